What follows belongs to an exercise in optimizing a design on an open flow for small area and a short achievable clock period; a production flow would make more cautious choices. In this exercise RTL edits were held to simulation tests only and were not proved equivalent to the original. Runs are listed by start time; runs that overlapped did not see each other's results, and the first one shown may already differ from the original design. Not every run is shown, and edits may drop behaviour that the tests do not exercise. The flow treats the clock pin as an ideal source, which a real chip does not have. Power figures rest on the tool's default switching activity, not on a simulated workload.

## flow/config.mk

```make
export PLATFORM = sky130hd
export DESIGN_NAME = y86_regfile
export DESIGN_NICKNAME = y86_regfile
export VERILOG_FILES = /design/flow/design.v
export SDC_FILE = /design/flow/constraint.sdc
export NUM_CORES = 8
export LEC_CHECK = 0
export CAP_MARGIN = 20
export CORE_MARGIN = 2
export CORE_UTILIZATION = 25
export SETUP_SLACK_MARGIN = 0.3
export SLEW_MARGIN = 20
```

## flow/constraint.sdc

```tcl
create_clock -name core_clock -period 9.0 [get_ports {clk}]
set_input_delay 1.8000 -clock core_clock [delete_from_list [all_inputs] [get_ports {clk}]]
set_output_delay 1.8000 -clock core_clock [all_outputs]
set_load 0.01 [all_outputs]
```

## flow/design.v

```verilog
package y86_regfile_pkg;
  localparam logic [3:0] I_HALT   = 4'h0;
  localparam logic [3:0] I_NOP    = 4'h1;
  localparam logic [3:0] I_RRMOVQ = 4'h2;
  localparam logic [3:0] I_IRMOVQ = 4'h3;
  localparam logic [3:0] I_RMMOVQ = 4'h4;
  localparam logic [3:0] I_MRMOVQ = 4'h5;
  localparam logic [3:0] I_OPQ    = 4'h6;
  localparam logic [3:0] I_JXX    = 4'h7;
  localparam logic [3:0] I_CALL   = 4'h8;
  localparam logic [3:0] I_RET    = 4'h9;
  localparam logic [3:0] I_PUSHQ  = 4'hA;
  localparam logic [3:0] I_POPQ   = 4'hB;
  localparam logic [3:0] REG_RSP  = 4'h4;
  localparam logic [3:0] REG_NONE = 4'hF;
  typedef enum logic {
    ST_RUN  = 1'b0,
    ST_HALT = 1'b1
  } halt_state_e;
  function automatic logic icode_valid(input logic [3:0] ic);
    icode_valid = (ic <= I_POPQ);
  endfunction
endpackage
module y86_reg_select
(
  input  logic [3:0] i_icode,
  input  logic       i_cond,
  input  logic [3:0] i_ra,
  input  logic [3:0] i_rb,
  output logic [3:0] o_src_a,
  output logic [3:0] o_src_b,
  output logic [3:0] o_dst_e,
  output logic [3:0] o_dst_m
);
  always_comb begin
    o_src_a = y86_regfile_pkg::REG_NONE;
    o_src_b = y86_regfile_pkg::REG_NONE;
    o_dst_e = y86_regfile_pkg::REG_NONE;
    o_dst_m = y86_regfile_pkg::REG_NONE;
    case (i_icode)
      y86_regfile_pkg::I_RRMOVQ: begin
        o_src_a = i_ra;
        o_dst_e = i_cond ? i_rb : y86_regfile_pkg::REG_NONE;
      end
      y86_regfile_pkg::I_IRMOVQ: o_dst_e = i_rb;
      y86_regfile_pkg::I_RMMOVQ: begin
        o_src_a = i_ra;
        o_src_b = i_rb;
      end
      y86_regfile_pkg::I_MRMOVQ: begin
        o_src_b = i_rb;
        o_dst_m = i_ra;
      end
      y86_regfile_pkg::I_OPQ: begin
        o_src_a = i_ra;
        o_src_b = i_rb;
        o_dst_e = i_rb;
      end
      y86_regfile_pkg::I_CALL: begin
        o_src_b = y86_regfile_pkg::REG_RSP;
        o_dst_e = y86_regfile_pkg::REG_RSP;
      end
      y86_regfile_pkg::I_RET: begin
        o_src_a = y86_regfile_pkg::REG_RSP;
        o_src_b = y86_regfile_pkg::REG_RSP;
        o_dst_e = y86_regfile_pkg::REG_RSP;
      end
      y86_regfile_pkg::I_PUSHQ: begin
        o_src_a = i_ra;
        o_src_b = y86_regfile_pkg::REG_RSP;
        o_dst_e = y86_regfile_pkg::REG_RSP;
      end
      y86_regfile_pkg::I_POPQ: begin
        o_src_a = y86_regfile_pkg::REG_RSP;
        o_src_b = y86_regfile_pkg::REG_RSP;
        o_dst_e = y86_regfile_pkg::REG_RSP;
        o_dst_m = i_ra;
      end
      default: ;
    endcase
  end
endmodule
module y86_regfile
#(
  parameter int WIDTH = 64,
  parameter int NREG  = 15    
) (
  input  logic                    clk,
  input  logic                    rst_n,
  input  logic [3:0]              icode,
  input  logic                    cond,
  input  logic [3:0]              rA,
  input  logic [3:0]              rB,
  input  logic [WIDTH-1:0]        valE,
  input  logic [WIDTH-1:0]        valM,
  input  logic                    wb_en,
  input  logic                    hlt,
  output logic signed [WIDTH-1:0] valA,
  output logic signed [WIDTH-1:0] valB,
  output logic                    halted,
  output logic [WIDTH-1:0]        r0,
  output logic [WIDTH-1:0]        r1,
  output logic [WIDTH-1:0]        r2,
  output logic [WIDTH-1:0]        r3,
  output logic [WIDTH-1:0]        r4,
  output logic [WIDTH-1:0]        r5,
  output logic [WIDTH-1:0]        r6,
  output logic [WIDTH-1:0]        r7,
  output logic [WIDTH-1:0]        r8,
  output logic [WIDTH-1:0]        r9,
  output logic [WIDTH-1:0]        r10,
  output logic [WIDTH-1:0]        r11,
  output logic [WIDTH-1:0]        r12,
  output logic [WIDTH-1:0]        r13,
  output logic [WIDTH-1:0]        r14
);
  logic [WIDTH-1:0] r_regs [NREG];
  y86_regfile_pkg::halt_state_e      r_state;
  y86_regfile_pkg::halt_state_e      w_state_next;
  logic [3:0]       w_src_a;
  logic [3:0]       w_src_b;
  logic [3:0]       w_dst_e;
  logic [3:0]       w_dst_m;
  logic             w_commit;
  logic [WIDTH-1:0] w_val_a;
  logic [WIDTH-1:0] w_val_b;
  logic [WIDTH-1:0] w_tap [15];
  y86_reg_select u_sel (
    .i_icode (icode),
    .i_cond  (cond),
    .i_ra    (rA),
    .i_rb    (rB),
    .o_src_a (w_src_a),
    .o_src_b (w_src_b),
    .o_dst_e (w_dst_e),
    .o_dst_m (w_dst_m)
  );
  assign w_commit = wb_en && (r_state == y86_regfile_pkg::ST_RUN) && y86_regfile_pkg::icode_valid(icode);
  always_comb begin
    w_state_next = r_state;
    if (r_state == y86_regfile_pkg::ST_RUN && (hlt || (wb_en && icode == y86_regfile_pkg::I_HALT)))
      w_state_next = y86_regfile_pkg::ST_HALT;
  end
  always_ff @(posedge clk or negedge rst_n) begin
    if (!rst_n) r_state <= y86_regfile_pkg::ST_RUN;
    else        r_state <= w_state_next;
  end
  assign halted = (r_state == y86_regfile_pkg::ST_HALT);
  always_ff @(posedge clk or negedge rst_n) begin
    if (!rst_n) begin
      for (int k = 0; k < NREG; k++) r_regs[k] <= '0;
    end else if (w_commit) begin
      for (int k = 0; k < NREG; k++) begin
        if (w_dst_m == 4'(k))      r_regs[k] <= valM;
        else if (w_dst_e == 4'(k)) r_regs[k] <= valE;
      end
    end
  end
  always_comb begin
    w_val_a = '0;
    w_val_b = '0;
    for (int k = 0; k < NREG; k++) begin
      if (w_src_a == 4'(k)) w_val_a = r_regs[k];
      if (w_src_b == 4'(k)) w_val_b = r_regs[k];
    end
  end
  assign valA = w_val_a;
  assign valB = w_val_b;
  always_comb begin
    for (int j = 0; j < 15; j++) w_tap[j] = '0;
    for (int k = 0; k < NREG; k++) w_tap[k] = r_regs[k];
  end
  assign r0  = w_tap[0];
  assign r1  = w_tap[1];
  assign r2  = w_tap[2];
  assign r3  = w_tap[3];
  assign r4  = w_tap[4];
  assign r5  = w_tap[5];
  assign r6  = w_tap[6];
  assign r7  = w_tap[7];
  assign r8  = w_tap[8];
  assign r9  = w_tap[9];
  assign r10 = w_tap[10];
  assign r11 = w_tap[11];
  assign r12 = w_tap[12];
  assign r13 = w_tap[13];
  assign r14 = w_tap[14];
endmodule
```

## flow/run.sh

```bash
#!/bin/bash
# synth_recipe.tcl (not shown) runs the flow's synth.tcl, then flattens the netlist and writes it again
# the make line also repeats each setting of config.mk as NAME=value (left out here)
make -C /OpenROAD-flow-scripts/flow DESIGN_CONFIG=/design/flow/config.mk WORK_HOME=/design/flow/orfs CLKGATE_MAP_FILE= SYNTH_SCRIPT=/design/flow/synth_recipe.tcl finish
```

==> results of run 1 <==
-- layout make-up --
class                   instances  area, µm²
multi-input cells            4968      34800
flip-flops and latches        961      24000
repair buffers               1522      14900
well taps                    3202       4010
diodes                         58        145
clock buffers                 170       3490
clock inverters                56        858
inverters                      69        264
fillers                     24800     161000
-- worst max-delay path by stage --
stage	slack, ps	endpoint	cells past startpoint
after floorplan	3310	valB[5]	8
after global placement	150	valA[56]	11
after detailed placement	500	valB[1]	10
after CTS	470	valB[1]	10
after global routing	350	valA[42]	9
final	210	valA[42]	9
-- layout by cell type, fill, tap and decap left out, types with 67 or more instances in the layout --
| cell type | count |
|---|---|
| dfrtp_1 | 961 |
| a222oi_1 | 139 |
| o211ai_1 | 67 |
| o21ai_0 | 889 |
| mux2_2 | 327 |
| buf_4 | 280 |
| a22oi_1 | 75 |
| o22ai_1 | 108 |
| a21oi_1 | 477 |
| mux2i_1 | 806 |
| nor2_1 | 317 |
| clkbuf_16 | 122 |
| inv_1 | 67 |
| clkdlybuf4s50_1 | 1193 |
| nand2_1 | 881 |
-- kinds of logic (layout without fill, tap and decap cells) --
kind of cell | count (synthesis) | after routing | share of synthesized area (%)
AOI/OAI and AO/OA | 2281 | 2281 | 23.5
and+or+nand+nor | 1457 | 1457 | 9.82
muxes | 1230 | 1230 | 22.0
DFF | 961 | 961 | 39.2
buffers and inverters | 827 | 1817 | 5.45
other | 0 | 58 | 0
-- power groups by stage --
stage | logic (mW) | registers [mW] | clock network, mW
3_3_place_gp | 1.66 | 4.56 | 0
3_5_place_dp | 1.68 | 4.56 | 0
5_1_grt | 1.79 | 4.49 | 5.66
4_1_cts | 1.68 | 4.48 | 5.50
6_report | 1.76 | 4.49 | 5.50
2_1_floorplan | 0.626 | 4.52 | 0
-- registers in the layout, summed over array words and instances, names as in the netlist --
register	flops
r_state	1
r_regs	960
-- worst max-delay path: stages --
cell and delay [ps]:
clkdlybuf4s50_1 1010, nand2_1 670, and4_4 740, buf_4 400
buf_4 240, a22oi_1 200, o22ai_1 100, o21ai_0 950
clkdlybuf4s50_1 750
-- per-layer routing --
layer / up-vias / wire length [µm] / global-route usage (%)
met2: 7391 / 214000 / 58.3
met3: 2021 / 81100 / 21.0
met5: - / 635 / 0.560
li1: 26900 / - / -
met1: 35600 / 185000 / 46.2
met4: 50 / 45300 / 26.9
-- stage by stage --
step	hold WS, ps	total power, mW
5_1_grt	560	11.9
3_5_place_dp	519	6.24
2_1_floorplan	534	5.15
3_3_place_gp	506	6.22
6_report	537	11.8
4_1_cts	533	11.7
-- Yosys cell counts (9+ instances only) --
cell | number | area, µm²
nand2_1 | 901 | 3380
o221ai_1 | 62 | 543
o211ai_1 | 67 | 503
mux2_2 | 327 | 3680
a221oi_1 | 66 | 578
nand2b_1 | 20 | 125
a311oi_1 | 40 | 350
o22ai_1 | 108 | 676
inv_1 | 69 | 259
a22oi_1 | 75 | 563
buf_4 | 9 | 67.6
nor2_1 | 334 | 1250
clkbuf_1 | 550 | 2060
nor4_1 | 10 | 62.6
dfrtp_1 | 961 | 24000
a31oi_1 | 14 | 87.6
and3_1 | 25 | 156
a222oi_1 | 139 | 1390
a32oi_1 | 19 | 166
a2111oi_0 | 11 | 96.3
buf_1 | 70 | 263
o2bb2ai_1 | 33 | 289
mux4_2 | 41 | 923
a211o_1 | 12 | 105
a21o_1 | 15 | 113
nand4_1 | 18 | 113
mux2_4 | 56 | 841
buf_2 | 122 | 611
nor2b_1 | 11 | 68.8
nand3_1 | 49 | 245
o21ai_0 | 896 | 4480
a221o_1 | 36 | 360
o22a_1 | 18 | 158
nor3_1 | 27 | 135
o21ai_1 | 18 | 90.1
a21oi_1 | 484 | 2420
a22o_1 | 36 | 315
a211oi_1 | 53 | 398
nand3b_1 | 10 | 75.1
mux2i_1 | 806 | 8070
==> flow_metrics.env, run 1 <==
export IMPL_syn_area_mm2=0.0613
export IMPL_r2r_end="r_regs[4][18]$_DFFE_PN0P_"
export IMPL_fin_ws_ps=213
export IMPL_num_rows=181
export IMPL_cts_resized_gates=0
export IMPL_place_area_mm2=0.0780
export IMPL_die_w_um=499
export IMPL_reg2reg_depth=4
export IMPL_cts_tree="built"
export IMPL_fmax_mhz=114
export IMPL_grt_overflow=0
export IMPL_wl_per_cell_um=47.8
export IMPL_seqPwrFrac_pct=38.2
export IMPL_gp_congestion=0.969
export IMPL_outcome="no timing/DRC/antenna violations"
export IMPL_clk_latency_ps=830
export IMPL_rrSetupSlack_ps=5530
export IMPL_critPathKind="in -> out"
export IMPL_ios=1234
export IMPL_p_int_mw=8.16
export IMPL_vias=72000
export IMPL_dr_pass1_iters=17
export IMPL_layoutNonFillerInstCount=11000
export IMPL_drive_gt1_share_pct=14.3
export IMPL_syn_nets=6901
export IMPL_ys_types=78
export IMPL_p_clk_share_pct=46.8
export IMPL_holdPathEnd="r_regs[8][24]$_DFFE_PN0P_"
export IMPL_switching_share_pct=30.6
export IMPL_slew_limit_headroom_pct=14.2
export IMPL_hold_start="r_regs[8][24]$_DFFE_PN0P_"
export IMPL_ys_flop_type="dfrtp_1"
export IMPL_setup_viol=0
export IMPL_comb_power_share_pct=15.0
export IMPL_grt_pass1_vias=66500
export IMPL_cp_arrival_ps=6990
export IMPL_cts_path_max_buffers=3
export IMPL_clk_pin_slew_worst_paths_ps=60
export IMPL_syn_instance_count=6756
export IMPL_reg2reg_from="r_state$_DFFE_PN0P_"
export IMPL_io_buffer_count=1233
export IMPL_start_kind="input port"
export IMPL_finish_net_count=7787
export IMPL_route_detailed_drc=0
export IMPL_fin_setup_tns_ps=0
export IMPL_slew_viol_final=0
export IMPL_p_switching_mw=3.59
export IMPL_antenna_found_initial=83
export IMPL_setup_worst_path_start="icode[3]"
export IMPL_cts_buffers=120
export IMPL_initial_core_util_pct=25.2
export IMPL_die_area_mm2=0.249
export IMPL_place_ws_ps=496
export IMPL_yosysWarnings=4
export IMPL_rsz0062_at_grt="no"
export IMPL_fin_skew_ps=29.3
export IMPL_ant_nets=0
export IMPL_via_per_inst=6.55
export IMPL_seq_area_frac_synth_pct=39.2
export IMPL_ctsHtreeMaxLevel=3
export IMPL_ctsHoldBuffers=0
export IMPL_core_area_mm2=0.244
export IMPL_utilization_pct=33.9
export IMPL_die_h_um=499
export IMPL_async_flop_share_pct=100
export IMPL_power_leakage_nw=34.4
export IMPL_required_ps=7200
export IMPL_hold_path_class="reg -> reg"
export IMPL_area_delta_synth_final_pct=34.5
export IMPL_design_area_mm2=0.0825
export IMPL_ir_drop_v=0.000178
export IMPL_hold_viol_final=0
export IMPL_hold_path_depth=2
export IMPL_drv_cap=0
export IMPL_timing_final_crit_share_pct=97.6
export IMPL_cts_sinks=961
export IMPL_syn_mean_instance_area_um2=9.08
export IMPL_wl_mm=526
export IMPL_drt_iter0_drc=14000
export IMPL_hpwl_mm=373
export IMPL_period_needed_ps=8790
export IMPL_track_usage_pct=40.4
export IMPL_power_density_mw_per_mm2=142
export IMPL_synth_edf_count=0
export IMPL_crit_path_end_kind="primary output"
export IMPL_post_cts_buffers=0
export IMPL_path_max_fanout=42
export IMPL_grt_max_degree=160
export IMPL_tightest_slew_ps=1280
export IMPL_grt_pass1_wl_mm=678
export IMPL_root_buffer="clkbuf_16"
export IMPL_dp_cells=10700
export IMPL_synth_seq_cells=961
==> inputs of run 2 (changes only) <==
==> flow/design.v (replaced) <==
package y86_regfile_pkg;
  localparam logic [3:0] I_HALT   = 4'h0;
  localparam logic [3:0] I_NOP    = 4'h1;
  localparam logic [3:0] I_RRMOVQ = 4'h2;
  localparam logic [3:0] I_IRMOVQ = 4'h3;
  localparam logic [3:0] I_RMMOVQ = 4'h4;
  localparam logic [3:0] I_MRMOVQ = 4'h5;
  localparam logic [3:0] I_OPQ    = 4'h6;
  localparam logic [3:0] I_JXX    = 4'h7;
  localparam logic [3:0] I_CALL   = 4'h8;
  localparam logic [3:0] I_RET    = 4'h9;
  localparam logic [3:0] I_PUSHQ  = 4'hA;
  localparam logic [3:0] I_POPQ   = 4'hB;
  localparam logic [3:0] REG_RSP  = 4'h4;
  localparam logic [3:0] REG_NONE = 4'hF;
  typedef enum logic {
    ST_RUN  = 1'b0,
    ST_HALT = 1'b1
  } halt_state_e;
  function automatic logic icode_valid(input logic [3:0] ic);
    icode_valid = (ic <= I_POPQ);
  endfunction
endpackage
module y86_reg_select
(
  input  logic [3:0]  i_icode,
  input  logic        i_cond,
  input  logic [3:0]  i_ra,
  input  logic [3:0]  i_rb,
  output logic [14:0] o_dst_e,    
  output logic [14:0] o_dst_m,    
  output logic        o_use_m     
);
  logic e_rb, e_rsp, m_ra;
  always_comb begin
    e_rb  = 1'b0; e_rsp = 1'b0;
    m_ra  = 1'b0;
    case (i_icode)
      y86_regfile_pkg::I_RRMOVQ: begin e_rb = i_cond; end
      y86_regfile_pkg::I_IRMOVQ: begin e_rb = 1'b1; end
      y86_regfile_pkg::I_MRMOVQ: begin m_ra = 1'b1; end
      y86_regfile_pkg::I_OPQ:    begin e_rb = 1'b1; end
      y86_regfile_pkg::I_CALL:   begin e_rsp = 1'b1; end
      y86_regfile_pkg::I_RET:    begin e_rsp = 1'b1; end
      y86_regfile_pkg::I_PUSHQ:  begin e_rsp = 1'b1; end
      y86_regfile_pkg::I_POPQ:   begin e_rsp = 1'b1; m_ra = 1'b1; end
      default: ;
    endcase
  end
  always_comb begin
    for (int k = 0; k < 15; k++) begin
      o_dst_e[k] = (e_rb && i_rb == 4'(k)) || (e_rsp && y86_regfile_pkg::REG_RSP == 4'(k));
      o_dst_m[k] = (m_ra && i_ra == 4'(k));
    end
  end
  assign o_use_m = m_ra;
endmodule
module y86_read_select
(
  input  logic [3:0]  i_icode,
  input  logic [3:0]  i_ra,
  input  logic [3:0]  i_rb,
  output logic [14:0] o_sel_a,    
  output logic [14:0] o_sel_b     
);
  logic a_ra, a_rsp, b_rb, b_rsp;
  always_comb begin
    a_ra  = 1'b0; a_rsp = 1'b0;
    b_rb  = 1'b0; b_rsp = 1'b0;
    case (i_icode)
      y86_regfile_pkg::I_RRMOVQ: begin a_ra = 1'b1; end
      y86_regfile_pkg::I_RMMOVQ: begin a_ra = 1'b1; b_rb = 1'b1; end
      y86_regfile_pkg::I_MRMOVQ: begin b_rb = 1'b1; end
      y86_regfile_pkg::I_OPQ:    begin a_ra = 1'b1; b_rb = 1'b1; end
      y86_regfile_pkg::I_CALL:   begin b_rsp = 1'b1; end
      y86_regfile_pkg::I_RET:    begin a_rsp = 1'b1; b_rsp = 1'b1; end
      y86_regfile_pkg::I_PUSHQ:  begin a_ra = 1'b1; b_rsp = 1'b1; end
      y86_regfile_pkg::I_POPQ:   begin a_rsp = 1'b1; b_rsp = 1'b1; end
      default: ;
    endcase
  end
  always_comb begin
    for (int k = 0; k < 15; k++) begin
      o_sel_a[k] = (a_ra && i_ra == 4'(k)) || (a_rsp && y86_regfile_pkg::REG_RSP == 4'(k));
      o_sel_b[k] = (b_rb && i_rb == 4'(k)) || (b_rsp && y86_regfile_pkg::REG_RSP == 4'(k));
    end
  end
endmodule
module y86_regfile
#(
  parameter int WIDTH = 64,
  parameter int NREG  = 15,   
  parameter int NRSEL = 4     
) (
  input  logic                    clk,
  input  logic                    rst_n,
  input  logic [3:0]              icode,
  input  logic                    cond,
  input  logic [3:0]              rA,
  input  logic [3:0]              rB,
  input  logic [WIDTH-1:0]        valE,
  input  logic [WIDTH-1:0]        valM,
  input  logic                    wb_en,
  input  logic                    hlt,
  output logic signed [WIDTH-1:0] valA,
  output logic signed [WIDTH-1:0] valB,
  output logic                    halted,
  output logic [WIDTH-1:0]        r0,
  output logic [WIDTH-1:0]        r1,
  output logic [WIDTH-1:0]        r2,
  output logic [WIDTH-1:0]        r3,
  output logic [WIDTH-1:0]        r4,
  output logic [WIDTH-1:0]        r5,
  output logic [WIDTH-1:0]        r6,
  output logic [WIDTH-1:0]        r7,
  output logic [WIDTH-1:0]        r8,
  output logic [WIDTH-1:0]        r9,
  output logic [WIDTH-1:0]        r10,
  output logic [WIDTH-1:0]        r11,
  output logic [WIDTH-1:0]        r12,
  output logic [WIDTH-1:0]        r13,
  output logic [WIDTH-1:0]        r14
);
  localparam int RSP = 4;
  logic             r_halted;
  logic [NREG-1:0]  r_valid;
  logic [WIDTH-1:0] r_inv  [NREG];    
  logic [WIDTH-1:0] w_regs [NREG];    
  logic             w_commit, w_use_m;
  logic [14:0]      w_dst_e, w_dst_m;
  logic [14:0]      w_sel_a [NRSEL];
  logic [14:0]      w_sel_b [NRSEL];
  logic [NREG-1:0]  w_we, w_hold;
  logic             w_rsp_m, w_rsp_e;
  logic [WIDTH-1:0] w_wdata;
  logic [WIDTH-1:0] w_val_a, w_val_b;
  y86_reg_select u_sel (
    .i_icode (icode),
    .i_cond  (cond),
    .i_ra    (rA),
    .i_rb    (rB),
    .o_dst_e (w_dst_e),
    .o_dst_m (w_dst_m),
    .o_use_m (w_use_m)
  );
  assign w_commit = wb_en && !r_halted;
  always_ff @(posedge clk or negedge rst_n) begin
    if (!rst_n) r_halted <= 1'b0;
    else if (hlt || (wb_en && icode == y86_regfile_pkg::I_HALT)) r_halted <= 1'b1;
  end
  assign halted = r_halted;
  always_comb begin
    for (int k = 0; k < NREG; k++) begin
      w_we[k]   = w_commit && (w_dst_m[k] || w_dst_e[k]);
      w_hold[k] = !w_we[k];
    end
    w_rsp_m = w_commit && w_dst_m[RSP];
    w_rsp_e = w_commit && w_dst_e[RSP] && !w_dst_m[RSP];
  end
  always_ff @(posedge clk or negedge rst_n) begin
    if (!rst_n) r_valid <= '0;
    else        r_valid <= r_valid | w_we;
  end
  for (genvar b = 0; b < WIDTH; b++) begin : g_wd
    y86_rf_mux2 u_wd (.i_s(w_use_m), .i_a(valE[b]), .i_b(valM[b]), .o_y(w_wdata[b]));
  end
  for (genvar k = 0; k < NREG; k++) begin : g_reg
    logic [WIDTH-1:0] w_next_inv;
    for (genvar b = 0; b < WIDTH; b++) begin : g_bit
      y86_rf_gate u_gate (.i_s(r_inv[k][b]), .i_empty(!r_valid[k]), .o_d(w_regs[k][b]));
      if (k == RSP) begin : g_rsp
        y86_rf_wmux3 u_wmux (
          .i_we_m(w_rsp_m), .i_val_m(valM[b]),
          .i_we_e(w_rsp_e), .i_val_e(valE[b]),
          .i_hold(w_hold[k]), .i_cur(w_regs[k][b]),
          .o_next_inv(w_next_inv[b])
        );
      end else begin : g_gen
        y86_rf_wmux2 u_wmux (
          .i_we(w_we[k]), .i_val(w_wdata[b]),
          .i_hold(w_hold[k]), .i_cur(w_regs[k][b]),
          .o_next_inv(w_next_inv[b])
        );
      end
    end
    always_ff @(posedge clk) r_inv[k] <= w_next_inv;
  end
  for (genvar q = 0; q < NRSEL; q++) begin : g_rsel
    y86_read_select u_rsel (
      .i_icode (icode),
      .i_ra    (rA),
      .i_rb    (rB),
      .o_sel_a (w_sel_a[q]),
      .o_sel_b (w_sel_b[q])
    );
  end
  for (genvar b = 0; b < WIDTH; b++) begin : g_rd
    logic [NREG-1:0] w_col;
    for (genvar k = 0; k < NREG; k++) begin : g_col
      assign w_col[k] = w_regs[k][b];
    end
    y86_rf_rmux15 u_rd_a (.i_sel(w_sel_a[b / (WIDTH / NRSEL)]), .i_d(w_col), .o_q(w_val_a[b]));
    y86_rf_rmux15 u_rd_b (.i_sel(w_sel_b[b / (WIDTH / NRSEL)]), .i_d(w_col), .o_q(w_val_b[b]));
  end
  assign valA = w_val_a;
  assign valB = w_val_b;
  assign r0  = w_regs[0];
  assign r1  = w_regs[1];
  assign r2  = w_regs[2];
  assign r3  = w_regs[3];
  assign r4  = w_regs[4];
  assign r5  = w_regs[5];
  assign r6  = w_regs[6];
  assign r7  = w_regs[7];
  assign r8  = w_regs[8];
  assign r9  = w_regs[9];
  assign r10 = w_regs[10];
  assign r11 = w_regs[11];
  assign r12 = w_regs[12];
  assign r13 = w_regs[13];
  assign r14 = w_regs[14];
endmodule
module y86_rf_gate (
  input  logic i_s,        
  input  logic i_empty,
  output logic o_d
);
  assign o_d = ~(i_s | i_empty);
endmodule
module y86_rf_mux2 (
  input  logic i_s,
  input  logic i_a,
  input  logic i_b,
  output logic o_y
);
  assign o_y = i_s ? i_b : i_a;
endmodule
module y86_rf_wmux2 (
  input  logic i_we,
  input  logic i_val,
  input  logic i_hold,
  input  logic i_cur,
  output logic o_next_inv
);
  assign o_next_inv = ~((i_we & i_val) | (i_hold & i_cur));
endmodule
module y86_rf_wmux3 (
  input  logic i_we_m,
  input  logic i_val_m,
  input  logic i_we_e,
  input  logic i_val_e,
  input  logic i_hold,
  input  logic i_cur,
  output logic o_next_inv
);
  assign o_next_inv = ~((i_we_m & i_val_m) | (i_we_e & i_val_e) | (i_hold & i_cur));
endmodule
module y86_rf_aoi3 (
  input  logic [2:0] i_sel,
  input  logic [2:0] i_d,
  output logic       o_n
);
  assign o_n = ~(|(i_sel & i_d));
endmodule
module y86_rf_rmux15 (
  input  logic [14:0] i_sel,
  input  logic [14:0] i_d,
  output logic        o_q
);
  logic [4:0] w_n;
  for (genvar g = 0; g < 5; g++) begin : g_grp
    y86_rf_aoi3 u_aoi (.i_sel(i_sel[3*g +: 3]), .i_d(i_d[3*g +: 3]), .o_n(w_n[g]));
  end
  assign o_q = ~(&w_n);
endmodule
==> flow/flow/run.sh (new file) <==
#!/bin/bash
# Layout flow: the standard ORFS flow (standard.sh, unchanged synthesis script) with
# three extra ORFS settings:
#   ABC_LOAD_IN_FF=1   ABC maps each small cell module for a light load, so the one-gate
#                      modules of the register array are not upsized before placement
#                      (the resizer still sizes them for timing later).
#   BUFFER_PORTS_ARGS  every input and output port still gets its own buffer, but a
#                      buf_1 rather than the resizer's default pick (a 10 um2 delay cell).
#   PLACE_PINS_ARGS    pins may sit one routing track apart instead of two, so the
#                      1234 ports fit around a die sized for 50% utilization.
# The make output goes to standard.log; ORFS writes each step's full log under orfs/logs.
set -euo pipefail
bash standard.sh \
  ABC_LOAD_IN_FF=1 \
  "BUFFER_PORTS_ARGS=-buffer_cell sky130_fd_sc_hd__buf_1" \
  "PLACE_PINS_ARGS=-min_distance 1 -min_distance_in_tracks" \
  finish > standard.log 2>&1
==> flow/standard.sh (new file) <==
#!/bin/bash
# synth_recipe.tcl (not shown) runs the flow's synth.tcl, then flattens the netlist and writes it again
# the make line also repeats each setting of config.mk as NAME=value (left out here)
make -C /OpenROAD-flow-scripts/flow DESIGN_CONFIG=/design/flow/config.mk WORK_HOME=/design/flow/orfs CLKGATE_MAP_FILE= SYNTH_SCRIPT=/design/flow/synth_recipe.tcl "${@:-finish}"
--- a/flow/config.mk
+++ b/flow/config.mk
@@ -8,5 +8,9 @@
 export CAP_MARGIN = 20
 export CORE_MARGIN = 2
-export CORE_UTILIZATION = 25
-export SETUP_SLACK_MARGIN = 0.3
+export CORE_UTILIZATION = 50
+export CTS_BUF_LIST = sky130_fd_sc_hd__clkbuf_8
+export CTS_CLUSTER_DIAMETER = 50
+export CTS_CLUSTER_SIZE = 12
+export SETUP_SLACK_MARGIN = 3.5
 export SLEW_MARGIN = 20
+export SYNTH_HIERARCHICAL = 1
removed: flow/run.sh
==> run 2 against run 1 <==
Net effect: combinational power decreased by 62%; die area is 66% lower; fmax rose by 52%; via count decreased by 23%.
==> flow_metrics.env, run 2 <==
export IMPL_outcome="no timing/DRC/antenna violations"
export IMPL_syn_instance_count=4218
export IMPL_critPathKind="reg -> out"
export IMPL_ctsHtreeMaxLevel=3
export IMPL_grt_overflow=0
export IMPL_tightest_slew_ps=1280
export IMPL_wl_met2_mm=99.1
export IMPL_rsz0062_at_grt="yes"
export IMPL_cp_top_family="buffers and inverters"
export IMPL_area_delta_synth_final_pct=30.5
export IMPL_slew_limit_headroom_pct=14.6
export IMPL_die_w_um=292
export IMPL_totalPowerFinal_mw=8.74
export IMPL_final_common_cell="buf_1"
export IMPL_num_fill_cells=7231
export IMPL_finish_net_count=5969
export IMPL_place_ws_ps=2590
export IMPL_fin_skew_ps=37.6
export IMPL_top_layer_used="met5"
export IMPL_reg2reg_depth=5
export IMPL_path_cells="clkinv_2 > buf_4 > nor2_1 > a222oi_1 > nand3_1 > buf_2"
export IMPL_core_area_mm2=0.0820
export IMPL_clk_latency_ps=810
export IMPL_slew_viol_final=0
export IMPL_grt_pass1_vias=48900
export IMPL_syn_mean_instance_area_um2=9.81
export IMPL_antenna_found_initial=8
export IMPL_drive_gt1_share_pct=12.2
export IMPL_num_rows=105
export IMPL_die_area_mm2=0.0851
export IMPL_layoutNonFillerInstCount=6991
export IMPL_largest_register_ffs=960
export IMPL_ys_top_cells_by_count="nor2_1 (1090), dfxtp_1 (960), a22oi_1 (896)"
export IMPL_max_flop_register="r_inv"
export IMPL_route_detailed_drc=0
export IMPL_synth_edf_count=0
export IMPL_yosys_area_top_type_share_pct=46.4
export IMPL_cts_path_max_buffers=3
export IMPL_drt_iter0_drc=14500
export IMPL_final_seq_area_mm2=0.0196
export IMPL_async_flop_share_pct=1.64
export IMPL_yosysMostFrequentCell="nor2_1"
export IMPL_path_max_fanout=65
export IMPL_synth_top_area_cell="dfxtp_1"
export IMPL_via_per_inst=7.90
export IMPL_syn_area_mm2=0.0414
export IMPL_cp_arrival_ps=3970
export IMPL_required_ps=7200
export IMPL_dp_cells=6675
export IMPL_yosysWarnings=14
export IMPL_dr_pass1_iters=17
export IMPL_wl_met1_mm=84.2
export IMPL_clk_pin_slew_worst_paths_ps=80
export IMPL_synth_seq_cells=976
export IMPL_fin_setup_tns_ps=0
export IMPL_timing_final_crit_share_pct=64.1
export IMPL_gp_congestion=1.05
export IMPL_period_needed_ps=5770
export IMPL_design_area_mm2=0.0540
export IMPL_cpPeakStageDelay_ps=1060
export IMPL_setup_viol=0
export IMPL_initial_core_util_pct=50.5
export IMPL_synthTopCellsByArea="dfxtp_1 (46%), a222oi_1 (17%), a22oi_1 (16%)"
export IMPL_reg_largest_list="r_inv (960), r_valid (15), r_halted (1)"
export IMPL_power_leakage_nw=19.7
export IMPL_start_kind="register"
export IMPL_critical_path_buf_inv_count=3
export IMPL_ios=1234
export IMPL_fmax_mhz=173
export IMPL_fin_ws_ps=3230
export IMPL_crit_path_top_delay_cell="a222oi_1"
export IMPL_place_area_mm2=0.0490
export IMPL_die_h_um=292
export IMPL_grt_max_degree=66
export IMPL_ys_flop_type="dfxtp_1"
export IMPL_wl_per_cell_um=37.3
export IMPL_ctsHoldBuffers=0
export IMPL_drv_cap=0
export IMPL_hpwl_mm=160
export IMPL_io_buffer_count=1233
export IMPL_root_buffer="clkbuf_8"
export IMPL_hold_path_class="reg -> reg"
export IMPL_route_met3_wl_mm=52.3
export IMPL_track_usage_pct=56.6
export IMPL_power_density_mw_per_mm2=162
export IMPL_hold_viol_final=0
export IMPL_cp_depth=6
export IMPL_seq_area_frac_synth_pct=47.4
export IMPL_cts_tree="built"
export IMPL_ys_types=43
export IMPL_cts_sinks=976
export IMPL_hold_path_depth=1
export IMPL_ir_drop_v=0.000134
export IMPL_vias=55200
export IMPL_cts_buffers=116
export IMPL_grt_pass1_wl_mm=356
export IMPL_wl_mm=261
export IMPL_ant_nets=0
export IMPL_syn_nets=4363
export IMPL_multi_input_area_mm2=0.0227
export IMPL_crit_path_end_kind="primary output"
export IMPL_layout_common_cells="buf_1 (1182), nor2_1 (1035), dfxtp_1 (960), a22oi_1 (896), a222oi_1 (704)"
## run 2: metrics by stage
step	util (%)	hold WS (ps)
after detailed placement	59.8	503
after global routing	65.9	555
after floorplan	-	533
after global placement	59.8	492
final	65.9	517
after CTS	64.2	522
## run 2: logic make-up (layout without fill, tap and decap cells)
group,count (synthesis),in the layout,synth area share [%]
muxes,64,64,1.74
buffers and inverters,40,1735,0.484
other,0,7,0
and+or+nand+nor,1477,1478,15.8
AOI/OAI and AO/OA,1661,1661,34.6
DFF,976,976,47.4
## run 2: routing by layer
layer | up-vias | GRT usage [%]
li1 | 21300 | -
met2 | 6339 | 77.2
met3 | 1764 | 31.9
met5 | - | 3.01
met4 | 16 | 37.0
met1 | 25800 | 67.1
## run 2: layout make-up
type | count | share of cell area (%)
antenna | 7 | 0.0324
clock buffer | 129 | 3.29
clock inverter | 79 | 1.67
inverter | 28 | 0.250
multi-input combinational | 3203 | 42.0
sequential | 976 | 36.3
tap | 1070 | 2.48
timing repair buffer | 1499 | 13.9
## run 2: power breakdown
part           internal (mW)  switching, mW
Clock                   1.84           1.85
Sequential              4.37         0.0140
Combinational          0.176          0.487
Total                   6.39           2.35
## run 2: what timing repair did
item / CTS / global route
setup buffers: 33 / 51
gates cloned: 3 / 9
pin swaps: 40 / 110
setup endpoints to repair: 128 / 120
resized for setup: 125 / 239
## run 2: worst paths after layout
check	slack [ps]	startpoint	end
max	3230	r_valid[7]$_DFF_PN0_	valB[63]
min	520	r_halted$_DFFE_PN0P_	r_halted$_DFFE_PN0P_
max reg2reg	5870	r_halted$_DFFE_PN0P_	r_inv[5][20]$_DFF_P_
max in group asynchronous	7590	rst_n	r_valid[2]$_DFF_PN0_
min in group asynchronous	930	rst_n	r_valid[8]$_DFF_PN0_
min reg2reg	520	r_halted$_DFFE_PN0P_	r_halted$_DFFE_PN0P_
## run 2: modules after synthesis (local to each module, per instance), a selection
| module | cells inside | times used | flip-flops and latches | area (µm²) |
|---|---|---|---|---|
| y86_read_select | 55 | 4 | 0 | 372 |
| y86_reg_select | 58 | 1 | 0 | 358 |
| y86_rf_aoi3 | 1 | 640 | 0 | 10.0 |
| y86_rf_gate | 1 | 960 | 0 | 3.75 |
| y86_rf_mux2 | 1 | 64 | 0 | 11.3 |
| y86_rf_wmux2 | 1 | 896 | 0 | 7.51 |
| y86_rf_wmux3 | 1 | 64 | 0 | 10.0 |
## run 2: worst reg2reg max path: stages (launching register included)
cell and delay [ps]:
dfrtp_1 410, nand2b_2 180, buf_4 300, nor2_4 1060, buf_4 770, a22oi_1 240
==> inputs of run 3 (changes only) <==
--- a/flow/flow/run.sh
+++ b/flow/flow/run.sh
@@ -1,5 +1,5 @@
 #!/bin/bash
 # Layout flow: the standard ORFS flow (standard.sh, unchanged synthesis script) with
-# three extra ORFS settings:
+# four extra ORFS settings:
 #   ABC_LOAD_IN_FF=1   ABC maps each small cell module for a light load, so the one-gate
 #                      modules of the register array are not upsized before placement
@@ -9,4 +9,7 @@
 #   PLACE_PINS_ARGS    pins may sit one routing track apart instead of two, so the
 #                      1234 ports fit around a die sized for 50% utilization.
+#   POST_CTS_TCL       flow/post_cts.tcl: after clock tree synthesis, each leaf clock
+#                      buffer (clkbuf_8 driving flip-flops) becomes a clkbuf_16, so the
+#                      large sink clusters of config.mk keep flip-flop clock slews low.
 # The make output goes to standard.log; ORFS writes each step's full log under orfs/logs.
 set -euo pipefail
@@ -15,3 +18,4 @@
   "BUFFER_PORTS_ARGS=-buffer_cell sky130_fd_sc_hd__buf_1" \
   "PLACE_PINS_ARGS=-min_distance 1 -min_distance_in_tracks" \
+  "POST_CTS_TCL=$PWD/flow/post_cts.tcl" \
   finish > standard.log 2>&1
==> flow/flow/post_cts.tcl (new file) <==
# Upsize the clock tree's leaf buffers so that every flip-flop clock pin switches fast:
# each clkbuf_8 that drives flip-flops directly becomes a clkbuf_16.
set n_up 0
foreach inst [[ord::get_db_block] getInsts] {
  if {[[$inst getMaster] getName] ne "sky130_fd_sc_hd__clkbuf_8"} continue
  set out [$inst findITerm X]
  set net [$out getNet]
  if {$net == "NULL" || [$net getSigType] ne "CLOCK"} continue
  set ffs 0
  foreach it [$net getITerms] {
    if {[$it isInputSignal] && [[$it getMTerm] getName] eq "CLK"} { incr ffs }
  }
  if {$ffs > 0} {
    replace_cell [get_cells [$inst getName]] sky130_fd_sc_hd__clkbuf_16
    incr n_up
  }
}
puts "post_cts: upsized $n_up clock leaf buffers to clkbuf_16"
if {$n_up > 0} {
  detailed_placement
  check_placement -verbose
  estimate_parasitics -placement
}
--- a/flow/config.mk
+++ b/flow/config.mk
@@ -10,6 +10,6 @@
 export CORE_UTILIZATION = 50
 export CTS_BUF_LIST = sky130_fd_sc_hd__clkbuf_8
-export CTS_CLUSTER_DIAMETER = 50
-export CTS_CLUSTER_SIZE = 12
+export CTS_CLUSTER_DIAMETER = 70
+export CTS_CLUSTER_SIZE = 20
 export SETUP_SLACK_MARGIN = 3.5
 export SLEW_MARGIN = 20
==> run 3 against run 2 <==
Net effect: global-route usage fell by 0.75 points; via count decreased by 1.0%; clock power is 24% lower; cell count down 2.0%; flip-flop and latch count unchanged; power down 10%; clock skew decreased by 0.73 ps; largest cell class unchanged.
==> flow_metrics.env, run 3 <==
export IMPL_gp_congestion=1.05
export IMPL_wl_per_cell_um=37.7
export IMPL_ys_top_cells_by_count="nor2_1 (1090), dfxtp_1 (960), a22oi_1 (896)"
export IMPL_wl_mm=258
export IMPL_cp_arrival_ps=3980
export IMPL_crit_path_end_kind="primary output"
export IMPL_route_detailed_drc=0
export IMPL_fmax_mhz=173
export IMPL_power_leakage_nw=19.1
export IMPL_syn_nets=4363
export IMPL_period_needed_ps=5780
export IMPL_syn_mean_instance_area_um2=9.81
export IMPL_largest_register_ffs=960
export IMPL_num_fill_cells=7289
export IMPL_grt_max_degree=66
export IMPL_finish_net_count=5896
export IMPL_drt_iter0_drc=14000
export IMPL_grt_pass1_wl_mm=353
export IMPL_yosys_area_top_type_share_pct=46.4
export IMPL_grt_overflow=0
export IMPL_io_buffer_count=1233
export IMPL_yosysWarnings=14
export IMPL_hold_viol_final=0
export IMPL_slew_limit_headroom_pct=14.2
export IMPL_die_area_mm2=0.0851
export IMPL_initial_core_util_pct=50.5
export IMPL_ir_drop_v=0.000181
export IMPL_synth_top_area_cell="dfxtp_1"
export IMPL_ys_flop_type="dfxtp_1"
export IMPL_num_rows=105
export IMPL_via_per_inst=7.98
export IMPL_clk_pin_slew_worst_paths_ps=90
export IMPL_yosysMostFrequentCell="nor2_1"
export IMPL_core_area_mm2=0.0820
export IMPL_grt_pass1_vias=48100
export IMPL_area_delta_synth_final_pct=27.6
export IMPL_cts_tree="built"
export IMPL_die_h_um=292
export IMPL_ant_nets=0
export IMPL_slew_viol_final=0
export IMPL_hpwl_mm=160
export IMPL_outcome="no timing/DRC/antenna violations"
export IMPL_path_max_fanout=13
export IMPL_required_ps=7200
export IMPL_whs_ps=526
export IMPL_seq_area_frac_synth_pct=47.4
export IMPL_track_usage_pct=55.8
export IMPL_fin_skew_ps=36.8
export IMPL_synth_edf_count=0
export IMPL_drive_gt1_share_pct=10.4
export IMPL_start_kind="input port"
export IMPL_fin_setup_tns_ps=0
export IMPL_final_common_cell="buf_1"
export IMPL_cts_sinks=976
export IMPL_reg_largest_list="r_inv (960), r_valid (15), r_halted (1)"
export IMPL_syn_area_mm2=0.0414
export IMPL_die_w_um=292
export IMPL_dr_pass1_iters=22
export IMPL_ys_types=43
export IMPL_max_flop_register="r_inv"
export IMPL_power_density_mw_per_mm2=149
export IMPL_timing_final_crit_share_pct=64.2
export IMPL_antenna_found_initial=11
export IMPL_vias=54600
export IMPL_async_flop_share_pct=1.64
export IMPL_ios=1234
export IMPL_rsz0062_at_grt="yes"
export IMPL_layout_common_cells="buf_1 (1175), nor2_1 (1041), dfxtp_1 (960), a22oi_1 (896), a222oi_1 (704)"
export IMPL_clk_latency_ps=860
export IMPL_synth_seq_cells=976
export IMPL_synthTopCellsByArea="dfxtp_1 (46%), a222oi_1 (17%), a22oi_1 (16%)"
export IMPL_setup_viol=0
export IMPL_drv_cap=0
export IMPL_critPathKind="in -> out"
export IMPL_syn_instance_count=4218
export IMPL_hold_path_class="reg -> reg"
export IMPL_tightest_slew_ps=1280
[run 3: critical path: stages]
cell and delay [ps]:
buf_2 200, buf_12 190, nand4b_2 250, nor2_2 140, a222oi_1 1000, nand3_1 190
buf_2 190
[run 3: worst paths after layout]
kind                                            from               endpoint  slack, ps  cells after the start
worst max-delay path                           rB[1]               valB[63]       3220                      7
worst min-delay path            r_halted$_DFFE_PN0P_   r_halted$_DFFE_PN0P_        530                      1
worst max register to register  r_halted$_DFFE_PN0P_   r_inv[5][18]$_DFF_P_       5860                      5
worst min register to register  r_halted$_DFFE_PN0P_   r_halted$_DFFE_PN0P_        530                      1
max in group asynchronous                      rst_n   r_valid[8]$_DFF_PN0_       7280                      1
min in group asynchronous                      rst_n  r_valid[13]$_DFF_PN0_       1090                      1
[run 3: area by class of cell]
class                           count  area [µm²]  share of cell area [%]
Timing Repair Buffer             1485        7320                    13.9
Tap cell                         1070        1340                    2.53
Sequential cell                   976       19600                    37.1
Antenna cell                        7        17.5                  0.0332
Multi-Input combinational cell   3203       22800                    43.1
Clock inverter                     18         208                   0.393
Inverter                           28         130                   0.246
Clock buffer                       61        1430                    2.70
[run 3: logic make-up after synthesis]
group / Yosys count / synth area share [%]
DFF: 976 / 47.4
and+or+nand+nor: 1477 / 15.8
buffers and inverters: 40 / 0.484
AOI/OAI and AO/OA: 1661 / 34.6
muxes: 64 / 1.74
[run 3: metrics by stage]
step / utilization (%) / area [µm²] / cells / total power [mW] / setup WS, ps
floorplan: - / 41400 / 4218 / 4.78 / 3580
global placement: 59.8 / 49000 / 6674 / 5.03 / 2650
detailed placement: 59.8 / 49000 / 6675 / 5.04 / 2590
global route: 64.4 / 52800 / 6847 / 7.98 / 3360
finish: 64.4 / 52800 / 6848 / 7.86 / 3220
[run 3: layer usage]
layer  GRT usage (%)  part of all wire (%)  wire, µm  up-vias
li1                -                     -         -    21100
met3            29.4                    20     51200     1665
met5            3.18                  0.23       591        -
met4            35.6                   9.3     24000       30
met2            76.8                    38     99200     6281
met1            67.4                    32     83100    25600
[run 3: Yosys stat by module (local to each module, per instance)]
| module | flip-flops and latches | times used | cells | cell area [µm²] |
|---|---|---|---|---|
| y86_rf_gate | 0 | 960 | 1 | 3.75 |
| y86_rf_wmux2 | 0 | 896 | 1 | 7.51 |
| y86_rf_wmux3 | 0 | 64 | 1 | 10.0 |
| y86_rf_rmux15 | 0 | 128 | 2 | 11.3 |
| y86_rf_mux2 | 0 | 64 | 1 | 11.3 |
| y86_rf_aoi3 | 0 | 640 | 1 | 10.0 |
| y86_read_select | 0 | 4 | 55 | 372 |
| y86_regfile | 976 | 1 | 1060 | 20000 |
| y86_reg_select | 0 | 1 | 58 | 358 |
[run 3: power by group]
| group | switching, mW | total, mW | internal, mW | leakage [nW] |
|---|---|---|---|---|
| combinational | 0.486 | 0.662 | 0.176 | 10.4 |
| sequential | 0.0139 | 4.39 | 4.37 | 7.93 |
| clock | 1.58 | 2.81 | 1.23 | 0.825 |
| total | 2.08 | 7.86 | 5.78 | 19.1 |
==> inputs of run 4 (changes only) <==
--- a/flow/design.v
+++ b/flow/design.v
@@ -124,5 +124,5 @@
   localparam int RSP = 4;
   logic             r_halted;
-  logic [NREG-1:0]  r_valid;
+  logic [NREG-1:0]  r_empty;    
   logic [WIDTH-1:0] r_inv  [NREG];    
   logic [WIDTH-1:0] w_regs [NREG];    
@@ -159,6 +159,6 @@
   end
   always_ff @(posedge clk or negedge rst_n) begin
-    if (!rst_n) r_valid <= '0;
-    else        r_valid <= r_valid | w_we;
+    if (!rst_n) r_empty <= '1;
+    else        r_empty <= r_empty & ~w_we;
   end
   for (genvar b = 0; b < WIDTH; b++) begin : g_wd
@@ -168,5 +168,5 @@
     logic [WIDTH-1:0] w_next_inv;
     for (genvar b = 0; b < WIDTH; b++) begin : g_bit
-      y86_rf_gate u_gate (.i_s(r_inv[k][b]), .i_empty(!r_valid[k]), .o_d(w_regs[k][b]));
+      y86_rf_gate u_gate (.i_s(r_inv[k][b]), .i_empty(r_empty[k]), .o_d(w_regs[k][b]));
       if (k == RSP) begin : g_rsp
         y86_rf_wmux3 u_wmux (
==> run 4 against run 3 <==
Net effect: still clean on timing, DRC and antenna; final area is 2.8% higher; sequential share of layout area is 0.86 points lower; sequential power hardly changed; die area hardly changed; worst hold slack better by 19 ps; utilization is 1.8 points higher; wire length is 6.4% higher; non-clock buffer count is 67 higher; critical endpoint is now valA[17].
==> flow_metrics.env, run 4 <==
export IMPL_drv_cap=0
export IMPL_clk_latency_ps=880
export IMPL_syn_nets=4348
export IMPL_route_detailed_drc=0
export IMPL_grt_overflow=0
export IMPL_slew_viol_final=0
export IMPL_hold_path_class="reg -> reg"
export IMPL_ys_types=46
export IMPL_yosysMostFrequentCell="nor2_1"
export IMPL_finish_net_count=5950
export IMPL_slew_limit_headroom_pct=11.3
export IMPL_seq_area_frac_synth_pct=47.4
export IMPL_start_kind="input port"
export IMPL_vias=57000
export IMPL_hold_start="r_inv[9][58]$_DFF_P_"
export IMPL_die_w_um=292
export IMPL_cts_tree="built"
export IMPL_required_ps=7200
export IMPL_fmax_mhz=172
export IMPL_cts_sinks=976
export IMPL_wl_per_cell_um=39.7
export IMPL_synthTopCellsByArea="dfxtp_1 (46%), a222oi_1 (17%), a22oi_1 (16%)"
export IMPL_synth_edf_count=0
export IMPL_ios=1234
export IMPL_wl_mm=275
export IMPL_setup_viol=0
export IMPL_clk_pin_slew_worst_paths_ps=80
export IMPL_period_needed_ps=5810
export IMPL_rsz0062_at_grt="yes"
export IMPL_timing_final_crit_share_pct=64.5
export IMPL_totalPowerFinal_mw=7.95
export IMPL_fin_skew_ps=41.1
export IMPL_yosys_area_top_type_share_pct=46.4
export IMPL_dr_pass1_iters=22
export IMPL_drive_gt1_share_pct=12.3
export IMPL_syn_instance_count=4203
export IMPL_grt_max_degree=66
export IMPL_power_leakage_nw=19.8
export IMPL_reg_largest_list="r_inv (960), r_empty (15), r_halted (1)"
export IMPL_layout_common_cells="buf_1 (1140), nor2_1 (1031), dfxtp_1 (960), a22oi_1 (896), a222oi_1 (704)"
export IMPL_num_rows=105
export IMPL_ys_top_cells_by_count="nor2_1 (1090), dfxtp_1 (960), a22oi_1 (896)"
export IMPL_hpwl_mm=160
export IMPL_power_density_mw_per_mm2=147
export IMPL_async_flop_share_pct=1.64
export IMPL_grt_pass1_vias=50900
export IMPL_setup_worst_path_start="rA[1]"
export IMPL_ant_nets=0
export IMPL_grt_pass1_wl_mm=367
export IMPL_track_usage_pct=58.5
export IMPL_critPathKind="in -> out"
export IMPL_syn_area_mm2=0.0414
export IMPL_hold_viol_final=0
export IMPL_cp_arrival_ps=4010
export IMPL_initial_core_util_pct=50.5
export IMPL_io_buffer_count=1233
export IMPL_ys_flop_type="dfxtp_1"
export IMPL_gp_congestion=1.03
export IMPL_drt_iter0_drc=17400
export IMPL_die_h_um=292
export IMPL_yosysWarnings=14
export IMPL_reg2reg_from="r_halted$_DFFE_PN0P_"
export IMPL_synth_seq_cells=976
export IMPL_max_flop_register="r_inv"
export IMPL_ir_drop_v=0.000152
export IMPL_outcome="no timing/DRC/antenna violations"
export IMPL_final_common_cell="buf_1"
export IMPL_die_area_mm2=0.0851
export IMPL_syn_mean_instance_area_um2=9.85
export IMPL_crit_path_end_kind="primary output"
export IMPL_area_delta_synth_final_pct=31.1
export IMPL_fin_setup_tns_ps=0
export IMPL_core_area_mm2=0.0820
export IMPL_via_per_inst=8.23
export IMPL_largest_register_ffs=960
export IMPL_synth_top_area_cell="dfxtp_1"
export IMPL_antenna_found_initial=24
export IMPL_tightest_slew_ps=1330
export IMPL_path_max_fanout=32
[run 4: cell types whose count changed in the layout (fill, tap and decap cells not counted), moves of 12 or more]
cell	change
dfrtp_1	-15
o21ai_1	-15
buf_12	+20
nor2_4	+16
and3_4	-12
dfstp_4	+15
o21a_1	+15
and3_1	+16
diode_2	+14
buf_1	-35
clkbuf_2	+20
buf_6	+37
[run 4: final timing paths]
path / endpoint / slack, ps / cells past startpoint
setup / recovery: valA[17] / 3190 / 7
min in group asynchronous: r_halted$_DFFE_PN0P_ / 1100 / 1
max in group asynchronous: r_halted$_DFFE_PN0P_ / 7300 / 1
setup reg to reg: r_inv[1][39]$_DFF_P_ / 5810 / 4
hold reg to reg: r_inv[9][58]$_DFF_P_ / 540 / 2
hold / removal: r_inv[9][58]$_DFF_P_ / 540 / 2
[run 4: final cells by class]
type,count,area (µm²)
antenna,21,52.6
inverter,13,51.3
clock buffer,64,1500
timing repair buffer,1552,8460
fill,7043,27700
clock inverter,26,206
multi-input combinational,3202,23000
tap,1070,1340
sequential,976,19700
[run 4: logic make-up after synthesis]
| family | Yosys count | share of synthesized area, % |
|---|---|---|
| muxes | 64 | 1.74 |
| buffers and inverters | 25 | 0.378 |
| DFF | 976 | 47.4 |
| and+or+nand+nor | 1477 | 15.8 |
| AOI/OAI and AO/OA | 1661 | 34.7 |
[run 4: where the power goes]
group / internal, mW / switching (mW)
Clock: 1.22 / 1.64
Combinational: 0.196 / 0.503
Sequential: 4.37 / 0.0143
[run 4: per-module statistics from Yosys, one instance, submodules excluded]
module	cells	area, µm²	copies in the design
y86_rf_wmux2	1	7.51	896
y86_rf_gate	1	3.75	960
y86_regfile	1045	20000	1
y86_read_select	55	372	4
y86_rf_mux2	1	11.3	64
y86_rf_aoi3	1	10.0	640
y86_reg_select	58	358	1
y86_rf_rmux15	2	11.3	128
y86_rf_wmux3	1	10.0	64
[run 4: through the flow]
| stage | cells | setup WS [ps] | hold slack [ps] | area, µm² | util [%] |
|---|---|---|---|---|---|
| after floorplan | 4203 | 3580 | 537 | 41400 | - |
| after global placement | 6647 | 2180 | 498 | 49000 | 59.8 |
| after detailed placement | 6650 | 2520 | 524 | 49100 | 59.9 |
| after global routing | 6919 | 3270 | 564 | 54300 | 66.2 |
| final | 6924 | 3190 | 545 | 54300 | 66.2 |
[run 4: worst max-delay path: stages]
cell      delay [ps]
clkbuf_8         320
nand2b_1         340
nor2_2            90
buf_6            140
a222oi_1         920
nand3_1          160
buf_2            200
[run 4: per-layer routing]
metal  track usage, %  wire (µm)  vias up
met1             70.5      87800    26400
met5             1.70        221        -
li1                 -          -    21200
met3             33.7      57100     2101
met4             39.0      26200       17
met2             77.6     103000     7242
==> inputs of run 5 (changes only) <==
--- a/flow/flow/run.sh
+++ b/flow/flow/run.sh
@@ -1,5 +1,5 @@
 #!/bin/bash
 # Layout flow: the standard ORFS flow (standard.sh, unchanged synthesis script) with
-# four extra ORFS settings:
+# five extra ORFS settings:
 #   ABC_LOAD_IN_FF=1   ABC maps each small cell module for a light load, so the one-gate
 #                      modules of the register array are not upsized before placement
@@ -9,4 +9,8 @@
 #   PLACE_PINS_ARGS    pins may sit one routing track apart instead of two, so the
 #                      1234 ports fit around a die sized for 50% utilization.
+#   POST_GLOBAL_PLACE_TCL  flow/post_gpl.tcl: after global placement, a read-port
+#                      a222oi (a cell with no stronger size) more than 15 um from the
+#                      gate it drives moves toward it until 15 um away, so its output
+#                      wire stays short; detailed placement legalizes it.
 #   POST_CTS_TCL       flow/post_cts.tcl: after clock tree synthesis, each leaf clock
 #                      buffer (clkbuf_8 driving flip-flops) becomes a clkbuf_16, so the
@@ -18,4 +22,5 @@
   "BUFFER_PORTS_ARGS=-buffer_cell sky130_fd_sc_hd__buf_1" \
   "PLACE_PINS_ARGS=-min_distance 1 -min_distance_in_tracks" \
+  "POST_GLOBAL_PLACE_TCL=$PWD/flow/post_gpl.tcl" \
   "POST_CTS_TCL=$PWD/flow/post_cts.tcl" \
   finish > standard.log 2>&1
==> flow/flow/post_gpl.tcl (new file) <==
# Read-port first stage: each a222oi of a read selection has no stronger drive size, so
# keep its output wire short: a cell more than 15 um (Manhattan) from the gate it drives
# moves toward that gate until it is 15 um away. Detailed placement legalizes it.
set lim 15000
set n_moved 0
foreach inst [[ord::get_db_block] getInsts] {
  if {[[$inst getMaster] getName] ne "sky130_fd_sc_hd__a222oi_1"} continue
  set net [[$inst findITerm Y] getNet]
  if {$net == "NULL" || ![string match "*u_aoi.o_n" [$net getName]]} continue
  set sinks {}
  foreach it [$net getITerms] {
    if {[$it isInputSignal]} { lappend sinks [$it getInst] }
  }
  if {[llength $sinks] != 1} continue
  lassign [[lindex $sinks 0] getLocation] lx ly
  lassign [$inst getLocation] x y
  set d [expr {abs($x - $lx) + abs($y - $ly)}]
  if {$d <= $lim} continue
  set f [expr {double($lim) / $d}]
  $inst setLocation [expr {int($lx + ($x - $lx) * $f)}] [expr {int($ly + ($y - $ly) * $f)}]
  incr n_moved
}
puts "post_gpl: moved $n_moved read-select cells toward their loads"
==> run 5 against run 4 <==
Net effect: worst setup slack improved by 93 ps; worst hold slack improved by 2.7 ps; area after synthesis did not move; clock power barely moved; highest routed layer unchanged; global-route usage is 0.13 points higher; register-to-register slack worse by 50 ps; non-clock buffer count down 58; synthesized cell count unchanged; sequential share of layout area rose by 0.57 points.
==> flow_metrics.env, run 5 <==
export IMPL_path_cells="buf_8 > buf_12 > nor2b_4 > buf_12 > nand4_1 > buf_4 > nor2_1 > buf_4 > a222oi_1 > nand3_1 > buf_1"
export IMPL_ys_top_cells_by_count="nor2_1 (1090), dfxtp_1 (960), a22oi_1 (896)"
export IMPL_period_needed_ps=5710
export IMPL_place_ws_ps=2540
export IMPL_die_h_um=292
export IMPL_num_fill_cells=7124
export IMPL_final_seq_area_mm2=0.0197
export IMPL_seq_area_frac_synth_pct=47.4
export IMPL_cp_arrival_ps=3910
export IMPL_place_area_mm2=0.0491
export IMPL_initial_core_util_pct=50.5
export IMPL_path_max_fanout=16
export IMPL_hold_path_depth=2
export IMPL_fin_ws_ps=3290
export IMPL_grt_pass1_vias=51200
export IMPL_via_per_inst=8.15
export IMPL_reg_largest_list="r_inv (960), r_empty (15), r_halted (1)"
export IMPL_multi_input_area_mm2=0.0229
export IMPL_ys_flop_type="dfxtp_1"
export IMPL_syn_instance_count=4203
export IMPL_hpwl_mm=160
export IMPL_tightest_slew_ps=1320
export IMPL_async_flop_share_pct=1.64
export IMPL_syn_nets=4348
export IMPL_ant_nets=0
export IMPL_ir_drop_v=0.000156
export IMPL_totalPowerFinal_mw=7.96
export IMPL_dp_cells=6650
export IMPL_required_ps=7200
export IMPL_drv_cap=0
export IMPL_finish_net_count=5894
export IMPL_setup_viol=0
export IMPL_layout_common_cells="buf_1 (1151), nor2_1 (1042), dfxtp_1 (960), a22oi_1 (896), a222oi_1 (704)"
export IMPL_grt_max_degree=66
export IMPL_final_common_cell="buf_1"
export IMPL_power_density_mw_per_mm2=149
export IMPL_layoutNonFillerInstCount=6868
export IMPL_critPathKind="in -> out"
export IMPL_ys_types=46
export IMPL_cp_depth=11
export IMPL_synthTopCellsByArea="dfxtp_1 (46%), a222oi_1 (17%), a22oi_1 (16%)"
export IMPL_antenna_found_initial=17
export IMPL_yosysWarnings=14
export IMPL_track_usage_pct=58.6
export IMPL_crit_path_end_kind="primary output"
export IMPL_synth_seq_cells=976
export IMPL_drive_gt1_share_pct=11.1
export IMPL_clk_pin_slew_worst_paths_ps=90
export IMPL_area_delta_synth_final_pct=29.1
export IMPL_start_kind="input port"
export IMPL_crit_path_top_delay_cell="buf_4"
export IMPL_drt_iter0_drc=16200
export IMPL_reg2reg_depth=4
export IMPL_synth_edf_count=0
export IMPL_yosysMostFrequentCell="nor2_1"
export IMPL_critical_path_buf_inv_count=6
export IMPL_syn_area_mm2=0.0414
export IMPL_wl_per_cell_um=39.1
export IMPL_cpPeakStageDelay_ps=330
export IMPL_grt_overflow=0
export IMPL_die_w_um=292
export IMPL_clk_latency_ps=880
export IMPL_num_rows=105
export IMPL_utilization_pct=65.2
export IMPL_max_flop_register="r_inv"
export IMPL_cts_tree="built"
export IMPL_dr_pass1_iters=28
export IMPL_wl_mm=268
export IMPL_core_area_mm2=0.0820
export IMPL_outcome="no timing/DRC/antenna violations"
export IMPL_largest_register_ffs=960
export IMPL_fmax_mhz=175
export IMPL_power_leakage_nw=19.3
export IMPL_die_area_mm2=0.0851
export IMPL_timing_final_crit_share_pct=63.5
export IMPL_design_area_mm2=0.0534
export IMPL_synth_top_area_cell="dfxtp_1"
export IMPL_slew_viol_final=0
export IMPL_hold_viol_final=0
export IMPL_vias=56000
export IMPL_cp_top_family="buffers and inverters"
export IMPL_cts_sinks=976
export IMPL_slew_limit_headroom_pct=11.8
export IMPL_whs_ps=547
export IMPL_grt_pass1_wl_mm=368
export IMPL_fin_skew_ps=59.5
export IMPL_fin_setup_tns_ps=0
export IMPL_ios=1234
export IMPL_hold_path_class="reg -> reg"
export IMPL_rsz0062_at_grt="yes"
export IMPL_yosys_area_top_type_share_pct=46.4
export IMPL_io_buffer_count=1233
export IMPL_route_detailed_drc=0
export IMPL_syn_mean_instance_area_um2=9.85
[run 5: cell counts after synthesis]
No cell type changed its count.
[run 5: per-layer routing]
| metal | share of wire [%] | vias up | global-route usage (%) |
|---|---|---|---|
| met3 | 21 | 1927 | 36.0 |
| met4 | 9.0 | 8 | 39.9 |
| met1 | 32 | 26100 | 69.2 |
| met5 | 0.065 | - | 2.38 |
| li1 | - | 21100 | - |
| met2 | 38 | 6883 | 77.5 |
[run 5: cell families (layout without fill, tap and decap cells)]
family / Yosys count / count (layout) / synth area share (%)
AO/OA/AOI/OAI: 1661 / 1661 / 34.7
AND/OR/NAND/NOR: 1477 / 1478 / 15.8
flip-flops: 976 / 976 / 47.4
other: 0 / 19 / 0
buffers and inverters: 25 / 1600 / 0.378
multiplexers: 64 / 64 / 1.74
[run 5: final timing paths]
| check | start | end | slack (ps) |
|---|---|---|---|
| max reg2reg | r_halted$_DFFE_PN0P_ | r_inv[0][22]$_DFF_P_ | 5760 |
| min | r_inv[7][53]$_DFF_P_ | r_inv[7][53]$_DFF_P_ | 550 |
| max in group asynchronous | rst_n | r_halted$_DFFE_PN0P_ | 7330 |
| min in group asynchronous | rst_n | r_halted$_DFFE_PN0P_ | 1070 |
| min reg2reg | r_inv[7][53]$_DFF_P_ | r_inv[7][53]$_DFF_P_ | 550 |
| max | icode[3] | valB[37] | 3290 |
[run 5: per-module statistics from Yosys (local to each module, per instance)]
module           flip-flops and latches  cells  area (µm²)
y86_regfile                         976   1045       20000
y86_read_select                       0     55         372
y86_reg_select                        0     58         358
y86_rf_mux2                           0      1        11.3
y86_rf_rmux15                         0      2        11.3
y86_rf_aoi3                           0      1        10.0
y86_rf_wmux3                          0      1        10.0
y86_rf_wmux2                          0      1        7.51
y86_rf_gate                           0      1        3.75
[run 5: area by class of cell]
| type | instances | area share, % |
|---|---|---|
| multi-input cells | 3203 | 42.8 |
| repair buffers | 1494 | 14.3 |
| diodes | 19 | 0.0890 |
| well taps | 1070 | 2.51 |
| inverters | 13 | 0.110 |
| flip-flops and latches | 976 | 36.9 |
| clock inverters | 29 | 0.492 |
| clock buffers | 64 | 2.83 |
[run 5: tightest hold or removal path, cell delays in order (launching register included)]
cell and delay, ps:
dfxtp_1 320, nor2_1 60, a22oi_1 130
[run 5: power breakdown]
group          switching [mW]  internal, mW
clock network            1.64          1.27
logic                   0.489         0.184
registers              0.0143          4.37
==> inputs of run 6 (changes only) <==
--- a/flow/design.v
+++ b/flow/design.v
@@ -62,19 +62,22 @@
   input  logic [3:0]  i_rb,
   output logic [14:0] o_sel_a,    
-  output logic [14:0] o_sel_b     
-);
-  logic a_ra, a_rsp, b_rb, b_rsp;
-  always_comb begin
-    a_ra  = 1'b0; a_rsp = 1'b0;
-    b_rb  = 1'b0; b_rsp = 1'b0;
+  output logic [14:0] o_sel_b,    
+  output logic        o_en_a,     
+  output logic        o_en_b,     
+  output logic        o_rsp_a,    
+  output logic        o_rsp_b     
+);
+  always_comb begin
+    o_en_a  = 1'b0; o_rsp_a = 1'b0;
+    o_en_b  = 1'b0; o_rsp_b = 1'b0;
     case (i_icode)
-      y86_regfile_pkg::I_RRMOVQ: begin a_ra = 1'b1; end
-      y86_regfile_pkg::I_RMMOVQ: begin a_ra = 1'b1; b_rb = 1'b1; end
-      y86_regfile_pkg::I_MRMOVQ: begin b_rb = 1'b1; end
-      y86_regfile_pkg::I_OPQ:    begin a_ra = 1'b1; b_rb = 1'b1; end
-      y86_regfile_pkg::I_CALL:   begin b_rsp = 1'b1; end
-      y86_regfile_pkg::I_RET:    begin a_rsp = 1'b1; b_rsp = 1'b1; end
-      y86_regfile_pkg::I_PUSHQ:  begin a_ra = 1'b1; b_rsp = 1'b1; end
-      y86_regfile_pkg::I_POPQ:   begin a_rsp = 1'b1; b_rsp = 1'b1; end
+      y86_regfile_pkg::I_RRMOVQ: begin o_en_a = 1'b1; end
+      y86_regfile_pkg::I_RMMOVQ: begin o_en_a = 1'b1; o_en_b = 1'b1; end
+      y86_regfile_pkg::I_MRMOVQ: begin o_en_b = 1'b1; end
+      y86_regfile_pkg::I_OPQ:    begin o_en_a = 1'b1; o_en_b = 1'b1; end
+      y86_regfile_pkg::I_CALL:   begin o_rsp_b = 1'b1; end
+      y86_regfile_pkg::I_RET:    begin o_rsp_a = 1'b1; o_rsp_b = 1'b1; end
+      y86_regfile_pkg::I_PUSHQ:  begin o_en_a = 1'b1; o_rsp_b = 1'b1; end
+      y86_regfile_pkg::I_POPQ:   begin o_rsp_a = 1'b1; o_rsp_b = 1'b1; end
       default: ;
     endcase
@@ -82,6 +85,6 @@
   always_comb begin
     for (int k = 0; k < 15; k++) begin
-      o_sel_a[k] = (a_ra && i_ra == 4'(k)) || (a_rsp && y86_regfile_pkg::REG_RSP == 4'(k));
-      o_sel_b[k] = (b_rb && i_rb == 4'(k)) || (b_rsp && y86_regfile_pkg::REG_RSP == 4'(k));
+      o_sel_a[k] = (i_ra == 4'(k));
+      o_sel_b[k] = (i_rb == 4'(k));
     end
   end
@@ -131,4 +134,5 @@
   logic [14:0]      w_sel_a [NRSEL];
   logic [14:0]      w_sel_b [NRSEL];
+  logic [NRSEL-1:0] w_en_a, w_en_b, w_rsp_a, w_rsp_b;
   logic [NREG-1:0]  w_we, w_hold;
   logic             w_rsp_m, w_rsp_e;
@@ -192,5 +196,9 @@
       .i_rb    (rB),
       .o_sel_a (w_sel_a[q]),
-      .o_sel_b (w_sel_b[q])
+      .o_sel_b (w_sel_b[q]),
+      .o_en_a  (w_en_a[q]),
+      .o_en_b  (w_en_b[q]),
+      .o_rsp_a (w_rsp_a[q]),
+      .o_rsp_b (w_rsp_b[q])
     );
   end
@@ -200,6 +208,13 @@
       assign w_col[k] = w_regs[k][b];
     end
-    y86_rf_rmux15 u_rd_a (.i_sel(w_sel_a[b / (WIDTH / NRSEL)]), .i_d(w_col), .o_q(w_val_a[b]));
-    y86_rf_rmux15 u_rd_b (.i_sel(w_sel_b[b / (WIDTH / NRSEL)]), .i_d(w_col), .o_q(w_val_b[b]));
+    localparam int Q = b / (WIDTH / NRSEL);
+    y86_rf_rport u_rd_a (
+      .i_sel(w_sel_a[Q]), .i_d(w_col), .i_en(w_en_a[Q]), .i_rsp(w_rsp_a[Q]),
+      .i_d_rsp(w_regs[RSP][b]), .o_q(w_val_a[b])
+    );
+    y86_rf_rport u_rd_b (
+      .i_sel(w_sel_b[Q]), .i_d(w_col), .i_en(w_en_b[Q]), .i_rsp(w_rsp_b[Q]),
+      .i_d_rsp(w_regs[RSP][b]), .o_q(w_val_b[b])
+    );
   end
   assign valA = w_val_a;
@@ -263,13 +278,32 @@
   assign o_n = ~(|(i_sel & i_d));
 endmodule
-module y86_rf_rmux15 (
+module y86_rf_rport (
   input  logic [14:0] i_sel,
   input  logic [14:0] i_d,
+  input  logic        i_en,
+  input  logic        i_rsp,
+  input  logic        i_d_rsp,    
   output logic        o_q
 );
   logic [4:0] w_n;
+  logic       w_rsp_n;
   for (genvar g = 0; g < 5; g++) begin : g_grp
     y86_rf_aoi3 u_aoi (.i_sel(i_sel[3*g +: 3]), .i_d(i_d[3*g +: 3]), .o_n(w_n[g]));
   end
-  assign o_q = ~(&w_n);
-endmodule
+  y86_rf_nand2 u_rsp (.i_a({i_rsp, i_d_rsp}), .o_n(w_rsp_n));
+  y86_rf_rfin u_fin (.i_n(w_n), .i_en(i_en), .i_rsp_n(w_rsp_n), .o_q(o_q));
+endmodule
+module y86_rf_nand2 (
+  input  logic [1:0] i_a,
+  output logic       o_n
+);
+  assign o_n = ~(&i_a);
+endmodule
+module y86_rf_rfin (
+  input  logic [4:0] i_n,        
+  input  logic       i_en,
+  input  logic       i_rsp_n,    
+  output logic       o_q
+);
+  assign o_q = (i_en & ~(&i_n)) | ~i_rsp_n;
+endmodule
==> run 6 against run 5 <==
Net effect: clock skew down 26 ps; via count up 4.1%; final area up 1.9%; power up 1.2%; largest cell class unchanged; global-route usage down 0.47 points; critical path depth down 6; clock power about the same; still clean; highest routed layer unchanged; register-to-register slack about the same.
==> flow_metrics.env, run 6 <==
export IMPL_outcome="no timing/DRC/antenna violations"
export IMPL_synth_top_area_cell="dfxtp_1"
export IMPL_grt_max_degree=66
export IMPL_drt_iter0_drc=15600
export IMPL_p_int_mw=5.82
export IMPL_antenna_found_initial=17
export IMPL_setup_worst_path_start="r_empty[5]$_DFF_PN1_"
export IMPL_ys_flop_type="dfxtp_1"
export IMPL_hold_viol_final=0
export IMPL_final_common_cell="buf_1"
export IMPL_wl_mm=280
export IMPL_yosysWarnings=14
export IMPL_grtUsageMet1_pct=69.1
export IMPL_cp_arrival_ps=3810
export IMPL_fmax_mhz=178
export IMPL_clk_latency_ps=840
export IMPL_synth_edf_count=0
export IMPL_yosysMostFrequentCell="nor2_1"
export IMPL_slew_limit_headroom_pct=15.8
export IMPL_initial_core_util_pct=50.2
export IMPL_synthXorXnorAreaFrac_pct=0
export IMPL_ios=1234
export IMPL_seqPwrFrac_pct=54.4
export IMPL_seq_area_frac_synth_pct=46.1
export IMPL_tightest_slew_ps=1260
export IMPL_die_h_um=296
export IMPL_place_ws_ps=2280
export IMPL_synth_mux_area_share_pct=1.69
export IMPL_num_fill_cells=7482
export IMPL_path_max_fanout=65
export IMPL_start_kind="register"
export IMPL_grt_busiest_layer="met2"
export IMPL_grt_pass1_wl_mm=372
export IMPL_p_switching_mw=2.24
export IMPL_switching_share_pct=27.8
export IMPL_use_met2_pct=76.6
export IMPL_fin_skew_ps=34.0
export IMPL_vias=58300
export IMPL_synth_simple_area_share_pct=16.5
export IMPL_syn_nets=4576
export IMPL_drive_gt1_share_pct=8.89
export IMPL_power_leakage_nw=18.2
export IMPL_critPathKind="reg -> out"
export IMPL_fin_setup_tns_ps=0
export IMPL_timing_final_crit_share_pct=62.3
export IMPL_grt_pass1_vias=51400
export IMPL_slew_viol_final=0
export IMPL_setup_viol=0
export IMPL_io_buffer_count=1233
export IMPL_die_area_mm2=0.0876
export IMPL_wl_per_cell_um=39.1
export IMPL_reg_largest_list="r_inv (960), r_empty (15), r_halted (1)"
export IMPL_hold_start="r_halted$_DFFE_PN0P_"
export IMPL_ant_nets=0
export IMPL_required_ps=7200
export IMPL_layout_common_cells="buf_1 (1209), nor2_1 (1030), dfxtp_1 (960), a22oi_1 (896), a222oi_1 (704)"
export IMPL_area_delta_synth_final_pct=27.8
export IMPL_ys_types=39
export IMPL_largest_register_ffs=960
export IMPL_clk_pin_slew_worst_paths_ps=90
export IMPL_synth_comb_area_leader="compound AO/OA/AOI/OAI gates"
export IMPL_yosys_area_top_type_share_pct=45.1
export IMPL_synth_adder_area_share_pct=0
export IMPL_whs_ps=532
export IMPL_hold_path_class="reg -> reg"
export IMPL_comb_power_share_pct=9.9
export IMPL_synth_seq_cells=976
export IMPL_grt_use_met3_pct=34.0
export IMPL_rsz0062_at_grt="yes"
export IMPL_via_per_inst=8.14
export IMPL_async_flop_share_pct=1.64
export IMPL_period_needed_ps=5610
export IMPL_num_rows=107
export IMPL_route_detailed_drc=0
export IMPL_crit_path_end_kind="primary output"
export IMPL_fin_ws_ps=3390
export IMPL_power_density_mw_per_mm2=148
export IMPL_drv_cap=0
export IMPL_reg2reg_from="r_halted$_DFFE_PN0P_"
export IMPL_finish_net_count=6114
export IMPL_grt_overflow=0
export IMPL_hpwl_mm=163
export IMPL_syn_mean_instance_area_um2=9.62
export IMPL_cts_tree="built"
export IMPL_syn_instance_count=4431
export IMPL_core_area_mm2=0.0849
export IMPL_synth_compound_area_share_pct=35.6
export IMPL_p_clk_share_pct=35.6
export IMPL_dr_pass1_iters=19
export IMPL_ir_drop_v=0.000188
export IMPL_max_flop_register="r_inv"
export IMPL_track_usage_pct=58.1
export IMPL_cts_sinks=976
export IMPL_synthTopCellsByArea="dfxtp_1 (45%), a222oi_1 (17%), a22oi_1 (16%)"
export IMPL_ys_top_cells_by_count="nor2_1 (1062), dfxtp_1 (960), a22oi_1 (896)"
export IMPL_syn_area_mm2=0.0426
export IMPL_die_w_um=296
## run 6: cells by family (layout without fill, tap and decap cells)
logic type	count (synthesis)	after routing
compound gates	1769	1769
simple gates	1613	1613
flops	976	976
mux	64	64
buf+inv	9	1575
other cells	0	19
## run 6: layer usage
metal  vias to the layer above  wire length (µm)
met4                        22             28000
met5                         -               791
li1                      22000                 -
met1                     27000             89700
met3                      2045             57500
met2                      7175            104000
## run 6: final cells by class
cell class                 count  area, µm²  area share, %
antenna                       19       47.5         0.0873
clock inverter                23        198          0.363
clock buffer                  67       1540           2.83
tap                         1144       1430           2.63
timing repair buffer        1484       7440           13.7
multi-input combinational   3446      24100           44.3
sequential                   976      19700           36.1
inverter                       1       6.26         0.0115
## run 6: power by group through the flow
stage	Clock (mW)	Combinational, mW	Sequential [mW]
floorplan	0	0.339	4.49
detailed placement	0	0.673	4.49
global route	2.97	0.799	4.39
finish	2.87	0.798	4.39
global placement	0	0.666	4.49
## run 6: critical path: stages (launching register included)
cell,delay [ps]
dfstp_4,1430
nor2_1,520
a222oi_1,380
and3_1,250
a41oi_4,170
buf_1,180
## run 6: path summary, 6_finish.rpt
path / to / slack, ps / cells after the start
worst min register to register: r_halted$_DFFE_PN0P_ / 530 / 1
max in group asynchronous: r_halted$_DFFE_PN0P_ / 7260 / 1
worst min-delay path: r_halted$_DFFE_PN0P_ / 530 / 1
min in group asynchronous: r_halted$_DFFE_PN0P_ / 1130 / 1
worst max register to register: r_inv[8][45]$_DFF_P_ / 5760 / 4
worst max-delay path: valA[54] / 3390 / 5
## run 6: Yosys stat by module (local to each module, per instance), excerpt
module	cells	times used	flip-flops and latches	area, µm²
y86_rf_gate	1	960	0	3.75
y86_regfile	1045	1	976	20000
y86_reg_select	58	1	0	358
y86_rf_nand2	1	128	0	3.75
y86_rf_mux2	1	64	0	11.3
y86_rf_wmux2	1	896	0	7.51
y86_rf_wmux3	1	64	0	10.0
## run 6: metrics by stage
step | cell area, µm² | utilization (%) | total power [mW] | cells
after floorplan | 42700 | - | 4.83 | 4431
after global placement | 50600 | 59.7 | 5.15 | 6962
after global routing | 54400 | 64.1 | 8.17 | 7148
final | 54500 | 64.2 | 8.06 | 7160
after detailed placement | 50700 | 59.7 | 5.16 | 6964

-- port drivers added, routing unchanged --
How much do the figures lean on ideal ports? The routed layouts below were timed once more, with nothing changed but the port constraints. Step 1 assumes that a clkbuf_16 drives the clock port and a buf_2 every other input. Step 2 adds t to the input delays and takes it off the output delays; t is the mean of the earliest and latest rising clock arrival at the registers after step 1. Input paths then give back, and output paths get back, about the clock's delay inside the block. Three values: ideal ports, drivers, drivers and shift; two values: the first two.
run	shift t [ns]	setup WS [ns]	hold slack, ns
run 1	0.941	0.213 / 0.121 / 0.121	0.537 / 0.537 / 0.537
run 2	0.865	3.234 / 3.042 / 3.042	0.517 / 0.517 / 0.517
run 3	0.911	3.219 / 3.036 / 3.036	0.526 / 0.526 / 0.526
run 4	0.933	3.194 / 2.895 / 2.895	0.545 / 0.545 / 0.545
run 5	0.920	3.287 / 2.991 / 2.991	0.547 / 0.547 / 0.547
run 6	0.903	3.389 / 3.259 / 3.259	0.532 / 0.532 / 0.532
After both steps every run listed still meets setup and hold. The setup slack of run 4, which loses most, moves by -0.299 ns with the drivers and by -0.299 ns with both steps.
